Source: an optimization exercise on an open RTL-to-GDS flow (aim: small area). Production flows keep margins and buffers that such runs may drop. The RTL was checked by simulation tests, not by an equivalence proof against the original design. Order is by start time. A run may have started before the one above it ended, and the first run may already hold edits. The series may have gaps, and a smaller design here may also do less where the tests do not look.

===== config.mk =====
export PLATFORM = sky130hd
export DESIGN_NAME = scan_top
export DESIGN_NICKNAME = scan_top
export VERILOG_FILES = /design/flow/design.v
export SDC_FILE = /design/flow/constraint.sdc
export NUM_CORES = 4
export LEC_CHECK = 0
export CAP_MARGIN = 20
export CORE_MARGIN = 2
export CORE_UTILIZATION = 40
export SLEW_MARGIN = 20

===== design.v =====
`default_nettype none
package scan_pkg;
	typedef struct packed {
		logic [8-1:0] hpf_biasn;
		logic [8-1:0] hpf_biasp;
		logic [8-1:0] ctle_cm_vref;
		logic [8-1:0] abuf_cm_vref;
	} fe_bias_t;
	typedef struct packed {
		logic [2-1:0] sel;
		logic [0:8-1][6-1:0] ctrl;
		logic [8-1:0] ctrln;
		logic [8-1:0] ctrlp;
	} cp16g_t;
	typedef struct packed {
		logic [0:16-1][8-1:0] lane;
	} casc_bias_t;
	typedef struct packed {
		logic [0:16-1][6-1:0] ctrl;
	} cp8g_t;
	typedef struct packed {
		logic [0:16-1][2-1:0] lane;
	} lane_bias2_t;
	typedef struct packed {
		logic [0:8-1][8-1:0] biasn;
		logic [0:8-1][8-1:0] biasp;
	} hpf_bias_t;
	typedef struct packed {
		logic en_div_4to1;
		logic ringosc_en;
		logic [9-1:0] amux;
		logic [16-1:0] sel_clk_inv;
	} misc_ctrl_t;
	typedef struct packed {
		logic [12-1:0] addr;
		logic [128-1:0] data;
	} scan_frame_t;
	typedef enum logic [3:0] {
		CHAIN_FE_BIAS = 4'd0,
		CHAIN_CP16G = 4'd1,
		CHAIN_TNH1_CASC = 4'd2,
		CHAIN_TNH2_CASC = 4'd3,
		CHAIN_CP8G = 4'd4,
		CHAIN_VTC = 4'd5,
		CHAIN_SF = 4'd6,
		CHAIN_TNH2_BIAS = 4'd7,
		CHAIN_HPF = 4'd8,
		CHAIN_MISC = 4'd9,
		CHAIN_TNH1_BIAS = 4'd10,
		CHAIN_NONE = 4'd11
	} scan_chain_e;
endpackage
`default_nettype wire
`timescale 1ns/1ps
`default_nettype none
module scan_shift_frame
(
	input  logic        scan_clk,
	input  logic        rst,
	input  logic        scan_en,
	input  logic        scan_in,
	output scan_pkg::scan_frame_t frame,
	output logic        update,
	output logic        scan_out
);
	logic [140-1:0] shift_q;
	logic scan_en_q;
	logic scan_en_qq;
	always_ff @(posedge scan_clk) begin
		if (rst) begin
			shift_q <= '0;
		end else if (scan_en) begin
			shift_q <= {shift_q[140-2:0], scan_in};
		end
	end
	always_ff @(posedge scan_clk) begin
		if (rst) begin
			scan_en_q <= 1'b0;
			scan_en_qq <= 1'b0;
		end else begin
			scan_en_q <= scan_en;
			scan_en_qq <= scan_en_q;
		end
	end
	assign update = scan_en_qq & ~scan_en_q;
	assign frame = shift_q;
	assign scan_out = shift_q[140-1];
endmodule
`default_nettype wire
`timescale 1ns/1ps
`default_nettype none
module scan_addr_decode
(
	input  logic [12-1:0] addr,
	input  logic                    update,
	output logic [11-1:0] load_en
);
	scan_pkg::scan_chain_e chain;
	always_comb begin
		case (addr)
			12'd300:   chain = scan_pkg::CHAIN_FE_BIAS;
			12'd100:     chain = scan_pkg::CHAIN_CP16G;
			12'd500: chain = scan_pkg::CHAIN_TNH1_CASC;
			12'd800: chain = scan_pkg::CHAIN_TNH2_CASC;
			12'd200:      chain = scan_pkg::CHAIN_CP8G;
			12'd1000:       chain = scan_pkg::CHAIN_VTC;
			12'd700:        chain = scan_pkg::CHAIN_SF;
			12'd900: chain = scan_pkg::CHAIN_TNH2_BIAS;
			12'd400:       chain = scan_pkg::CHAIN_HPF;
			12'd1100:      chain = scan_pkg::CHAIN_MISC;
			12'd600: chain = scan_pkg::CHAIN_TNH1_BIAS;
			default:              chain = scan_pkg::CHAIN_NONE;
		endcase
	end
	always_comb begin
		load_en = '0;
		if (update && (chain != scan_pkg::CHAIN_NONE)) begin
			load_en[chain] = 1'b1;
		end
	end
endmodule
`default_nettype wire
`timescale 1ns/1ps
`default_nettype none
module scan_cfg_bank
(
	input  logic                    scan_clk,
	input  logic                    rst,
	input  logic [128-1:0] data,
	input  logic [11-1:0] load_en,
	output scan_pkg::fe_bias_t                fe_bias,
	output scan_pkg::cp16g_t                  cp16g,
	output scan_pkg::casc_bias_t              tnh1_casc,
	output scan_pkg::casc_bias_t              tnh2_casc,
	output scan_pkg::cp8g_t                   cp8g,
	output scan_pkg::lane_bias2_t             vtc_bias,
	output scan_pkg::lane_bias2_t             sf_bias,
	output scan_pkg::lane_bias2_t             tnh2_bias,
	output scan_pkg::hpf_bias_t               hpf_bias,
	output scan_pkg::misc_ctrl_t              misc_ctrl,
	output scan_pkg::lane_bias2_t             tnh1_bias
);
	localparam logic [31:0] FE_BIAS_RST = {
		8'd175,  
		8'd175,  
		8'd175,  
		8'd163   
	};
	localparam logic [65:0] CP16G_RST = {
		2'd2,
		6'd38, 6'd36, 6'd42, 6'd40, 6'd32, 6'd36, 6'd20, 6'd18,
		8'd0,
		8'd255
	};
	localparam logic [127:0] TNH1_CASC_RST = {16{8'd165}};
	localparam logic [127:0] TNH2_CASC_RST = {16{8'd128}};
	localparam logic [95:0] CP8G_RST = {
		6'd22, 6'd24, 6'd24, 6'd30, 6'd24, 6'd26, 6'd28, 6'd28,
		6'd26, 6'd26, 6'd26, 6'd26, 6'd18, 6'd26, 6'd26, 6'd28
	};
	localparam logic [31:0] LANE_BIAS2_RST = '0;
	localparam logic [127:0] HPF_RST = {2*8{8'd179}};
	localparam logic [26:0] MISC_RST = {1'b0, 1'b0, 9'd1, 16'd0};
	always_ff @(posedge scan_clk) begin
		if (rst) begin
			fe_bias <= FE_BIAS_RST;
			cp16g <= CP16G_RST;
			tnh1_casc <= TNH1_CASC_RST;
			tnh2_casc <= TNH2_CASC_RST;
			cp8g <= CP8G_RST;
			vtc_bias <= LANE_BIAS2_RST;
			sf_bias <= LANE_BIAS2_RST;
			tnh2_bias <= LANE_BIAS2_RST;
			hpf_bias <= HPF_RST;
			misc_ctrl <= MISC_RST;
			tnh1_bias <= LANE_BIAS2_RST;
		end else begin
			if (load_en[scan_pkg::CHAIN_FE_BIAS])
				fe_bias <= data[31:0];
			if (load_en[scan_pkg::CHAIN_CP16G])
				cp16g <= data[65:0];
			if (load_en[scan_pkg::CHAIN_TNH1_CASC])
				tnh1_casc <= data[127:0];
			if (load_en[scan_pkg::CHAIN_TNH2_CASC])
				tnh2_casc <= data[127:0];
			if (load_en[scan_pkg::CHAIN_CP8G])
				cp8g <= data[95:0];
			if (load_en[scan_pkg::CHAIN_VTC])
				vtc_bias <= data[31:0];
			if (load_en[scan_pkg::CHAIN_SF])
				sf_bias <= data[31:0];
			if (load_en[scan_pkg::CHAIN_TNH2_BIAS])
				tnh2_bias <= data[31:0];
			if (load_en[scan_pkg::CHAIN_HPF])
				hpf_bias <= data[127:0];
			if (load_en[scan_pkg::CHAIN_MISC])
				misc_ctrl <= data[26:0];
			if (load_en[scan_pkg::CHAIN_TNH1_BIAS])
				tnh1_bias <= data[31:0];
		end
	end
endmodule
`default_nettype wire
`timescale 1ns/1ps
`default_nettype none
module scan_top
(
	input  logic        scan_clk,
	input  logic        rst,
	input  logic        scan_en,
	input  logic        scan_in,
	output logic        scan_out,
	output logic [31:0]  fe_bias,
	output logic [65:0]  cp16g,
	output logic [127:0] tnh1_casc,
	output logic [127:0] tnh2_casc,
	output logic [95:0]  cp8g,
	output logic [31:0]  vtc_bias,
	output logic [31:0]  sf_bias,
	output logic [31:0]  tnh2_bias,
	output logic [127:0] hpf_bias,
	output logic [26:0]  misc_ctrl,
	output logic [31:0]  tnh1_bias
);
	scan_pkg::scan_frame_t frame;
	logic update;
	logic [11-1:0] load_en;
	scan_shift_frame u_shift_frame (
		.scan_clk(scan_clk),
		.rst(rst),
		.scan_en(scan_en),
		.scan_in(scan_in),
		.frame(frame),
		.update(update),
		.scan_out(scan_out)
	);
	scan_addr_decode u_addr_decode (
		.addr(frame.addr),
		.update(update),
		.load_en(load_en)
	);
	scan_cfg_bank u_cfg_bank (
		.scan_clk(scan_clk),
		.rst(rst),
		.data(frame.data),
		.load_en(load_en),
		.fe_bias(fe_bias),
		.cp16g(cp16g),
		.tnh1_casc(tnh1_casc),
		.tnh2_casc(tnh2_casc),
		.cp8g(cp8g),
		.vtc_bias(vtc_bias),
		.sf_bias(sf_bias),
		.tnh2_bias(tnh2_bias),
		.hpf_bias(hpf_bias),
		.misc_ctrl(misc_ctrl),
		.tnh1_bias(tnh1_bias)
	);
endmodule
`default_nettype wire

===== constraint.sdc =====
create_clock -name core_clock -period 6.0 [get_ports {scan_clk}]
set_input_delay 1.2000 -clock core_clock [delete_from_list [all_inputs] [get_ports {scan_clk}]]
set_output_delay 1.2000 -clock core_clock [all_outputs]
set_load 0.01 [all_outputs]

===== run.sh =====
#!/bin/bash
# synth_recipe.tcl (not shown) runs the flow's synth.tcl, then flattens the netlist and writes it again
# the make line also repeats each setting of config.mk as NAME=value (left out here)
make -C /OpenROAD-flow-scripts/flow DESIGN_CONFIG=/design/flow/config.mk WORK_HOME=/design/flow/orfs CLKGATE_MAP_FILE= SYNTH_SCRIPT=/design/flow/synth_recipe.tcl finish

==> metrics.yaml, run 1 <==
outcome: "no timing/DRC/antenna violations"
cp_slowest_stage_delay_ns: 0.79
synth_area_mm2: 0.0338
crit_required_ns: 6.56
fmax_ghz: 0.193
grt_pass1_vias: 24299
die-area_mm2: 0.0869
crit_family: "simple AND/OR/NAND/NOR gates"
cts.htree.levels: 3
grt_pass1_wl_mm: 163
ctsResizeCount: 0
post_cts_buffers: 0
synth_largest_area_cell: "dfxtp_1"
grt_max_degree: 214
crit_slowest_cell: "or3_4"
ctsRootBufferMaster: "clkbuf_16"
grtUsageTotal_pct: 24.8
async_reset_ff_share_pct: 0
dp_hpwl_mm: 76.3
fin_skew_ns: 0.0260
first_pass_iters: 5
whs_ns: 0.458
maxSlewViolCount: 0
cts_buffers: 94
synth.area.top_cells: "dfxtp_1, mux2i_1, nand2b_1"
yosys.cell_count.top_type: "dfxtp_1"
synth_cell_types: 57
drtIter0Drc: 1267
ios: 738
stdcell_count: 5098
cts_sinks: 875
synthCells: 3278
max_cap_violations: 0
wirelength_mm: 112
tns_ns: 0
crit_path_start_kind: "register"
avgSynthCellArea_um2: 10.3
clk_latency_ns: 0.65
ant_nets: 0
ys_ff_latch: 875
port-buffer-count: 737
viasPerCell: 4.90
crit_top_cell: "inv_1"
ys_warn_count: 3
route.detailed.drc: 0
timing.critical_path.buf_inv: 3
gp_congestion: 0.811
synth-seq-area-share_pct: 51.8
synth_ff_type: "dfxtp_1"
worst_pin_slew_ns: 1.03
finalHoldViolCount: 0
rows: 106
fin_crit_sh_pct: 86.5
critical_path_class: "register to register"
synthTopCellsByCount: "dfxtp_1, mux2i_1, nand2b_1"
syn_nets: 3284
crit_arrival_ns: 5.74
fin_crit_ns: 5.19
antenna_cells: 0
cts_tree: "done"
rsz0062_at_grt: "no"
placed_cells: 4924
cp-end-kind: "register"
fillers: 7535
initial_utilization_pct: 40.4
overflow: 0
core_region_area_mm2: 0.0837
die_h_um: 295
crit_chain: "nor4b_2 -> a22oi_1 -> o211ai_1 -> or3b_1 -> nand3_1 -> inv_1 -> ha_1 -> inv_1 -> nor3_1 -> or3_1 -> or3_4 -> buf_12 -> mux2i_1"
die_w_um: 295
cts_max_path_buffers: 3
finalNetCount: 3892
synth_top_area_share_pct: 51.8
area_growth_pct: 34.0
ctsHoldBuffers: 0
cp_max_fo: 30
grt_antenna_before_repair: 1
dr_total_vias: 24994
rrSetupSlack_ns: 0.81
clk_pin_slew_ns: 0.06
timing.final.setup_violations: 0
drive_gt1_share_pct: 5.90
synth_edf_count: 0
slew_headroom_pct: 31.1
avgRoutedWirePerCell_um: 22.0
min_path_type: "register to register"
worst min-delay path, cell delays in order (launching register included):
cell and delay, ns:
dfxtp_1 0.31, nand2_1 0.05, a21oi_1 0.05
area by class of cell:
class / count / area, µm² / area share [%]
well taps: 1134 / 1420 / 3.13
multi-input cells: 2129 / 15200 / 33.6
inverters: 3 / 11.3 / 0.0248
flip-flops and latches: 875 / 17500 / 38.6
repair buffers: 783 / 7870 / 17.4
clock buffers: 137 / 2780 / 6.13
clock inverters: 37 / 526 / 1.16
cells by family after synthesis:
logic type	Yosys count	share of synthesized area (%)
simple gates	1216	18.6
compound gates	106	2.06
fa+ha+maj	2	0.0739
buf+inv	274	3.63
mux	805	23.8
flops	875	51.8
placed cells by master, fill, tap and decap left out, drive strengths merged, types with 5 or more instances in the layout:
cell and instances:
nand2 71, nand2b 528, o41ai 16, and2 5, o31ai 23, mux2i 803, nor3 11, clkbuf 137
bufinv 10, a21oi 51, nor2 489, clkdlybuf4s50 735, clkinv 19, nor4b 5, nand3 8, nand4 43
inv 7, dfxtp 875, nand3b 23, buf 48
sequential cells by signal, indices dropped and copies added (netlist names), 66 cells and up:
name	cells
u_shift_frame.shift_q	140
u_cfg_bank.tnh2_casc	128
u_cfg_bank.hpf_bias	128
u_cfg_bank.cp16g	66
u_cfg_bank.cp8g	96
u_cfg_bank.tnh1_casc	128
stage by stage:
| step | instance area, µm² | utilization, % | worst slack, ns |
|---|---|---|---|
| global route | 45300 | 54.2 | 0.296 |
| global placement | 42000 | 50.2 | 0.879 |
| CTS | 45300 | 54.2 | 0.790 |
| detailed placement | 42000 | 50.2 | 0.821 |
| finish | 45300 | 54.2 | 0.812 |
| floorplan | 33800 | - | 1.99 |
path summary, 6_finish.rpt:
path,to,startpoint,depth (start not counted)
max reg2reg,u_cfg_bank.tnh1_casc[30]$_SDFFE_PP0P_,u_shift_frame.shift_q[131]$_SDFFE_PP0P_,13
max,u_cfg_bank.tnh1_casc[30]$_SDFFE_PP0P_,u_shift_frame.shift_q[131]$_SDFFE_PP0P_,13
min reg2reg,u_cfg_bank.fe_bias[3]$_SDFFE_PP0P_,u_cfg_bank.fe_bias[3]$_SDFFE_PP0P_,2
min,u_cfg_bank.fe_bias[3]$_SDFFE_PP0P_,u_cfg_bank.fe_bias[3]$_SDFFE_PP0P_,2
layer usage:
layer	routed length, µm	vias to the layer above	global-route usage (%)
met5	0	-	0
met4	2870	0	7.21
met3	9350	143	7.81
met2	52100	676	40.6
met1	47600	12019	31.2
li1	-	12156	-
Power of run 1 is not shown: the default activity estimate is doubtful for this run.
==> run 2: changes to the inputs <==
--- a/design.v
+++ b/design.v
@@ -161,43 +161,35 @@
 	localparam logic [31:0] LANE_BIAS2_RST = '0;
 	localparam logic [127:0] HPF_RST = {2*8{8'd179}};
 	localparam logic [26:0] MISC_RST = {1'b0, 1'b0, 9'd1, 16'd0};
+	logic [128-1:0] d0;
+	logic [128-1:0] d1;
+	logic [11-1:0] ld;
+	assign d0 = data & {128{~rst}};
+	assign d1 = data | {128{rst}};
+	assign ld = load_en | {11{rst}};
 	always_ff @(posedge scan_clk) begin
-		if (rst) begin
-			fe_bias <= FE_BIAS_RST;
-			cp16g <= CP16G_RST;
-			tnh1_casc <= TNH1_CASC_RST;
-			tnh2_casc <= TNH2_CASC_RST;
-			cp8g <= CP8G_RST;
-			vtc_bias <= LANE_BIAS2_RST;
-			sf_bias <= LANE_BIAS2_RST;
-			tnh2_bias <= LANE_BIAS2_RST;
-			hpf_bias <= HPF_RST;
-			misc_ctrl <= MISC_RST;
-			tnh1_bias <= LANE_BIAS2_RST;
-		end else begin
-			if (load_en[scan_pkg::CHAIN_FE_BIAS])
-				fe_bias <= data[31:0];
-			if (load_en[scan_pkg::CHAIN_CP16G])
-				cp16g <= data[65:0];
-			if (load_en[scan_pkg::CHAIN_TNH1_CASC])
-				tnh1_casc <= data[127:0];
-			if (load_en[scan_pkg::CHAIN_TNH2_CASC])
-				tnh2_casc <= data[127:0];
-			if (load_en[scan_pkg::CHAIN_CP8G])
-				cp8g <= data[95:0];
-			if (load_en[scan_pkg::CHAIN_VTC])
-				vtc_bias <= data[31:0];
-			if (load_en[scan_pkg::CHAIN_SF])
-				sf_bias <= data[31:0];
-			if (load_en[scan_pkg::CHAIN_TNH2_BIAS])
-				tnh2_bias <= data[31:0];
-			if (load_en[scan_pkg::CHAIN_HPF])
-				hpf_bias <= data[127:0];
-			if (load_en[scan_pkg::CHAIN_MISC])
-				misc_ctrl <= data[26:0];
-			if (load_en[scan_pkg::CHAIN_TNH1_BIAS])
-				tnh1_bias <= data[31:0];
-		end
+		if (ld[scan_pkg::CHAIN_FE_BIAS])
+			fe_bias <= (FE_BIAS_RST & d1[31:0]) | (~FE_BIAS_RST & d0[31:0]);
+		if (ld[scan_pkg::CHAIN_CP16G])
+			cp16g <= (CP16G_RST & d1[65:0]) | (~CP16G_RST & d0[65:0]);
+		if (ld[scan_pkg::CHAIN_TNH1_CASC])
+			tnh1_casc <= (TNH1_CASC_RST & d1) | (~TNH1_CASC_RST & d0);
+		if (ld[scan_pkg::CHAIN_TNH2_CASC])
+			tnh2_casc <= (TNH2_CASC_RST & d1) | (~TNH2_CASC_RST & d0);
+		if (ld[scan_pkg::CHAIN_CP8G])
+			cp8g <= (CP8G_RST & d1[95:0]) | (~CP8G_RST & d0[95:0]);
+		if (ld[scan_pkg::CHAIN_VTC])
+			vtc_bias <= d0[31:0];
+		if (ld[scan_pkg::CHAIN_SF])
+			sf_bias <= d0[31:0];
+		if (ld[scan_pkg::CHAIN_TNH2_BIAS])
+			tnh2_bias <= d0[31:0];
+		if (ld[scan_pkg::CHAIN_HPF])
+			hpf_bias <= (HPF_RST & d1) | (~HPF_RST & d0);
+		if (ld[scan_pkg::CHAIN_MISC])
+			misc_ctrl <= (MISC_RST & d1[26:0]) | (~MISC_RST & d0[26:0]);
+		if (ld[scan_pkg::CHAIN_TNH1_BIAS])
+			tnh1_bias <= d0[31:0];
 	end
 endmodule
 `default_nettype wire
==> metrics.yaml, run 2 <==
cp-end-kind: "register"  # unchanged
port-buffer-count: 737  # unchanged
drtIter0Drc: 1206  # was 1267
synth-seq-area-share_pct: 85.2  # was 51.8%
dp_hpwl_mm: 54.3  # was 76.3 mm
area_growth_pct: 39.5  # was 34.0%
cts_buffers: 87  # was 94
die_w_um: 274  # was 295 µm
gp_congestion: 0.839  # was 0.811
ctsResizeCount: 0  # unchanged
layout_common_cells: "clkdlybuf4s50_1, edfxtp_1, nor2_1, dfxtp_1, mux2i_1"  # was dfxtp_1, mux2i_1, clkdlybuf4s50_1, nand2b_1, nor2_1
fin_crit_ns: 4.77  # was 5.19 ns
grt_pass1_wl_mm: 113  # was 163 mm
fin_skew_ns: 0.0288  # was 0.0260 ns
crit_arrival_ns: 5.02  # was 5.74 ns
outcome: "no timing/DRC/antenna violations"  # unchanged
ios: 738  # unchanged
synthTopCellsByCount: "edfxtp_1, nor2_1, dfxtp_1"  # was dfxtp_1, mux2i_1, nand2b_1
postLayoutCellArea_mm2: 0.0407  # was 0.0453 mm²
fmax_ghz: 0.209  # was 0.193 GHz
synthCells: 1531  # was 3278
largest_reg_flops: 140  # unchanged
first_pass_iters: 5  # unchanged
finalHoldViolCount: 0  # unchanged
crit_required_ns: 6.25  # was 6.56 ns
synth_top_area_share_pct: 75.5  # was 51.8%
cts.htree.levels: 3  # unchanged
initial_utilization_pct: 40.2  # was 40.4%
cts_tree: "done"  # unchanged
core_region_area_mm2: 0.0726  # was 0.0837 mm²
synth_largest_area_cell: "edfxtp_1"  # was dfxtp_1
grt_pass1_vias: 16145  # was 24299
viasPerCell: 4.80  # was 4.90
cp_max_fo: 39  # was 30
ys_ff_latch: 875  # unchanged
fin_crit_sh_pct: 79.6  # was 86.5%
antenna_cells: 0  # unchanged
clk_pin_slew_ns: 0.06  # about the same
crit_chain: "or4b_1 -> o22a_1 -> nor2_2 -> nor3b_1 -> a31oi_4 -> inv_2 -> ha_1 -> and2_1 -> and4bb_1 -> a31o_4 -> buf_4"  # was nor4b_2 -> a22oi_1 -> o211ai_1 -> or3b_1 -> nand3_1 -> inv_1 -> ha_1 -> inv_1 -> nor3_1 -> or3_1 -> or3_4 -> buf_12 -> mux2i_1
cts_max_path_buffers: 3  # unchanged
crit_path_start_kind: "register"  # unchanged
whs_ns: 0.469  # was 0.458 ns
grt_max_degree: 136  # was 214
timing.final.setup_violations: 0  # unchanged
drive_gt1_share_pct: 12.1  # was 5.90%
avgRoutedWirePerCell_um: 23.9  # was 22.0 µm
grtUsageTotal_pct: 20.6  # was 24.8%
dpl_cell_area_mm2: 0.0378  # was 0.0420 mm²
die_h_um: 274  # was 295 µm
worst_pin_slew_ns: 0.995  # was 1.03 ns
syn_nets: 1537  # was 3284
critical_path_class: "register to register"  # unchanged
crit_slowest_cell: "a31o_4"  # was or3_4
ctsHoldBuffers: 0  # unchanged
synth_edf_count: 733  # was 0
wirelength_mm: 79.7  # was 112 mm
overflow: 0  # unchanged
ctsRootBufferMaster: "clkbuf_16"  # unchanged
avgSynthCellArea_um2: 19.0  # was 10.3 µm²
tns_ns: 0  # unchanged
maxSlewViolCount: 0  # unchanged
synth_area_mm2: 0.0292  # was 0.0338 mm²
die-area_mm2: 0.0751  # was 0.0869 mm²
cts_sinks: 875  # unchanged
post_cts_buffers: 0  # unchanged
async_reset_ff_share_pct: 0  # unchanged
route.detailed.drc: 0  # unchanged
slew_headroom_pct: 33.6  # was 31.1%
dr_total_vias: 16020  # was 24994
rows: 99  # was 106
ys_warn_count: 3  # unchanged
yosys.cell_count.top_type: "edfxtp_1"  # was dfxtp_1
rsz0062_at_grt: "no"  # unchanged
synth_cell_types: 57  # unchanged
synth.area.top_cells: "edfxtp_1, dfxtp_1, mux2i_1"  # was dfxtp_1, mux2i_1, nand2b_1
synth_ff_type: "edfxtp_1"  # was dfxtp_1
layout_commonest_cell: "clkdlybuf4s50_1"  # was dfxtp_1
largest_register: "u_shift_frame.shift_q"  # unchanged
cp_slowest_stage_delay_ns: 0.68  # was 0.79 ns
max_cap_violations: 0  # unchanged
min_path_type: "register to register"  # unchanged
grt_antenna_before_repair: 0  # was 1
finalNetCount: 2314  # was 3892
ant_nets: 0  # unchanged
clk_latency_ns: 0.62  # was 0.65 ns
## run 2: final cells by class
cell class                      count  area (µm²)
Clock buffer                      106        2340
Clock inverter                     55         579
Fill cell                        5654       31900
Inverter                            2        7.51
Multi-Input combinational cell    590        4110
Sequential cell                   875       24900
Tap cell                          959        1200
Timing Repair Buffer              752        7590
## run 2: routing by layer
metal,share of wire [%],vias to the layer above,GRT usage [%]
met1,39,8107,25.1
met3,8.6,93,6.80
met5,0,-,0
met4,2.1,0,5.41
li1,-,7200,-
met2,50,620,35.2
## run 2: stage by stage
step	util, %	setup slack (ns)	cells
3_5_place_dp	52.0	1.29	3178
3_3_place_gp	52.0	1.54	3178
2_1_floorplan	-	0.0543	1531
6_report	56.0	1.23	3339
5_1_grt	56.0	0.984	3339
4_1_cts	56.0	1.30	3339
## run 2: cells by family after synthesis
| group | share of synthesized area (%) |
|---|---|
| flops | 85.2 |
| simple gates | 8.07 |
| mux | 4.80 |
| buf+inv | 0.888 |
| compound gates | 0.905 |
| fa+ha+maj | 0.0858 |
| xor+xnor | 0.0300 |
## run 2: path summary, 6_finish.rpt
| kind | from | to | slack, ns | cells past startpoint |
|---|---|---|---|---|
| setup / recovery | u_shift_frame.shift_q[133]$_SDFFE_PP0P_ | u_cfg_bank.tnh1_casc[16]$_DFFE_PP_ | 1.23 | 11 |
| hold / removal | u_shift_frame.scan_en_q$_SDFF_PP0_ | u_shift_frame.scan_en_qq$_SDFF_PP0_ | 0.47 | 1 |
| setup reg to reg | u_shift_frame.shift_q[133]$_SDFFE_PP0P_ | u_cfg_bank.tnh1_casc[16]$_DFFE_PP_ | 1.23 | 11 |
| hold reg to reg | u_shift_frame.scan_en_q$_SDFF_PP0_ | u_shift_frame.scan_en_qq$_SDFF_PP0_ | 0.47 | 1 |
## run 2: critical path: cells and delay by family (launching register included)
family / cells / cell delay [ns]
simple gates: 5 / 1.40
compound gates: 3 / 1.25
buf+inv: 2 / 0.69
flops: 1 / 0.61
fa+ha+maj: 1 / 0.33
Power of run 2 is not shown: the default activity estimate is doubtful for this run.
==> run 3: changes to the inputs <==
--- a/design.v
+++ b/design.v
@@ -60,29 +60,34 @@
 	input  logic        scan_en,
 	input  logic        scan_in,
 	output scan_pkg::scan_frame_t frame,
-	output logic        update,
+	output logic        en_q,
+	output logic        en_qq,
 	output logic        scan_out
 );
 	logic [140-1:0] shift_q;
-	logic scan_en_q;
-	logic scan_en_qq;
+	logic [140-1:0] shift_d;
+	logic [140-1:0] shift_in;
+	logic shift;
+	logic hold;
+	assign shift = scan_en & ~rst;
+	assign hold = ~scan_en & ~rst;
+	assign shift_in = {shift_q[140-2:0], scan_in};
+	for (genvar i = 0; i < 140; i++) begin : g_bit
+		scan_ao22 u_nxt (
+			.a1(shift_in[i]),
+			.a2(shift),
+			.b1(shift_q[i]),
+			.b2(hold),
+			.y(shift_d[i])
+		);
+	end
 	always_ff @(posedge scan_clk) begin
-		if (rst) begin
-			shift_q <= '0;
-		end else if (scan_en) begin
-			shift_q <= {shift_q[140-2:0], scan_in};
-		end
+		shift_q <= shift_d;
 	end
 	always_ff @(posedge scan_clk) begin
-		if (rst) begin
-			scan_en_q <= 1'b0;
-			scan_en_qq <= 1'b0;
-		end else begin
-			scan_en_q <= scan_en;
-			scan_en_qq <= scan_en_q;
-		end
-	end
-	assign update = scan_en_qq & ~scan_en_q;
+		en_q <= scan_en & ~rst;
+		en_qq <= en_q & ~rst;
+	end
 	assign frame = shift_q;
 	assign scan_out = shift_q[140-1];
 endmodule
@@ -92,42 +97,77 @@
 module scan_addr_decode
 (
 	input  logic [12-1:0] addr,
-	input  logic                    update,
-	output logic [11-1:0] load_en
-);
-	scan_pkg::scan_chain_e chain;
-	always_comb begin
-		case (addr)
-			12'd300:   chain = scan_pkg::CHAIN_FE_BIAS;
-			12'd100:     chain = scan_pkg::CHAIN_CP16G;
-			12'd500: chain = scan_pkg::CHAIN_TNH1_CASC;
-			12'd800: chain = scan_pkg::CHAIN_TNH2_CASC;
-			12'd200:      chain = scan_pkg::CHAIN_CP8G;
-			12'd1000:       chain = scan_pkg::CHAIN_VTC;
-			12'd700:        chain = scan_pkg::CHAIN_SF;
-			12'd900: chain = scan_pkg::CHAIN_TNH2_BIAS;
-			12'd400:       chain = scan_pkg::CHAIN_HPF;
-			12'd1100:      chain = scan_pkg::CHAIN_MISC;
-			12'd600: chain = scan_pkg::CHAIN_TNH1_BIAS;
-			default:              chain = scan_pkg::CHAIN_NONE;
-		endcase
-	end
-	always_comb begin
-		load_en = '0;
-		if (update && (chain != scan_pkg::CHAIN_NONE)) begin
-			load_en[chain] = 1'b1;
+	output logic [11-1:0] match
+);
+	assign match[scan_pkg::CHAIN_FE_BIAS]   = (addr == 12'd300);
+	assign match[scan_pkg::CHAIN_CP16G]     = (addr == 12'd100);
+	assign match[scan_pkg::CHAIN_TNH1_CASC] = (addr == 12'd500);
+	assign match[scan_pkg::CHAIN_TNH2_CASC] = (addr == 12'd800);
+	assign match[scan_pkg::CHAIN_CP8G]      = (addr == 12'd200);
+	assign match[scan_pkg::CHAIN_VTC]       = (addr == 12'd1000);
+	assign match[scan_pkg::CHAIN_SF]        = (addr == 12'd700);
+	assign match[scan_pkg::CHAIN_TNH2_BIAS] = (addr == 12'd900);
+	assign match[scan_pkg::CHAIN_HPF]       = (addr == 12'd400);
+	assign match[scan_pkg::CHAIN_MISC]      = (addr == 12'd1100);
+	assign match[scan_pkg::CHAIN_TNH1_BIAS] = (addr == 12'd600);
+endmodule
+`default_nettype wire
+`timescale 1ns/1ps
+`default_nettype none
+module scan_ao22
+(
+	input  logic a1,
+	input  logic a2,
+	input  logic b1,
+	input  logic b2,
+	output logic y
+);
+	assign y = (a1 & a2) | (b1 & b2);
+endmodule
+module scan_oa22
+(
+	input  logic a1,
+	input  logic a2,
+	input  logic b1,
+	input  logic b2,
+	output logic y
+);
+	assign y = (a1 | a2) & (b1 | b2);
+endmodule
+module scan_cfg_reg
+#(
+	parameter int W = 32,
+	parameter logic [W-1:0] RST = '0
+)
+(
+	input  logic         scan_clk,
+	input  logic [W-1:0] s,
+	input  logic         ld,
+	input  logic         hd,
+	input  logic         ld_n,
+	input  logic         hd_n,
+	output logic [W-1:0] q
+);
+	logic [W-1:0] nxt;
+	for (genvar i = 0; i < W; i++) begin : g_bit
+		if (RST[i]) begin : g_one
+			scan_oa22 u_nxt (.a1(s[i]), .a2(ld_n), .b1(q[i]), .b2(hd_n), .y(nxt[i]));
+		end else begin : g_zero
+			scan_ao22 u_nxt (.a1(s[i]), .a2(ld), .b1(q[i]), .b2(hd), .y(nxt[i]));
 		end
 	end
-endmodule
-`default_nettype wire
-`timescale 1ns/1ps
-`default_nettype none
+	always_ff @(posedge scan_clk) begin
+		q <= nxt;
+	end
+endmodule
 module scan_cfg_bank
 (
 	input  logic                    scan_clk,
 	input  logic                    rst,
+	input  logic                    en_q,
+	input  logic                    en_qq,
 	input  logic [128-1:0] data,
-	input  logic [11-1:0] load_en,
+	input  logic [11-1:0] match,
 	output scan_pkg::fe_bias_t                fe_bias,
 	output scan_pkg::cp16g_t                  cp16g,
 	output scan_pkg::casc_bias_t              tnh1_casc,
@@ -161,36 +201,76 @@
 	localparam logic [31:0] LANE_BIAS2_RST = '0;
 	localparam logic [127:0] HPF_RST = {2*8{8'd179}};
 	localparam logic [26:0] MISC_RST = {1'b0, 1'b0, 9'd1, 16'd0};
-	logic [128-1:0] d0;
-	logic [128-1:0] d1;
 	logic [11-1:0] ld;
-	assign d0 = data & {128{~rst}};
-	assign d1 = data | {128{rst}};
-	assign ld = load_en | {11{rst}};
-	always_ff @(posedge scan_clk) begin
-		if (ld[scan_pkg::CHAIN_FE_BIAS])
-			fe_bias <= (FE_BIAS_RST & d1[31:0]) | (~FE_BIAS_RST & d0[31:0]);
-		if (ld[scan_pkg::CHAIN_CP16G])
-			cp16g <= (CP16G_RST & d1[65:0]) | (~CP16G_RST & d0[65:0]);
-		if (ld[scan_pkg::CHAIN_TNH1_CASC])
-			tnh1_casc <= (TNH1_CASC_RST & d1) | (~TNH1_CASC_RST & d0);
-		if (ld[scan_pkg::CHAIN_TNH2_CASC])
-			tnh2_casc <= (TNH2_CASC_RST & d1) | (~TNH2_CASC_RST & d0);
-		if (ld[scan_pkg::CHAIN_CP8G])
-			cp8g <= (CP8G_RST & d1[95:0]) | (~CP8G_RST & d0[95:0]);
-		if (ld[scan_pkg::CHAIN_VTC])
-			vtc_bias <= d0[31:0];
-		if (ld[scan_pkg::CHAIN_SF])
-			sf_bias <= d0[31:0];
-		if (ld[scan_pkg::CHAIN_TNH2_BIAS])
-			tnh2_bias <= d0[31:0];
-		if (ld[scan_pkg::CHAIN_HPF])
-			hpf_bias <= (HPF_RST & d1) | (~HPF_RST & d0);
-		if (ld[scan_pkg::CHAIN_MISC])
-			misc_ctrl <= (MISC_RST & d1[26:0]) | (~MISC_RST & d0[26:0]);
-		if (ld[scan_pkg::CHAIN_TNH1_BIAS])
-			tnh1_bias <= d0[31:0];
-	end
+	logic [11-1:0] hd;
+	assign ld = match & {11{en_qq & ~en_q & ~rst}};
+	assign hd = ~ld & {11{~rst}};
+	scan_cfg_reg #(.W(32), .RST(FE_BIAS_RST)) u_fe_bias (
+		.scan_clk(scan_clk), .s(data[31:0]),
+		.ld(ld[scan_pkg::CHAIN_FE_BIAS]), .hd(hd[scan_pkg::CHAIN_FE_BIAS]),
+		.ld_n(~ld[scan_pkg::CHAIN_FE_BIAS]), .hd_n(~hd[scan_pkg::CHAIN_FE_BIAS]),
+		.q(fe_bias)
+	);
+	scan_cfg_reg #(.W(66), .RST(CP16G_RST)) u_cp16g (
+		.scan_clk(scan_clk), .s(data[65:0]),
+		.ld(ld[scan_pkg::CHAIN_CP16G]), .hd(hd[scan_pkg::CHAIN_CP16G]),
+		.ld_n(~ld[scan_pkg::CHAIN_CP16G]), .hd_n(~hd[scan_pkg::CHAIN_CP16G]),
+		.q(cp16g)
+	);
+	scan_cfg_reg #(.W(128), .RST(TNH1_CASC_RST)) u_tnh1_casc (
+		.scan_clk(scan_clk), .s(data[127:0]),
+		.ld(ld[scan_pkg::CHAIN_TNH1_CASC]), .hd(hd[scan_pkg::CHAIN_TNH1_CASC]),
+		.ld_n(~ld[scan_pkg::CHAIN_TNH1_CASC]), .hd_n(~hd[scan_pkg::CHAIN_TNH1_CASC]),
+		.q(tnh1_casc)
+	);
+	scan_cfg_reg #(.W(128), .RST(TNH2_CASC_RST)) u_tnh2_casc (
+		.scan_clk(scan_clk), .s(data[127:0]),
+		.ld(ld[scan_pkg::CHAIN_TNH2_CASC]), .hd(hd[scan_pkg::CHAIN_TNH2_CASC]),
+		.ld_n(~ld[scan_pkg::CHAIN_TNH2_CASC]), .hd_n(~hd[scan_pkg::CHAIN_TNH2_CASC]),
+		.q(tnh2_casc)
+	);
+	scan_cfg_reg #(.W(96), .RST(CP8G_RST)) u_cp8g (
+		.scan_clk(scan_clk), .s(data[95:0]),
+		.ld(ld[scan_pkg::CHAIN_CP8G]), .hd(hd[scan_pkg::CHAIN_CP8G]),
+		.ld_n(~ld[scan_pkg::CHAIN_CP8G]), .hd_n(~hd[scan_pkg::CHAIN_CP8G]),
+		.q(cp8g)
+	);
+	scan_cfg_reg #(.W(32), .RST(LANE_BIAS2_RST)) u_vtc_bias (
+		.scan_clk(scan_clk), .s(data[31:0]),
+		.ld(ld[scan_pkg::CHAIN_VTC]), .hd(hd[scan_pkg::CHAIN_VTC]),
+		.ld_n(~ld[scan_pkg::CHAIN_VTC]), .hd_n(~hd[scan_pkg::CHAIN_VTC]),
+		.q(vtc_bias)
+	);
+	scan_cfg_reg #(.W(32), .RST(LANE_BIAS2_RST)) u_sf_bias (
+		.scan_clk(scan_clk), .s(data[31:0]),
+		.ld(ld[scan_pkg::CHAIN_SF]), .hd(hd[scan_pkg::CHAIN_SF]),
+		.ld_n(~ld[scan_pkg::CHAIN_SF]), .hd_n(~hd[scan_pkg::CHAIN_SF]),
+		.q(sf_bias)
+	);
+	scan_cfg_reg #(.W(32), .RST(LANE_BIAS2_RST)) u_tnh2_bias (
+		.scan_clk(scan_clk), .s(data[31:0]),
+		.ld(ld[scan_pkg::CHAIN_TNH2_BIAS]), .hd(hd[scan_pkg::CHAIN_TNH2_BIAS]),
+		.ld_n(~ld[scan_pkg::CHAIN_TNH2_BIAS]), .hd_n(~hd[scan_pkg::CHAIN_TNH2_BIAS]),
+		.q(tnh2_bias)
+	);
+	scan_cfg_reg #(.W(128), .RST(HPF_RST)) u_hpf_bias (
+		.scan_clk(scan_clk), .s(data[127:0]),
+		.ld(ld[scan_pkg::CHAIN_HPF]), .hd(hd[scan_pkg::CHAIN_HPF]),
+		.ld_n(~ld[scan_pkg::CHAIN_HPF]), .hd_n(~hd[scan_pkg::CHAIN_HPF]),
+		.q(hpf_bias)
+	);
+	scan_cfg_reg #(.W(27), .RST(MISC_RST)) u_misc_ctrl (
+		.scan_clk(scan_clk), .s(data[26:0]),
+		.ld(ld[scan_pkg::CHAIN_MISC]), .hd(hd[scan_pkg::CHAIN_MISC]),
+		.ld_n(~ld[scan_pkg::CHAIN_MISC]), .hd_n(~hd[scan_pkg::CHAIN_MISC]),
+		.q(misc_ctrl)
+	);
+	scan_cfg_reg #(.W(32), .RST(LANE_BIAS2_RST)) u_tnh1_bias (
+		.scan_clk(scan_clk), .s(data[31:0]),
+		.ld(ld[scan_pkg::CHAIN_TNH1_BIAS]), .hd(hd[scan_pkg::CHAIN_TNH1_BIAS]),
+		.ld_n(~ld[scan_pkg::CHAIN_TNH1_BIAS]), .hd_n(~hd[scan_pkg::CHAIN_TNH1_BIAS]),
+		.q(tnh1_bias)
+	);
 endmodule
 `default_nettype wire
 `timescale 1ns/1ps
@@ -215,27 +295,30 @@
 	output logic [31:0]  tnh1_bias
 );
 	scan_pkg::scan_frame_t frame;
-	logic update;
-	logic [11-1:0] load_en;
+	logic en_q;
+	logic en_qq;
+	logic [11-1:0] match;
 	scan_shift_frame u_shift_frame (
 		.scan_clk(scan_clk),
 		.rst(rst),
 		.scan_en(scan_en),
 		.scan_in(scan_in),
 		.frame(frame),
-		.update(update),
+		.en_q(en_q),
+		.en_qq(en_qq),
 		.scan_out(scan_out)
 	);
 	scan_addr_decode u_addr_decode (
 		.addr(frame.addr),
-		.update(update),
-		.load_en(load_en)
+		.match(match)
 	);
 	scan_cfg_bank u_cfg_bank (
 		.scan_clk(scan_clk),
 		.rst(rst),
+		.en_q(en_q),
+		.en_qq(en_qq),
 		.data(frame.data),
-		.load_en(load_en),
+		.match(match),
 		.fe_bias(fe_bias),
 		.cp16g(cp16g),
 		.tnh1_casc(tnh1_casc),
--- a/config.mk
+++ b/config.mk
@@ -9,3 +9,4 @@
 export CORE_MARGIN = 2
 export CORE_UTILIZATION = 40
 export SLEW_MARGIN = 20
+export SYNTH_HIERARCHICAL = 1
==> metrics.yaml, run 3 <==
wirelength_mm: 109  # was 79.7 mm
finalHoldViolCount: 0  # unchanged
overflow: 0  # unchanged
reg2regPathDepth: 5  # was 11
clk_pin_slew_ns: 0.06  # about the same
fmax_ghz: 0.287  # was 0.209 GHz
first_pass_iters: 5  # unchanged
core_region_area_mm2: 0.0633  # was 0.0726 mm²
grt_max_degree: 97  # was 136
clk_latency_ns: 0.63  # was 0.62 ns
postLayoutCellArea_mm2: 0.0376  # was 0.0407 mm²
rows: 92  # was 99
ys_warn_count: 15  # was 3
cts_tree: "done"  # unchanged
slew_headroom_pct: 17.9  # was 33.6%
ctsHoldBuffers: 0  # unchanged
cts.htree.levels: 3  # unchanged
grt_pass1_wl_mm: 155  # was 113 mm
fillers: 5039  # was 5654
cts_max_path_buffers: 3  # unchanged
grt_antenna_before_repair: 1  # was 0
syn_nets: 1831  # was 1537
viasPerCell: 5.86  # was 4.80
synthCells: 1827  # was 1531
maxSlewViolCount: 0  # unchanged
dp_hpwl_mm: 71.6  # was 54.3 mm
grt_pass1_vias: 20418  # was 16145
grtUsageTotal_pct: 31.5  # was 20.6%
cp_max_fo: 67  # was 39
cp-end-kind: "register"  # unchanged
initial_utilization_pct: 40.6  # was 40.2%
timing.final.setup_violations: 0  # unchanged
cts_buffers: 89  # was 87
drive_gt1_share_pct: 7.74  # was 12.1%
ant_nets: 0  # unchanged
die-area_mm2: 0.0663  # was 0.0751 mm²
cts_sinks: 875  # unchanged
dr_total_vias: 21084  # was 16020
largest_register: "u_shift_frame.shift_q"  # unchanged
crit_arrival_ns: 4.05  # was 5.02 ns
max_cap_violations: 0  # unchanged
avgRoutedWirePerCell_um: 30.3  # was 23.9 µm
tns_ns: 0  # unchanged
dpl_cell_area_mm2: 0.0346  # was 0.0378 mm²
holdPathStages: 1  # unchanged
finalNetCount: 2687  # was 2314
die_w_um: 257  # was 274 µm
layout_common_cells: "dfxtp_1, clkdlybuf4s50_1, a22o_1, o22a_1, clkbuf_16"  # was clkdlybuf4s50_1, edfxtp_1, nor2_1, dfxtp_1, mux2i_1
outcome: "no timing/DRC/antenna violations"  # unchanged
avgSynthCellArea_um2: 14.1  # was 19.0 µm²
rsz0062_at_grt: "no"  # unchanged
area_growth_pct: 46.5  # was 39.5%
layout_commonest_cell: "dfxtp_1"  # was clkdlybuf4s50_1
fin_skew_ns: 0.0200  # was 0.0288 ns
crit_path_start_kind: "primary input"  # was register
largest_reg_flops: 140  # unchanged
port-buffer-count: 737  # unchanged
crit_required_ns: 6.56  # was 6.25 ns
route.detailed.drc: 0  # unchanged
drtIter0Drc: 1909  # was 1206
min_path_type: "register to register"  # unchanged
fin_crit_ns: 3.48  # was 4.77 ns
post_cts_buffers: 0  # unchanged
whs_ns: 0.461  # was 0.469 ns
synth_area_mm2: 0.0257  # was 0.0292 mm²
ctsRootBufferMaster: "clkbuf_16"  # unchanged
ios: 738  # unchanged
ctsResizeCount: 0  # unchanged
fin_crit_sh_pct: 58.1  # was 79.6%
die_h_um: 257  # was 274 µm
critical_path_class: "primary input to register"  # was register to register
gp_congestion: 0.846  # was 0.839
worst_pin_slew_ns: 1.23  # was 0.995 ns
## run 3: routing by layer
metal / up-vias / track usage [%] / part of all wire [%]
met5: - / 0 / 0
met1: 10675 / 39.0 / 40
met2: 1055 / 50.4 / 46
met3: 168 / 11.3 / 10
li1: 9186 / - / -
met4: 0 / 11.8 / 3.5
## run 3: worst paths after layout
kind                                      startpoint                                   end  slack (ns)
hold / removal       u_cfg_bank.u_cp8g.q[75]$_DFF_P_       u_cfg_bank.u_cp8g.q[75]$_DFF_P_        0.46
setup / recovery                                 rst  u_cfg_bank.u_tnh2_casc.q[28]$_DFF_P_        2.52
hold reg to reg      u_cfg_bank.u_cp8g.q[75]$_DFF_P_       u_cfg_bank.u_cp8g.q[75]$_DFF_P_        0.46
setup reg to reg  u_shift_frame.shift_q[133]$_DFF_P_  u_cfg_bank.u_tnh2_casc.q[28]$_DFF_P_        2.63
## run 3: area by class of cell
class	instances	area, µm²	share of cell area [%]
Inverter	1	3.75	0.00998
Tap cell	846	1060	2.81
Antenna cell	1	2.50	0.00665
Clock inverter	23	293	0.778
Timing Repair Buffer	772	7670	20.4
Sequential cell	875	17500	46.6
Multi-Input combinational cell	944	8300	22.1
Clock buffer	137	2760	7.35
## run 3: critical path, cell delays in order
cell and delay, ns:
buf_2 0.34, nor3b_4 0.75, and2_4 0.89, buf_4 0.47, a22o_1 0.22
## run 3: metrics by stage
step	std cells	utilization (%)	worst slack, ns
3_3_place_gp	3436	54.5	1.86
5_1_grt	3599	59.4	2.49
6_report	3599	59.4	2.52
4_1_cts	3598	59.4	2.38
2_1_floorplan	1827	-	0.110
3_5_place_dp	3438	54.6	1.71
Power of run 3 is not shown: the default activity estimate is doubtful for this run.
==> run 4: changes to the inputs <==
==> flow/run.sh (new file) <==
#!/bin/bash
# The standard ORFS layout (standard.sh), with two changes:
#  - the input and output ports get the smallest buffer, buf_1, instead of
#    the default pick (clkdlybuf4s50_1)
#  - clock tree synthesis inserts no dummy loads
# Each step's full output goes to a log of its own in this folder.
set -euo pipefail
export BUFFER_PORTS_ARGS="-buffer_cell sky130_fd_sc_hd__buf_1"
export CTS_ARGS="-sink_clustering_enable -repair_clock_nets -dont_use_dummy_load"
bash standard.sh synth > synth.log 2>&1
bash standard.sh floorplan > floorplan.log 2>&1
bash standard.sh place > place.log 2>&1
bash standard.sh cts > cts.log 2>&1
bash standard.sh route > route.log 2>&1
bash standard.sh finish > finish.log 2>&1
==> standard.sh (new file) <==
#!/bin/bash
# synth_recipe.tcl (not shown) runs the flow's synth.tcl, then flattens the netlist and writes it again
# the make line also repeats each setting of config.mk as NAME=value (left out here)
make -C /OpenROAD-flow-scripts/flow DESIGN_CONFIG=/design/flow/config.mk WORK_HOME=/design/flow/orfs CLKGATE_MAP_FILE= SYNTH_SCRIPT=/design/flow/synth_recipe.tcl "${@:-finish}"
removed: run.sh
==> metrics.yaml, run 4 <==
syn_nets: 1831  # unchanged
drtIter0Drc: 1901  # was 1909
clk_latency_ns: 0.63  # about the same
tns_ns: 0  # unchanged
crit_path_start_kind: "primary input"  # unchanged
grtUsageTotal_pct: 28.7  # was 31.5%
grt_antenna_before_repair: 1  # unchanged
crit_family: "simple AND/OR/NAND/NOR gates"  # unchanged
max_cap_violations: 0  # unchanged
ctsResizeCount: 0  # unchanged
port-buffer-count: 737  # unchanged
cts_max_path_buffers: 3  # unchanged
area_growth_pct: 25.2  # was 46.5%
fin_skew_ns: 0.0624  # was 0.0200 ns
ios: 738  # unchanged
cts_sinks: 875  # unchanged
largest_register: "u_shift_frame.shift_q"  # unchanged
min_path_type: "register to register"  # unchanged
ctsHoldBuffers: 0  # unchanged
die_h_um: 257  # unchanged
cts_tree: "done"  # unchanged
fmax_ghz: 0.285  # was 0.287 GHz
dp_hpwl_mm: 64.2  # was 71.6 mm
worst_pin_slew_ns: 1.19  # was 1.23 ns
die_w_um: 257  # unchanged
synth_area_mm2: 0.0257  # unchanged
critical_path_class: "primary input to register"  # unchanged
slew_headroom_pct: 20.6  # was 17.9%
rrSetupSlack_ns: 2.83  # was 2.63 ns
largest_reg_flops: 140  # unchanged
ctsRootBufferMaster: "clkbuf_16"  # unchanged
initial_utilization_pct: 40.6  # unchanged
cp-end-kind: "register"  # unchanged
placed_cells: 3431  # was 3438
core_region_area_mm2: 0.0633  # unchanged
wirelength_mm: 100  # was 109 mm
gp_congestion: 0.861  # was 0.846
grt_max_degree: 98  # was 97
route.detailed.drc: 0  # unchanged
layout_commonest_cell: "dfxtp_1"  # unchanged
grt_pass1_vias: 20060  # was 20418
die-area_mm2: 0.0663  # unchanged
ant_nets: 0  # unchanged
dpl_cell_area_mm2: 0.0299  # was 0.0346 mm²
layout_common_cells: "dfxtp_1, buf_1, a22o_1, o22a_1, clkbuf_16"  # was dfxtp_1, clkdlybuf4s50_1, a22o_1, o22a_1, clkbuf_16
cp_max_fo: 82  # was 67
crit_slowest_cell: "nor3b_4"  # was and2_4
dr_total_vias: 21167  # was 21084
cts.htree.levels: 3  # unchanged
postLayoutCellArea_mm2: 0.0321  # was 0.0376 mm²
fillers: 5675  # was 5039
cts_buffers: 88  # was 89
rsz0062_at_grt: "no"  # unchanged
clk_pin_slew_ns: 0.06  # about the same
fin_crit_ns: 3.50  # was 3.48 ns
finalNetCount: 2680  # was 2687
viasPerCell: 6.01  # was 5.86
post_cts_buffers: 0  # unchanged
antenna_cells: 0  # was 1
stdcell_count: 3520  # was 3599
crit_chain: "clkbuf_2 -> nor3b_4 -> and2_4 -> buf_12 -> a22o_1"  # was buf_2 -> nor3b_4 -> and2_4 -> buf_4 -> a22o_1
drive_gt1_share_pct: 5.80  # was 7.74%
rows: 92  # unchanged
fin_crit_sh_pct: 58.4  # was 58.1%
timing.critical_path.buf_inv: 2  # unchanged
avgSynthCellArea_um2: 14.1  # unchanged
crit_arrival_ns: 4.02  # was 4.05 ns
first_pass_iters: 5  # unchanged
maxSlewViolCount: 0  # unchanged
outcome: "no timing/DRC/antenna violations"  # unchanged
crit_required_ns: 6.51  # was 6.56 ns
grt_pass1_wl_mm: 143  # was 155 mm
cp_slowest_stage_delay_ns: 0.82  # was 0.89 ns
overflow: 0  # unchanged
ys_warn_count: 15  # unchanged
finalHoldViolCount: 0  # unchanged
synthCells: 1827  # unchanged
timing.final.setup_violations: 0  # unchanged
avgRoutedWirePerCell_um: 28.5  # was 30.3 µm
run 4: path summary, 6_finish.rpt:
check                                              end  depth (start not counted)                               start
hold reg to reg     u_cfg_bank.u_fe_bias.q[10]$_DFF_P_                          1  u_cfg_bank.u_fe_bias.q[10]$_DFF_P_
setup / recovery  u_cfg_bank.u_tnh2_casc.q[59]$_DFF_P_                          5                                 rst
setup reg to reg      u_cfg_bank.u_cp16g.q[63]$_DFF_P_                          4  u_shift_frame.shift_q[130]$_DFF_P_
hold / removal      u_cfg_bank.u_fe_bias.q[10]$_DFF_P_                          1  u_cfg_bank.u_fe_bias.q[10]$_DFF_P_
run 4: final cells by class:
type / count / area (µm²) / area share (%)
multi-input cells: 944 / 8310 / 25.9
clock buffers: 88 / 2200 / 6.85
repair buffers: 766 / 3050 / 9.49
inverters: 1 / 3.75 / 0.0117
well taps: 846 / 1060 / 3.29
flip-flops and latches: 875 / 17500 / 54.5
run 4: layer usage:
| layer | wire length, µm | vias to the layer above | GRT usage (%) | share of wire (%) |
|---|---|---|---|---|
| met5 | 0 | - | 0 | 0 |
| met4 | 3830 | 0 | 11.0 | 3.8 |
| met3 | 9290 | 202 | 7.90 | 9.3 |
| met2 | 46400 | 1183 | 46.5 | 46 |
| met1 | 40700 | 10693 | 36.5 | 41 |
| li1 | - | 9089 | - | - |
run 4: stage by stage:
stage | utilization [%] | worst slack, ns | hold slack, ns
6_report | 50.8 | 2.50 | 0.458
5_1_grt | 50.8 | 2.46 | 0.475
4_1_cts | 50.7 | 2.38 | 0.461
3_5_place_dp | 47.2 | 1.74 | 0.448
3_3_place_gp | 47.2 | 1.80 | 0.443
2_1_floorplan | - | 0.110 | 0.469
Power of run 4 is not shown: the default activity estimate is doubtful for this run.
==> run 5: changes to the inputs <==
--- a/flow/run.sh
+++ b/flow/run.sh
@@ -6,7 +6,7 @@
 # Each step's full output goes to a log of its own in this folder.
 set -euo pipefail
 export BUFFER_PORTS_ARGS="-buffer_cell sky130_fd_sc_hd__buf_1"
-export CTS_ARGS="-sink_clustering_enable -repair_clock_nets -dont_use_dummy_load"
+export CTS_ARGS="-sink_clustering_enable -repair_clock_nets -dont_use_dummy_load -buf_list {sky130_fd_sc_hd__clkbuf_4}"
 bash standard.sh synth > synth.log 2>&1
 bash standard.sh floorplan > floorplan.log 2>&1
 bash standard.sh place > place.log 2>&1
==> metrics.yaml, run 5 <==
outcome: "no timing/DRC/antenna violations"  # unchanged
tns_ns: 0  # unchanged
dp_hpwl_mm: 64.2  # unchanged
grt_pass1_wl_mm: 145  # was 143 mm
fillers: 5855  # was 5675
worst_pin_slew_ns: 1.21  # was 1.19 ns
synthCells: 1827  # unchanged
layout_commonest_cell: "dfxtp_1"  # unchanged
rows: 92  # unchanged
viasPerCell: 5.94  # was 6.01
crit_start: "u_shift_frame.shift_q[128]$_DFF_P_"  # was rst
clk_latency_ns: 1.03  # was 0.63 ns
holdPathStages: 2  # was 1
ant_nets: 0  # unchanged
worst-path-stages: 5  # unchanged
max_cap_violations: 0  # unchanged
first_pass_iters: 6  # was 5
finalHoldViolCount: 0  # unchanged
dpl_cell_area_mm2: 0.0299  # unchanged
rrSetupSlack_ns: 2.81  # was 2.83 ns
largest_register: "u_shift_frame.shift_q"  # unchanged
avgSynthCellArea_um2: 14.1  # unchanged
die-area_mm2: 0.0663  # unchanged
regArea_mm2: 0.0175  # unchanged
clk_pin_slew_ns: 0.07  # was 0.06 ns
slew_headroom_pct: 19.1  # was 20.6%
grt_max_degree: 98  # unchanged
crit_path_start_kind: "register"  # was primary input
avgRoutedWirePerCell_um: 27.7  # was 28.5 µm
min_path_type: "primary input to register"  # was register to register
die_h_um: 257  # unchanged
port-buffer-count: 737  # unchanged
cts_sinks: 875  # unchanged
fin_crit_sh_pct: 53.1  # was 58.4%
ctsResizeCount: 0  # unchanged
grt_pass1_vias: 20928  # was 20060
ys_warn_count: 15  # unchanged
synth_area_mm2: 0.0257  # unchanged
timing.critical_path.buf_inv: 1  # was 2
critical_path_class: "register to register"  # was primary input to register
crit_arrival_ns: 4.05  # was 4.02 ns
r2r_start: "u_shift_frame.shift_q[128]$_DFF_P_"  # was u_shift_frame.shift_q[130]$_DFF_P_
cp_max_fo: 44  # was 82
crit_required_ns: 6.86  # was 6.51 ns
ctsHoldBuffers: 0  # unchanged
postLayoutCellArea_mm2: 0.0316  # was 0.0321 mm²
timing.final.setup_violations: 0  # unchanged
fin_skew_ns: 0.141  # was 0.0624 ns
crit_family: "simple AND/OR/NAND/NOR gates"  # unchanged
largest_reg_flops: 140  # unchanged
fmax_ghz: 0.314  # was 0.285 GHz
pre_cts_slack_ns: 1.74  # unchanged
timing.rr.end: "u_cfg_bank.u_hpf_bias.q[53]$_DFF_P_"  # was u_cfg_bank.u_cp16g.q[63]$_DFF_P_
ctsRootBufferMaster: "clkbuf_4"  # was clkbuf_16
cts_tree: "done"  # unchanged
rsz0062_at_grt: "no"  # unchanged
setup.worst_path.end: "u_cfg_bank.u_hpf_bias.q[53]$_DFF_P_"  # was u_cfg_bank.u_tnh2_casc.q[59]$_DFF_P_
cp_slowest_stage_delay_ns: 0.71  # was 0.82 ns
drive_gt1_share_pct: 10.0  # was 5.80%
maxSlewViolCount: 0  # unchanged
grt_antenna_before_repair: 2  # was 1
dr_total_vias: 21696  # was 21167
fin_ws_ns: 2.81  # was 2.50 ns
layout_common_cells: "dfxtp_1, buf_1, a22o_1, o22a_1, clkbuf_4"  # was dfxtp_1, buf_1, a22o_1, o22a_1, clkbuf_16
reg2regPathDepth: 5  # was 4
ios: 738  # unchanged
wirelength_mm: 101  # was 100 mm
core_region_area_mm2: 0.0633  # unchanged
crit_slowest_cell: "nor4_2"  # was nor3b_4
cts_buffers: 213  # was 88
route.detailed.drc: 0  # unchanged
cp-end-kind: "register"  # unchanged
area_growth_pct: 22.9  # was 25.2%
overflow: 0  # unchanged
gp_congestion: 0.861  # unchanged
cts_max_path_buffers: 3  # unchanged
crit_chain: "or4_1 -> nor4_2 -> a21o_4 -> buf_4 -> o22a_1"  # was clkbuf_2 -> nor3b_4 -> and2_4 -> buf_12 -> a22o_1
drtIter0Drc: 1992  # was 1901
syn_nets: 1831  # unchanged
cts.htree.levels: 4  # was 3
fin_crit_ns: 3.19  # was 3.50 ns
finalNetCount: 2806  # was 2680
initial_utilization_pct: 40.6  # unchanged
multi_input_area_mm2: 0.00831  # about the same
post_cts_buffers: 0  # unchanged
grtUsageTotal_pct: 29.2  # was 28.7%
die_w_um: 257  # unchanged
run 5: worst min path at each step:
stage                                              startpoint                                  end
final                                                 scan_in     u_shift_frame.shift_q[0]$_DFF_P_
after global routing                                  scan_in     u_shift_frame.shift_q[0]$_DFF_P_
after CTS                                             scan_in     u_shift_frame.shift_q[0]$_DFF_P_
after detailed placement  u_cfg_bank.u_hpf_bias.q[48]$_DFF_P_  u_cfg_bank.u_hpf_bias.q[48]$_DFF_P_
after global placement       u_cfg_bank.u_cp16g.q[49]$_DFF_P_     u_cfg_bank.u_cp16g.q[49]$_DFF_P_
after floorplan                    u_shift_frame.en_q$_DFF_P_          u_shift_frame.en_qq$_DFF_P_
run 5: layout make-up:
cell class              count  area share (%)
flip-flops and latches    875            55.5
multi-input cells         944            26.3
repair buffers            767            9.73
clock buffers             213            5.07
well taps                 846            3.35
diodes                      4          0.0317
inverters                   1          0.0119
run 5: stage by stage:
step	util, %	std cells	hold slack, ns
final	49.9	3650	0.399
after global routing	49.9	3650	0.288
after CTS	49.8	3644	0.261
after detailed placement	47.2	3431	0.448
after global placement	47.2	3430	0.443
after floorplan	-	1827	0.469
run 5: per-layer routing:
metal  track usage [%]  wire length (µm)  vias to the layer above
met5                 0                 0                        -
met4              12.0              3470                        0
met3              9.90             10000                      198
met2              46.3             46700                     1305
met1              36.4             40800                    10812
li1                  -                 -                     9381
Power of run 5 is not shown: the default activity estimate is doubtful for this run.
==> run 6: changes to the inputs <==
--- a/flow/run.sh
+++ b/flow/run.sh
@@ -6,7 +6,7 @@
 # Each step's full output goes to a log of its own in this folder.
 set -euo pipefail
 export BUFFER_PORTS_ARGS="-buffer_cell sky130_fd_sc_hd__buf_1"
-export CTS_ARGS="-sink_clustering_enable -repair_clock_nets -dont_use_dummy_load -buf_list {sky130_fd_sc_hd__clkbuf_4}"
+export CTS_ARGS="-sink_clustering_enable -repair_clock_nets -dont_use_dummy_load -buf_list {sky130_fd_sc_hd__clkbuf_2 sky130_fd_sc_hd__clkbuf_4 sky130_fd_sc_hd__clkbuf_8}"
 bash standard.sh synth > synth.log 2>&1
 bash standard.sh floorplan > floorplan.log 2>&1
 bash standard.sh place > place.log 2>&1
==> metrics.yaml, run 6 <==
clk_pin_slew_ns: 0.06  # was 0.07 ns
dpl_cell_area_mm2: 0.0299  # unchanged
viasPerCell: 5.97  # was 5.94
first_pass_iters: 6  # unchanged
rrSetupSlack_ns: 2.81  # about the same
max_cap_violations: 0  # unchanged
largest_reg_flops: 140  # unchanged
cp-end-kind: "register"  # unchanged
core_region_area_mm2: 0.0633  # unchanged
postLayoutCoreUtil_pct: 50.4  # was 49.9%
dr_total_vias: 21355  # was 21696
slew_headroom_pct: 20.1  # was 19.1%
gp_congestion: 0.861  # unchanged
ctsRootBufferMaster: "clkbuf_8"  # was clkbuf_4
area_growth_pct: 24.2  # was 22.9%
postLayoutCellArea_mm2: 0.0319  # was 0.0316 mm²
largest_register: "u_shift_frame.shift_q"  # unchanged
ios: 738  # unchanged
grtUsageTotal_pct: 29.1  # was 29.2%
worst_pin_slew_ns: 1.20  # was 1.21 ns
die_w_um: 257  # unchanged
synth_area_mm2: 0.0257  # unchanged
grt_antenna_before_repair: 2  # unchanged
rsz0062_at_grt: "no"  # unchanged
critical_path_class: "primary input to register"  # was register to register
crit_path_start_kind: "primary input"  # was register
port-buffer-count: 737  # unchanged
drive_gt1_share_pct: 7.66  # was 10.0%
grt_pass1_vias: 20442  # was 20928
ys_warn_count: 15  # unchanged
post_cts_buffers: 0  # unchanged
crit_arrival_ns: 4.01  # was 4.05 ns
cts.htree.levels: 4  # unchanged
ctsResizeCount: 0  # unchanged
wirelength_mm: 101  # about the same
cts_max_path_buffers: 3  # unchanged
die-area_mm2: 0.0663  # unchanged
overflow: 0  # unchanged
clk_latency_ns: 0.79  # was 1.03 ns
cts_sinks: 875  # unchanged
syn_nets: 1831  # unchanged
finalHoldViolCount: 0  # unchanged
initial_utilization_pct: 40.6  # unchanged
synthCells: 1827  # unchanged
ant_nets: 0  # unchanged
fin_crit_ns: 3.32  # was 3.19 ns
outcome: "no timing/DRC/antenna violations"  # unchanged
layout_common_cells: "dfxtp_1, buf_1, a22o_1, o22a_1, clkbuf_8"  # was dfxtp_1, buf_1, a22o_1, o22a_1, clkbuf_4
fin_crit_sh_pct: 55.3  # was 53.1%
tns_ns: 0  # unchanged
crit_required_ns: 6.70  # was 6.86 ns
rows: 92  # unchanged
grt_pass1_wl_mm: 144  # was 145 mm
fin_skew_ns: 0.0889  # was 0.141 ns
grt_max_degree: 98  # unchanged
drtIter0Drc: 1827  # was 1992
dp_hpwl_mm: 64.2  # unchanged
timing.final.setup_violations: 0  # unchanged
cp_max_fo: 82  # was 44
maxSlewViolCount: 0  # unchanged
avgRoutedWirePerCell_um: 28.2  # was 27.7 µm
min_path_type: "register to register"  # was primary input to register
route.detailed.drc: 0  # unchanged
avgSynthCellArea_um2: 14.1  # unchanged
die_h_um: 257  # unchanged
cts_buffers: 141  # was 213
layout_commonest_cell: "dfxtp_1"  # unchanged
fillers: 5721  # was 5855
cts_tree: "done"  # unchanged
finalNetCount: 2734  # was 2806
fmax_ghz: 0.301  # was 0.314 GHz
ctsHoldBuffers: 0  # unchanged
[run 6: layer usage]
metal  track usage (%)  vias to the layer above  part of all wire (%)
met2              46.3                     1261                    46
li1                  -                     9179                     -
met4              11.2                        0                   3.6
met5                 0                        -                     0
met1              36.5                    10709                    40
met3              9.76                      206                   9.8
[run 6: area by class of cell]
cell class,instances,area (µm²),share of cell area (%)
Inverter,1,3.75,0.0118
Antenna cell,4,10.0,0.0314
Multi-Input combinational cell,944,8310,26.0
Timing Repair Buffer,767,3070,9.62
Sequential cell,875,17500,54.9
Tap cell,846,1060,3.32
Clock buffer,141,1940,6.08
[run 6: metrics by stage]
step / worst slack [ns] / cells / hold WS, ns
2_1_floorplan: 0.110 / 1827 / 0.469
4_1_cts: 2.56 / 3572 / 0.461
3_3_place_gp: 1.80 / 3430 / 0.443
5_1_grt: 2.67 / 3578 / 0.474
6_report: 2.68 / 3578 / 0.458
3_5_place_dp: 1.74 / 3431 / 0.448
[run 6: worst paths after layout]
| path | startpoint | to | cells past startpoint |
|---|---|---|---|
| hold reg to reg | u_cfg_bank.u_fe_bias.q[10]$_DFF_P_ | u_cfg_bank.u_fe_bias.q[10]$_DFF_P_ | 1 |
| hold / removal | u_cfg_bank.u_fe_bias.q[10]$_DFF_P_ | u_cfg_bank.u_fe_bias.q[10]$_DFF_P_ | 1 |
| setup reg to reg | u_shift_frame.shift_q[128]$_DFF_P_ | u_cfg_bank.u_hpf_bias.q[73]$_DFF_P_ | 5 |
| setup / recovery | rst | u_cfg_bank.u_tnh2_casc.q[56]$_DFF_P_ | 5 |
[run 6: critical path, stage by stage]
cell and delay (ns):
clkbuf_2 0.46, nor3b_4 0.81, and2_4 0.67, buf_12 0.38, a22o_1 0.26
Power of run 6 is not shown: the default activity estimate is doubtful for this run.
==> run 7: changes to the inputs <==
--- a/flow/run.sh
+++ b/flow/run.sh
@@ -6,7 +6,7 @@
 # Each step's full output goes to a log of its own in this folder.
 set -euo pipefail
 export BUFFER_PORTS_ARGS="-buffer_cell sky130_fd_sc_hd__buf_1"
-export CTS_ARGS="-sink_clustering_enable -repair_clock_nets -dont_use_dummy_load -buf_list {sky130_fd_sc_hd__clkbuf_2 sky130_fd_sc_hd__clkbuf_4 sky130_fd_sc_hd__clkbuf_8}"
+export CTS_ARGS="-sink_clustering_enable -repair_clock_nets -dont_use_dummy_load -buf_list {sky130_fd_sc_hd__clkbuf_2 sky130_fd_sc_hd__clkbuf_4 sky130_fd_sc_hd__clkbuf_8} -sink_clustering_size 20 -sink_clustering_max_diameter 60"
 bash standard.sh synth > synth.log 2>&1
 bash standard.sh floorplan > floorplan.log 2>&1
 bash standard.sh place > place.log 2>&1
==> metrics.yaml, run 7 <==
crit_arrival_ns: 4.00  # was 4.01 ns
cp_slowest_stage_delay_ns: 0.81  # about the same
maxSlewViolCount: 0  # unchanged
cts_buffers: 54  # was 141
post_cts_buffers: 0  # unchanged
overflow: 0  # unchanged
grt_antenna_before_repair: 2  # unchanged
cts_tree: "done"  # unchanged
cts_sinks: 875  # unchanged
core_region_area_mm2: 0.0633  # unchanged
ant_nets: 0  # unchanged
fin_crit_sh_pct: 56.2  # was 55.3%
timing.critical_path.buf_inv: 2  # unchanged
initial_utilization_pct: 40.6  # unchanged
layout_common_cells: "dfxtp_1, buf_1, a22o_1, o22a_1, clkbuf_8"  # unchanged
die-area_mm2: 0.0663  # unchanged
rsz0062_at_grt: "no"  # unchanged
crit_start: "rst"  # unchanged
min_path_type: "register to register"  # unchanged
grtUsageTotal_pct: 28.4  # was 29.1%
finalHoldViolCount: 0  # unchanged
synthCells: 1827  # unchanged
fin_skew_ns: 0.0541  # was 0.0889 ns
fin_crit_ns: 3.37  # was 3.32 ns
worst_pin_slew_ns: 1.17  # was 1.20 ns
crit_path_start_kind: "primary input"  # unchanged
synth_area_mm2: 0.0257  # unchanged
slew_headroom_pct: 22.0  # was 20.1%
wirelength_mm: 99.5  # was 101 mm
pre_cts_slack_ns: 1.74  # unchanged
ctsResizeCount: 0  # unchanged
crit_slowest_cell: "nor3b_4"  # unchanged
cp-end-kind: "register"  # unchanged
critical_path_class: "primary input to register"  # unchanged
avgSynthCellArea_um2: 14.1  # unchanged
area_growth_pct: 19.6  # was 24.2%
dr_total_vias: 20879  # was 21355
fillers: 5844  # was 5721
cts.htree.levels: 2  # was 4
rows: 92  # unchanged
outcome: "no timing/DRC/antenna violations"  # unchanged
syn_nets: 1831  # unchanged
clk_latency_ns: 0.71  # was 0.79 ns
r2r_start: "u_shift_frame.shift_q[128]$_DFF_P_"  # unchanged
tns_ns: 0  # unchanged
clk_pin_slew_ns: 0.08  # was 0.06 ns
crit_chain: "clkbuf_2 -> nor3b_4 -> and2_4 -> buf_12 -> a22o_1"  # unchanged
ctsHoldBuffers: 0  # unchanged
ios: 738  # unchanged
multi_input_area_mm2: 0.00831  # unchanged
ctsRootBufferMaster: "clkbuf_8"  # unchanged
die_w_um: 257  # unchanged
worst-path-stages: 5  # unchanged
grt_pass1_wl_mm: 142  # was 144 mm
stdcell_count: 3489  # was 3578
placed_cells: 3431  # unchanged
timing.rr.end: "u_cfg_bank.u_hpf_bias.q[97]$_DFF_P_"  # was u_cfg_bank.u_hpf_bias.q[73]$_DFF_P_
viasPerCell: 5.98  # was 5.97
layout_commonest_cell: "dfxtp_1"  # unchanged
crit_required_ns: 6.63  # was 6.70 ns
regArea_mm2: 0.0175  # unchanged
grt_pass1_vias: 19627  # was 20442
drive_gt1_share_pct: 4.62  # was 7.66%
crit_family: "simple AND/OR/NAND/NOR gates"  # unchanged
route.detailed.drc: 0  # unchanged
avgRoutedWirePerCell_um: 28.5  # was 28.2 µm
reg2regPathDepth: 5  # unchanged
min-delay-start: "u_cfg_bank.u_fe_bias.q[10]$_DFF_P_"  # unchanged
ys_warn_count: 15  # unchanged
finalNetCount: 2647  # was 2734
cts_max_path_buffers: 3  # unchanged
fmax_ghz: 0.297  # was 0.301 GHz
cp_max_fo: 82  # unchanged
largest_register: "u_shift_frame.shift_q"  # unchanged
fin_ws_ns: 2.63  # was 2.68 ns
gp_congestion: 0.861  # unchanged
drtIter0Drc: 1991  # was 1827
setup.worst_path.end: "u_cfg_bank.u_tnh2_casc.q[16]$_DFF_P_"  # was u_cfg_bank.u_tnh2_casc.q[56]$_DFF_P_
timing.final.setup_violations: 0  # unchanged
rrSetupSlack_ns: 2.84  # was 2.81 ns
grt_max_degree: 98  # unchanged
largest_reg_flops: 140  # unchanged
die_h_um: 257  # unchanged
port-buffer-count: 737  # unchanged
first_pass_iters: 5  # was 6
dp_hpwl_mm: 64.2  # unchanged
max_cap_violations: 0  # unchanged
-- run 7: worst min-delay path by stage --
stage,endpoint,slack (ns),cells after the start
after floorplan,u_shift_frame.en_qq$_DFF_P_,0.47,1
after global placement,u_cfg_bank.u_cp16g.q[49]$_DFF_P_,0.44,1
after detailed placement,u_cfg_bank.u_hpf_bias.q[48]$_DFF_P_,0.45,1
after CTS,u_cfg_bank.u_tnh2_casc.q[23]$_DFF_P_,0.47,1
after global routing,u_cfg_bank.u_tnh2_casc.q[23]$_DFF_P_,0.48,1
final,u_cfg_bank.u_fe_bias.q[10]$_DFF_P_,0.47,1
-- run 7: metal layers --
layer / share of wire, % / GRT usage (%) / up-vias
met5: 0 / 0 / -
met4: 3.2 / 8.98 / 0
met3: 9.5 / 7.82 / 160
met2: 46 / 46.1 / 1133
met1: 41 / 36.7 / 10590
li1: - / - / 8996
-- run 7: cell type report --
| cell class | count | share of cell area [%] |
|---|---|---|
| sequential | 875 | 57.0 |
| multi-input combinational | 944 | 27.1 |
| timing repair buffer | 767 | 10.0 |
| antenna | 2 | 0.0163 |
| clock buffer | 54 | 2.42 |
| tap | 846 | 3.45 |
| inverter | 1 | 0.0122 |
-- run 7: stage by stage --
stage | instance area [µm²] | utilization, % | hold slack [ns]
6_report | 30700 | 48.5 | 0.465
5_1_grt | 30700 | 48.5 | 0.477
4_1_cts | 30600 | 48.4 | 0.469
3_5_place_dp | 29900 | 47.2 | 0.448
3_3_place_gp | 29900 | 47.2 | 0.443
2_1_floorplan | 25700 | - | 0.469
-- run 7: worst register-to-register path: cells and delay by family (launching register included) --
| family | cells | cell delay, ns |
|---|---|---|
| simple gates | 2 | 1.28 |
| compound gates | 2 | 0.87 |
| buf+inv | 1 | 0.57 |
| flops | 1 | 0.37 |
Power of run 7 is not shown: the default activity estimate is doubtful for this run.
==> run 8: changes to the inputs <==
--- a/flow/run.sh
+++ b/flow/run.sh
@@ -6,7 +6,7 @@
 # Each step's full output goes to a log of its own in this folder.
 set -euo pipefail
 export BUFFER_PORTS_ARGS="-buffer_cell sky130_fd_sc_hd__buf_1"
-export CTS_ARGS="-sink_clustering_enable -repair_clock_nets -dont_use_dummy_load -buf_list {sky130_fd_sc_hd__clkbuf_2 sky130_fd_sc_hd__clkbuf_4 sky130_fd_sc_hd__clkbuf_8} -sink_clustering_size 20 -sink_clustering_max_diameter 60"
+export CTS_ARGS="-sink_clustering_enable -repair_clock_nets -dont_use_dummy_load -buf_list {sky130_fd_sc_hd__clkbuf_4} -sink_clustering_size 10 -sink_clustering_max_diameter 40"
 bash standard.sh synth > synth.log 2>&1
 bash standard.sh floorplan > floorplan.log 2>&1
 bash standard.sh place > place.log 2>&1
==> metrics.yaml, run 8 <==
outcome: "no timing/DRC/antenna violations"  # unchanged
maxSlewViolCount: 0  # unchanged
cp-end-kind: "register"  # unchanged
die-area_mm2: 0.0663  # unchanged
grt_pass1_vias: 20070  # was 19627
crit_arrival_ns: 3.91  # was 4.00 ns
regArea_mm2: 0.0175  # unchanged
post_cts_buffers: 0  # unchanged
drive_gt1_share_pct: 6.77  # was 4.62%
die_h_um: 257  # unchanged
cp_slowest_stage_delay_ns: 0.86  # was 0.81 ns
synthCells: 1827  # unchanged
fillers: 5867  # was 5844
slew_headroom_pct: 20.4  # was 22.0%
layout_commonest_cell: "dfxtp_1"  # unchanged
ctsRootBufferMaster: "clkbuf_4"  # was clkbuf_8
ys_warn_count: 15  # unchanged
cts_sinks: 875  # unchanged
multi_input_area_mm2: 0.00831  # unchanged
grt_pass1_wl_mm: 144  # was 142 mm
fin_crit_ns: 3.22  # was 3.37 ns
dr_total_vias: 21232  # was 20879
cts.htree.levels: 3  # was 2
finalNetCount: 2708  # was 2647
overflow: 0  # unchanged
clk_pin_slew_ns: 0.10  # was 0.08 ns
ant_nets: 0  # unchanged
finalHoldViolCount: 0  # unchanged
rsz0062_at_grt: "no"  # unchanged
crit_required_ns: 6.69  # was 6.63 ns
port-buffer-count: 737  # unchanged
cp_max_fo: 26  # was 82
crit_path_start_kind: "register"  # was primary input
viasPerCell: 5.98  # about the same
ctsResizeCount: 0  # unchanged
avgRoutedWirePerCell_um: 28.2  # was 28.5 µm
largest_reg_flops: 140  # unchanged
fmax_ghz: 0.311  # was 0.297 GHz
grt_antenna_before_repair: 1  # was 2
grt_max_degree: 98  # unchanged
cts_max_path_buffers: 3  # unchanged
timing.final.setup_violations: 0  # unchanged
core_region_area_mm2: 0.0633  # unchanged
dp_hpwl_mm: 64.2  # unchanged
die_w_um: 257  # unchanged
cts_buffers: 115  # was 54
grtUsageTotal_pct: 28.7  # was 28.4%
rows: 92  # unchanged
avgSynthCellArea_um2: 14.1  # unchanged
drtIter0Drc: 1947  # was 1991
fin_crit_sh_pct: 53.6  # was 56.2%
route.detailed.drc: 0  # unchanged
synth_area_mm2: 0.0257  # unchanged
clk_latency_ns: 0.90  # was 0.71 ns
initial_utilization_pct: 40.6  # unchanged
ctsHoldBuffers: 0  # unchanged
layout_common_cells: "dfxtp_1, buf_1, a22o_1, o22a_1, clkbuf_4"  # was dfxtp_1, buf_1, a22o_1, o22a_1, clkbuf_8
wirelength_mm: 100  # was 99.5 mm
max_cap_violations: 0  # unchanged
gp_congestion: 0.861  # unchanged
worst_pin_slew_ns: 1.19  # was 1.17 ns
tns_ns: 0  # unchanged
cts_tree: "done"  # unchanged
crit_chain: "or4b_4 -> nor4_1 -> nand2_2 -> o22a_1"  # was clkbuf_2 -> nor3b_4 -> and2_4 -> buf_12 -> a22o_1
min_path_type: "register to register"  # unchanged
area_growth_pct: 20.1  # was 19.6%
ios: 738  # unchanged
syn_nets: 1831  # unchanged
crit_slowest_cell: "nand2_2"  # was nor3b_4
first_pass_iters: 7  # was 5
critical_path_class: "register to register"  # was primary input to register
largest_register: "u_shift_frame.shift_q"  # unchanged
fin_skew_ns: 0.121  # was 0.0541 ns
run 8: path summary, 6_finish.rpt:
path	from	to	slack (ns)	cells after the start
setup reg to reg	u_shift_frame.shift_q[128]$_DFF_P_	u_cfg_bank.u_cp16g.q[63]$_DFF_P_	2.78	4
hold / removal	u_cfg_bank.u_hpf_bias.q[36]$_DFF_P_	u_cfg_bank.u_hpf_bias.q[36]$_DFF_P_	0.46	1
hold reg to reg	u_cfg_bank.u_hpf_bias.q[36]$_DFF_P_	u_cfg_bank.u_hpf_bias.q[36]$_DFF_P_	0.46	1
setup / recovery	u_shift_frame.shift_q[128]$_DFF_P_	u_cfg_bank.u_cp16g.q[63]$_DFF_P_	2.78	4
run 8: metal layers:
metal	up-vias	share of wire (%)	track usage [%]	wire, µm
met2	1166	47	46.8	47200
met1	10754	41	36.8	41000
met4	0	2.8	9.41	2760
met5	-	0	0	0
met3	145	9.2	7.77	9230
li1	9167	-	-	-
run 8: worst max-delay path, delay by kind of cell, from the launching register on:
| family | cells | cell delay [ns] |
|---|---|---|
| and+or+nand+nor | 3 | 2.20 |
| DFF | 1 | 0.37 |
| AOI/OAI and AO/OA | 1 | 0.45 |
run 8: final cells by class:
class	instances	area share (%)
Antenna cell	4	0.0325
Clock buffer	115	2.80
Inverter	1	0.0122
Multi-Input combinational cell	944	27.0
Sequential cell	875	56.8
Tap cell	846	3.43
Timing Repair Buffer	767	9.96
run 8: stage by stage:
| step | hold WS (ns) | worst slack (ns) | util (%) | instances | instance area (µm²) |
|---|---|---|---|---|---|
| final | 0.464 | 2.78 | 48.7 | 3552 | 30800 |
| after global routing | 0.453 | 2.66 | 48.7 | 3552 | 30800 |
| after CTS | 0.400 | 2.70 | 48.6 | 3546 | 30800 |
| after detailed placement | 0.448 | 1.74 | 47.2 | 3431 | 29900 |
| after global placement | 0.443 | 1.80 | 47.2 | 3430 | 29900 |
| after floorplan | 0.469 | 0.110 | - | 1827 | 25700 |
Power of run 8 is not shown: the default activity estimate is doubtful for this run.
==> run 9: changes to the inputs <==
--- a/flow/run.sh
+++ b/flow/run.sh
@@ -6,7 +6,7 @@
 # Each step's full output goes to a log of its own in this folder.
 set -euo pipefail
 export BUFFER_PORTS_ARGS="-buffer_cell sky130_fd_sc_hd__buf_1"
-export CTS_ARGS="-sink_clustering_enable -repair_clock_nets -dont_use_dummy_load -buf_list {sky130_fd_sc_hd__clkbuf_4} -sink_clustering_size 10 -sink_clustering_max_diameter 40"
+export CTS_ARGS="-sink_clustering_enable -repair_clock_nets -dont_use_dummy_load -buf_list {sky130_fd_sc_hd__clkbuf_2 sky130_fd_sc_hd__clkbuf_4 sky130_fd_sc_hd__clkbuf_8} -sink_clustering_size 20 -sink_clustering_max_diameter 60"
 bash standard.sh synth > synth.log 2>&1
 bash standard.sh floorplan > floorplan.log 2>&1
 bash standard.sh place > place.log 2>&1
--- a/config.mk
+++ b/config.mk
@@ -7,6 +7,7 @@
 export LEC_CHECK = 0
 export CAP_MARGIN = 20
 export CORE_MARGIN = 2
-export CORE_UTILIZATION = 40
+export CORE_UTILIZATION = 60
+export PLACE_DENSITY = 0.7
 export SLEW_MARGIN = 20
 export SYNTH_HIERARCHICAL = 1
==> metrics.yaml, run 9 <==
outcome: "no timing/DRC/antenna violations"  # unchanged
grtUsageTotal_pct: 40.4  # was 28.7%
fin_crit_sh_pct: 63.3  # was 53.6%
maxSlewViolCount: 0  # unchanged
dp_hpwl_mm: 63.0  # was 64.2 mm
max_cap_violations: 0  # unchanged
crit_required_ns: 6.63  # was 6.69 ns
holdPathStages: 1  # unchanged
clk_pin_slew_ns: 0.11  # was 0.10 ns
post_cts_buffers: 0  # unchanged
rows: 75  # was 92
ctsHoldBuffers: 0  # unchanged
timing.final.setup_violations: 0  # unchanged
clk_latency_ns: 0.69  # was 0.90 ns
viasPerCell: 6.67  # was 5.98
dr_total_vias: 21163  # was 21232
overflow: 0  # unchanged
critical_path_class: "primary input to register"  # was register to register
postLayoutCoreUtil_pct: 71.5  # was 48.7%
grt_max_degree: 116  # was 98
avgSynthCellArea_um2: 14.1  # unchanged
finalNetCount: 2637  # was 2708
ctsRootBufferMaster: "clkbuf_8"  # was clkbuf_4
first_pass_iters: 5  # was 7
synth_area_mm2: 0.0257  # unchanged
timing.rr.end: "u_cfg_bank.u_tnh2_casc.q[35]$_DFF_P_"  # was u_cfg_bank.u_cp16g.q[63]$_DFF_P_
layout_commonest_cell: "dfxtp_1"  # unchanged
die_w_um: 211  # was 257 µm
layout_common_cells: "dfxtp_1, buf_1, a22o_1, o22a_1, clkbuf_8"  # was dfxtp_1, buf_1, a22o_1, o22a_1, clkbuf_4
syn_nets: 1831  # unchanged
r2r_start: "u_shift_frame.shift_q[132]$_DFF_P_"  # was u_shift_frame.shift_q[128]$_DFF_P_
core_region_area_mm2: 0.0421  # was 0.0633 mm²
crit_path_start_kind: "primary input"  # was register
largest_reg_flops: 140  # unchanged
route.detailed.drc: 0  # unchanged
drtIter0Drc: 2511  # was 1947
cts_max_path_buffers: 3  # unchanged
grt_pass1_wl_mm: 134  # was 144 mm
cp_max_fo: 73  # was 26
fmax_ghz: 0.263  # was 0.311 GHz
die_h_um: 211  # was 257 µm
ant_nets: 0  # unchanged
drive_gt1_share_pct: 4.18  # was 6.77%
rrSetupSlack_ns: 2.61  # was 2.78 ns
min_to: "u_cfg_bank.u_cp16g.q[26]$_DFF_P_"  # was u_cfg_bank.u_hpf_bias.q[36]$_DFF_P_
fin_skew_ns: 0.0550  # was 0.121 ns
cts_buffers: 50  # was 115
wirelength_mm: 94.7  # was 100 mm
tns_ns: 0  # unchanged
min_path_type: "register to register"  # unchanged
grt_antenna_before_repair: 2  # was 1
cts.htree.levels: 2  # was 3
fin_crit_ns: 3.80  # was 3.22 ns
synthCells: 1827  # unchanged
reg2regPathDepth: 5  # was 4
cts_sinks: 875  # unchanged
gp_congestion: 0.930  # was 0.861
ios: 738  # unchanged
crit_arrival_ns: 4.43  # was 3.91 ns
cp-end-kind: "register"  # unchanged
ys_warn_count: 15  # unchanged
ctsResizeCount: 0  # unchanged
rsz0062_at_grt: "no"  # unchanged
worst_pin_slew_ns: 1.24  # was 1.19 ns
die-area_mm2: 0.0445  # was 0.0663 mm²
slew_headroom_pct: 17.0  # was 20.4%
grt_pass1_vias: 19196  # was 20070
port-buffer-count: 737  # unchanged
finalHoldViolCount: 0  # unchanged
initial_utilization_pct: 61.0  # was 40.6%
cts_tree: "done"  # unchanged
min-delay-start: "u_cfg_bank.u_cp16g.q[26]$_DFF_P_"  # was u_cfg_bank.u_hpf_bias.q[36]$_DFF_P_
avgRoutedWirePerCell_um: 29.9  # was 28.2 µm
area_growth_pct: 17.4  # was 20.1%
largest_register: "u_shift_frame.shift_q"  # unchanged
run 9: how the worst max path moves through the flow:
stage	startpoint	to	slack, ns	depth (start not counted)
after floorplan	rst	u_cfg_bank.u_tnh2_casc.q[0]$_DFF_P_	0.11	3
after global placement	rst	u_cfg_bank.u_tnh2_casc.q[28]$_DFF_P_	1.75	5
after detailed placement	rst	u_cfg_bank.u_tnh2_casc.q[82]$_DFF_P_	1.64	5
after CTS	rst	u_cfg_bank.u_tnh2_casc.q[84]$_DFF_P_	2.36	5
after global routing	rst	u_cfg_bank.u_tnh2_casc.q[36]$_DFF_P_	2.06	5
final	rst	u_cfg_bank.u_tnh2_casc.q[35]$_DFF_P_	2.20	5
run 9: routing by layer:
metal | track usage (%) | part of all wire (%) | vias to the layer above | wire length, µm
li1 | - | - | 8976 | -
met1 | 50.5 | 38 | 10506 | 35800
met2 | 63.7 | 46 | 1389 | 43200
met3 | 10.1 | 9.8 | 292 | 9250
met4 | 23.9 | 6.8 | 0 | 6420
met5 | 0 | 0 | - | 0
run 9: area by class of cell:
type | count | area [µm²]
diodes | 2 | 5.00
clock buffers | 50 | 688
fillers | 3145 | 12000
inverters | 1 | 3.75
multi-input cells | 944 | 8290
flip-flops and latches | 875 | 17500
well taps | 539 | 674
repair buffers | 761 | 2970
run 9: stage by stage:
stage          setup WS, ns  hold WS [ns]  area [µm²]  instances
6_report               2.20         0.471       30100       3172
5_1_grt                2.06         0.488       30100       3172
4_1_cts                2.36         0.472       30100       3170
3_5_place_dp           1.64         0.448       29500       3120
3_3_place_gp           1.75         0.444       29400       3120
2_1_floorplan         0.110         0.469       25700       1827
run 9: critical path, stage by stage:
cell and delay, ns:
clkbuf_2 0.46, nor3b_2 0.95, and2_4 0.96, buf_4 0.55
a22o_1 0.23
Power of run 9 is not shown: the default activity estimate is doubtful for this run.
==> run 10: changes to the inputs <==
--- a/flow/run.sh
+++ b/flow/run.sh
@@ -6,7 +6,7 @@
 # Each step's full output goes to a log of its own in this folder.
 set -euo pipefail
 export BUFFER_PORTS_ARGS="-buffer_cell sky130_fd_sc_hd__buf_1"
-export CTS_ARGS="-sink_clustering_enable -repair_clock_nets -dont_use_dummy_load -buf_list {sky130_fd_sc_hd__clkbuf_2 sky130_fd_sc_hd__clkbuf_4 sky130_fd_sc_hd__clkbuf_8} -sink_clustering_size 20 -sink_clustering_max_diameter 60"
+export CTS_ARGS="-sink_clustering_enable -repair_clock_nets -dont_use_dummy_load -buf_list {sky130_fd_sc_hd__clkbuf_16} -sink_clustering_size 30 -sink_clustering_max_diameter 60"
 bash standard.sh synth > synth.log 2>&1
 bash standard.sh floorplan > floorplan.log 2>&1
 bash standard.sh place > place.log 2>&1
==> metrics.yaml, run 10 <==
outcome: "no timing/DRC/antenna violations"  # unchanged
crit_arrival_ns: 4.35  # was 4.43 ns
layout_commonest_cell: "dfxtp_1"  # unchanged
critical_path_class: "primary input to register"  # unchanged
cp-end-kind: "register"  # unchanged
fin_ws_ns: 2.20  # about the same
cp_max_fo: 73  # unchanged
ctsRootBufferMaster: "clkbuf_16"  # was clkbuf_8
holdPathStages: 1  # unchanged
slew_headroom_pct: 18.2  # was 17.0%
min_path_type: "register to register"  # unchanged
use_met3_pct: 10.2  # was 10.1%
rsz0062_at_grt: "no"  # unchanged
die_h_um: 211  # unchanged
use_met1_pct: 51.0  # was 50.5%
crit_slowest_cell: "nor3b_2"  # was and2_4
largest_register: "u_shift_frame.shift_q"  # unchanged
rrSetupSlack_ns: 2.70  # was 2.61 ns
avgRoutedWirePerCell_um: 30.1  # was 29.9 µm
die_w_um: 211  # unchanged
crit_required_ns: 6.55  # was 6.63 ns
grtUsageMet2_pct: 64.0  # was 63.7%
grt_max_degree: 116  # unchanged
cts.htree.levels: 2  # unchanged
cts_sinks: 875  # unchanged
timing.final.setup_violations: 0  # unchanged
cts_max_path_buffers: 3  # unchanged
first_pass_iters: 6  # was 5
area_growth_pct: 18.8  # was 17.4%
overflow: 0  # unchanged
postLayoutCoreUtil_pct: 72.4  # was 71.5%
fin_crit_sh_pct: 63.3  # about the same
crit_start: "rst"  # unchanged
rows: 75  # unchanged
cts_tree: "done"  # unchanged
fin_crit_ns: 3.80  # about the same
min_to: "u_cfg_bank.u_cp16g.q[26]$_DFF_P_"  # unchanged
route.detailed.drc: 0  # unchanged
synth_area_mm2: 0.0257  # unchanged
core_region_area_mm2: 0.0421  # unchanged
post_cts_buffers: 0  # unchanged
dp_hpwl_mm: 63.0  # unchanged
largest_reg_flops: 140  # unchanged
clk_latency_ns: 0.63  # was 0.69 ns
avgSynthCellArea_um2: 14.1  # unchanged
port-buffer-count: 737  # unchanged
ios: 738  # unchanged
fin_skew_ns: 0.0668  # was 0.0550 ns
tns_ns: 0  # unchanged
worst_pin_slew_ns: 1.23  # was 1.24 ns
crit_path_start_kind: "primary input"  # unchanged
reg2regPathDepth: 5  # unchanged
grtUsageTotal_pct: 40.5  # was 40.4%
ys_warn_count: 15  # unchanged
min-delay-start: "u_cfg_bank.u_cp16g.q[26]$_DFF_P_"  # unchanged
max_cap_violations: 0  # unchanged
grt_pass1_vias: 19167  # was 19196
gp_congestion: 0.930  # unchanged
crit_chain: "clkbuf_2 -> nor3b_2 -> and2_4 -> buf_4 -> a22o_1"  # unchanged
viasPerCell: 6.73  # was 6.67
pre_cts_slack_ns: 1.64  # unchanged
finalNetCount: 2629  # was 2637
fmax_ghz: 0.263  # about the same
top_usage_layer: "met2"  # unchanged
wirelength_mm: 95.2  # was 94.7 mm
grt_pass1_wl_mm: 134  # about the same
grt_antenna_before_repair: 2  # unchanged
clk_pin_slew_ns: 0.07  # was 0.11 ns
cp_slowest_stage_delay_ns: 0.94  # was 0.96 ns
initial_utilization_pct: 61.0  # unchanged
die-area_mm2: 0.0445  # unchanged
layout_common_cells: "dfxtp_1, buf_1, a22o_1, o22a_1, clkbuf_16"  # was dfxtp_1, buf_1, a22o_1, o22a_1, clkbuf_8
ant_nets: 0  # unchanged
r2r_start: "u_shift_frame.shift_q[136]$_DFF_P_"  # was u_shift_frame.shift_q[132]$_DFF_P_
syn_nets: 1831  # unchanged
drive_gt1_share_pct: 3.89  # was 4.18%
ctsHoldBuffers: 0  # unchanged
finalHoldViolCount: 0  # unchanged
timing.rr.end: "u_cfg_bank.u_tnh1_casc.q[95]$_DFF_P_"  # was u_cfg_bank.u_tnh2_casc.q[35]$_DFF_P_
synthCells: 1827  # unchanged
ctsResizeCount: 0  # unchanged
dr_total_vias: 21309  # was 21163
maxSlewViolCount: 0  # unchanged
drtIter0Drc: 2787  # was 2511
cts_buffers: 42  # was 50
==> run 10: cell count changes in the layout (fill, tap and decap cells not counted), sizes merged <==
cell    before  now
clkbuf      51   43
==> run 10: layer usage <==
metal,wire (µm),up-vias
met2,43900,1434
met3,9620,261
met5,0,-
met1,35600,10626
met4,6070,0
li1,-,8988
==> run 10: metrics by stage <==
| step | area, µm² | hold WS [ns] | std cells |
|---|---|---|---|
| 2_1_floorplan | 25700 | 0.469 | 1827 |
| 3_3_place_gp | 29400 | 0.444 | 3120 |
| 3_5_place_dp | 29500 | 0.448 | 3120 |
| 4_1_cts | 30500 | 0.468 | 3162 |
| 5_1_grt | 30500 | 0.484 | 3164 |
| 6_report | 30500 | 0.469 | 3164 |
==> run 10: layout make-up <==
cell class	count	area, µm²
inverters	1	3.75
flip-flops and latches	875	17500
diodes	2	5.00
clock buffers	42	1050
fillers	3113	11600
repair buffers	761	2970
well taps	539	674
multi-input cells	944	8290
==> run 10: worst max path at each step <==
stage                                            to  depth (start not counted)  slack [ns]
6_report       u_cfg_bank.u_tnh2_casc.q[82]$_DFF_P_                          5        2.20
3_3_place_gp   u_cfg_bank.u_tnh2_casc.q[28]$_DFF_P_                          5        1.75
5_1_grt        u_cfg_bank.u_tnh2_casc.q[36]$_DFF_P_                          5        2.02
2_1_floorplan   u_cfg_bank.u_tnh2_casc.q[0]$_DFF_P_                          3        0.11
4_1_cts        u_cfg_bank.u_tnh2_casc.q[82]$_DFF_P_                          5        2.26
3_5_place_dp   u_cfg_bank.u_tnh2_casc.q[82]$_DFF_P_                          5        1.64
==> run 10: worst max-delay path, delay by kind of cell <==
family                 cells  cell delay (ns)
and+or+nand+nor            2             1.88
AOI/OAI and AO/OA          1             0.23
buffers and inverters      2             1.00
Power of run 10 is not shown: the default activity estimate is doubtful for this run.
==> run 11: changes to the inputs <==
--- a/flow/run.sh
+++ b/flow/run.sh
@@ -6,7 +6,7 @@
 # Each step's full output goes to a log of its own in this folder.
 set -euo pipefail
 export BUFFER_PORTS_ARGS="-buffer_cell sky130_fd_sc_hd__buf_1"
-export CTS_ARGS="-sink_clustering_enable -repair_clock_nets -dont_use_dummy_load -buf_list {sky130_fd_sc_hd__clkbuf_16} -sink_clustering_size 30 -sink_clustering_max_diameter 60"
+export CTS_ARGS="-sink_clustering_enable -repair_clock_nets -dont_use_dummy_load -buf_list {sky130_fd_sc_hd__clkbuf_2 sky130_fd_sc_hd__clkbuf_4 sky130_fd_sc_hd__clkbuf_8} -sink_clustering_size 20 -sink_clustering_max_diameter 60"
 bash standard.sh synth > synth.log 2>&1
 bash standard.sh floorplan > floorplan.log 2>&1
 bash standard.sh place > place.log 2>&1
--- a/config.mk
+++ b/config.mk
@@ -7,7 +7,7 @@
 export LEC_CHECK = 0
 export CAP_MARGIN = 20
 export CORE_MARGIN = 2
-export CORE_UTILIZATION = 60
-export PLACE_DENSITY = 0.7
+export CORE_UTILIZATION = 70
+export PLACE_DENSITY = 0.8
 export SLEW_MARGIN = 20
 export SYNTH_HIERARCHICAL = 1
==> metrics.yaml, run 11 <==
outcome: "aborted with a tool error"  # was no timing/DRC/antenna violations
stop_stage: "3_2_place_iop"
tool.error: "[ERROR PPL-0024] Number of IO pins (738) exceeds maximum number of available positions (702). Increase the die perimeter from 782.18um to 1003.68um."
syn_nets: 1831  # unchanged
avgSynthCellArea_um2: 14.1  # unchanged
ys_warn_count: 15  # unchanged
synth_area_mm2: 0.0257  # unchanged
rows: 70  # was 75
initial_utilization_pct: 70.7  # was 61.0%
die_h_um: 196  # was 211 µm
die_w_um: 196  # was 211 µm
synthCells: 1827  # unchanged
==> run 12: changes to the inputs <==
--- a/config.mk
+++ b/config.mk
@@ -7,7 +7,8 @@
 export LEC_CHECK = 0
 export CAP_MARGIN = 20
 export CORE_MARGIN = 2
-export CORE_UTILIZATION = 70
-export PLACE_DENSITY = 0.8
+export CORE_UTILIZATION = 60
+export GPL_TIMING_DRIVEN = 0
+export PLACE_DENSITY = 0.7
 export SLEW_MARGIN = 20
 export SYNTH_HIERARCHICAL = 1
==> metrics.yaml, run 12 <==
cp-end-kind: "register"
min_to: "u_cfg_bank.u_hpf_bias.q[28]$_DFF_P_"
grt_pass1_wl_mm: 140
holdPathStages: 1
avgRoutedWirePerCell_um: 30.7
cts.htree.levels: 2
crit_required_ns: 6.55
grt_pass1_vias: 20297
reg2regPathDepth: 4
layout_commonest_cell: "dfxtp_1"
grtUsageTotal_pct: 42.1
slew_headroom_pct: 23.8
cts_sinks: 875
clk_pin_slew_ns: 0.12
grt_antenna_before_repair: 0
crit_slowest_cell: "nor4_1"
largest_register: "u_shift_frame.shift_q"
fin_crit_ns: 3.19
r2r_start: "u_shift_frame.shift_q[129]$_DFF_P_"
port-buffer-count: 737
dr_total_vias: 21598
initial_utilization_pct: 61.0  # was 70.7%
crit_chain: "or4b_4 -> nor4_1 -> nand2_2 -> o22a_1"
finalNetCount: 2665
max_cap_violations: 0
die_h_um: 211  # was 196 µm
gp_congestion: 0.886
postLayoutCoreUtil_pct: 73.9
avgSynthCellArea_um2: 14.1  # unchanged
finalHoldViolCount: 0
crit_arrival_ns: 3.74
maxSlewViolCount: 0
cts_buffers: 51
ys_warn_count: 15  # unchanged
ctsResizeCount: 0
overflow: 0
postLayoutCellArea_mm2: 0.0311
clk_latency_ns: 0.70
post_cts_buffers: 0
crit_path_start_kind: "register"
core_region_area_mm2: 0.0421
dp_hpwl_mm: 66.5
cp_max_fo: 26
layout_common_cells: "dfxtp_1, buf_1, a22o_1, o22a_1, clkbuf_8"
viasPerCell: 6.75
fin_skew_ns: 0.0747
timing.final.setup_violations: 0
critical_path_class: "register to register"
grt_max_degree: 54
dpl_cell_area_mm2: 0.0304
route.detailed.drc: 0
drive_gt1_share_pct: 5.19
first_pass_iters: 5
timing.critical_path.buf_inv: 0
syn_nets: 1831  # unchanged
whs_ns: 0.474
min_path_type: "register to register"
synth_area_mm2: 0.0257  # unchanged
area_growth_pct: 21.2
synthCells: 1827  # unchanged
rrSetupSlack_ns: 2.81
crit_family: "simple AND/OR/NAND/NOR gates"
cts_max_path_buffers: 3
ctsRootBufferMaster: "clkbuf_8"
cp_slowest_stage_delay_ns: 0.84
outcome: "no timing/DRC/antenna violations"  # was aborted with a tool error
ctsHoldBuffers: 0
rows: 75  # was 70
ios: 738
cts_tree: "done"
die_w_um: 211  # was 196 µm
ant_nets: 0
wirelength_mm: 98.1
rsz0062_at_grt: "no"
drtIter0Drc: 2456
fmax_ghz: 0.313
die-area_mm2: 0.0445
timing.rr.end: "u_cfg_bank.u_cp16g.q[6]$_DFF_P_"
fin_crit_sh_pct: 53.2
min-delay-start: "u_cfg_bank.u_hpf_bias.q[28]$_DFF_P_"
antenna_cells: 0
worst_pin_slew_ns: 1.14
largest_reg_flops: 140
[run 12: how the worst max path moves through the flow]
stage                     cells after the start  slack, ns                                from                                   end
after floorplan                               3       0.11                                 rst   u_cfg_bank.u_tnh2_casc.q[0]$_DFF_P_
after global routing                          4       2.77  u_shift_frame.shift_q[130]$_DFF_P_      u_cfg_bank.u_cp16g.q[24]$_DFF_P_
after detailed placement                      7       2.30                                 rst  u_cfg_bank.u_tnh2_casc.q[43]$_DFF_P_
after CTS                                     4       2.90  u_shift_frame.shift_q[129]$_DFF_P_       u_cfg_bank.u_cp16g.q[6]$_DFF_P_
final                                         4       2.81  u_shift_frame.shift_q[129]$_DFF_P_       u_cfg_bank.u_cp16g.q[6]$_DFF_P_
after global placement                        4      -4.68                                 rst  u_cfg_bank.u_tnh2_casc.q[98]$_DFF_P_
[run 12: per-layer routing]
layer  part of all wire, %  GRT usage [%]
met5                     0              0
met4                   7.2           26.7
met3                    10           10.9
met2                    46           66.5
met1                    37           51.7
[run 12: worst reg2reg max path, cell delays in order, from the launching register on]
cell     delay, ns
dfxtp_1       0.37
or4b_4        0.58
nor4_1        0.84
nand2_2       0.81
o22a_1        0.44
[run 12: layout make-up]
class / instances / area (µm²)
Sequential cell: 875 / 17500
Multi-Input combinational cell: 944 / 8320
Timing Repair Buffer: 781 / 3870
Tap cell: 539 / 674
Fill cell: 3017 / 11000
Buffer: 7 / 35.0
Clock buffer: 51 / 702
Inverter: 1 / 3.75
[run 12: per-stage QoR]
stage | TNS [ns] | setup slack [ns] | instances
2_1_floorplan | 0 | 0.110 | 1827
3_3_place_gp | -692.72 | -4.68 | 3103
3_5_place_dp | 0 | 2.30 | 3147
4_1_cts | 0 | 2.90 | 3198
5_1_grt | 0 | 2.77 | 3198
6_report | 0 | 2.81 | 3198
Power of run 12 is not shown: the default activity estimate is doubtful for this run.
==> run 13: changes to the inputs <==
--- a/config.mk
+++ b/config.mk
@@ -7,8 +7,7 @@
 export LEC_CHECK = 0
 export CAP_MARGIN = 20
 export CORE_MARGIN = 2
-export CORE_UTILIZATION = 60
-export GPL_TIMING_DRIVEN = 0
-export PLACE_DENSITY = 0.7
+export CORE_UTILIZATION = 64
+export PLACE_DENSITY = 0.75
 export SLEW_MARGIN = 20
 export SYNTH_HIERARCHICAL = 1
==> metrics.yaml, run 13 <==
outcome: "aborted with a tool error"  # was no timing/DRC/antenna violations
stop_stage: "3_2_place_iop"
tool.error: "[ERROR PPL-0024] Number of IO pins (738) exceeds maximum number of available positions (732). Increase the die perimeter from 817.30um to 1003.68um."
synth_area_mm2: 0.0257  # unchanged
syn_nets: 1831  # unchanged
avgSynthCellArea_um2: 14.1  # unchanged
ys_warn_count: 15  # unchanged
initial_utilization_pct: 64.8  # was 61.0%
synthCells: 1827  # unchanged
rows: 73  # was 75
die_w_um: 204  # was 211 µm
die_h_um: 204  # was 211 µm
==> run 14: changes to the inputs <==
--- a/design.v
+++ b/design.v
@@ -67,17 +67,29 @@
 	logic [140-1:0] shift_q;
 	logic [140-1:0] shift_d;
 	logic [140-1:0] shift_in;
-	logic shift;
-	logic hold;
-	assign shift = scan_en & ~rst;
-	assign hold = ~scan_en & ~rst;
+	localparam int NG = 4;
+	localparam int GS = (140 + NG - 1) / NG;
+	logic en_n;
+	logic rst_n;
+	logic [NG-1:0] shift;
+	logic [NG-1:0] hold;
+	logic [NG-1:0] shift_n;
+	logic [NG-1:0] hold_n;
+	assign en_n = ~scan_en;
+	assign rst_n = ~rst;
+	for (genvar g = 0; g < NG; g++) begin : g_grp
+		scan_nand2 u_shift_n (.a(scan_en), .b(rst_n), .y(shift_n[g]));
+		scan_inv u_shift (.a(shift_n[g]), .y(shift[g]));
+		scan_nand2 u_hold_n (.a(en_n), .b(rst_n), .y(hold_n[g]));
+		scan_inv u_hold (.a(hold_n[g]), .y(hold[g]));
+	end
 	assign shift_in = {shift_q[140-2:0], scan_in};
 	for (genvar i = 0; i < 140; i++) begin : g_bit
 		scan_ao22 u_nxt (
 			.a1(shift_in[i]),
-			.a2(shift),
+			.a2(shift[i / GS]),
 			.b1(shift_q[i]),
-			.b2(hold),
+			.b2(hold[i / GS]),
 			.y(shift_d[i])
 		);
 	end
@@ -134,26 +146,53 @@
 );
 	assign y = (a1 | a2) & (b1 | b2);
 endmodule
+module scan_nand2
+(
+	input  logic a,
+	input  logic b,
+	output logic y
+);
+	assign y = ~(a & b);
+endmodule
+module scan_inv
+(
+	input  logic a,
+	output logic y
+);
+	assign y = ~a;
+endmodule
 module scan_cfg_reg
 #(
 	parameter int W = 32,
-	parameter logic [W-1:0] RST = '0
+	parameter logic [W-1:0] RST = '0,
+	parameter int G = 43
 )
 (
 	input  logic         scan_clk,
 	input  logic [W-1:0] s,
-	input  logic         ld,
-	input  logic         hd,
-	input  logic         ld_n,
-	input  logic         hd_n,
+	input  logic         m,
+	input  logic         u,
+	input  logic         rst_n,
 	output logic [W-1:0] q
 );
+	localparam int NG = (W + G - 1) / G;
+	localparam int GS = (W + NG - 1) / NG;
 	logic [W-1:0] nxt;
+	logic [NG-1:0] ld;
+	logic [NG-1:0] hd;
+	logic [NG-1:0] ld_n;
+	logic [NG-1:0] hd_n;
+	for (genvar g = 0; g < NG; g++) begin : g_grp
+		scan_nand2 u_ld_n (.a(m), .b(u), .y(ld_n[g]));
+		scan_inv u_ld (.a(ld_n[g]), .y(ld[g]));
+		scan_nand2 u_hd_n (.a(ld_n[g]), .b(rst_n), .y(hd_n[g]));
+		scan_inv u_hd (.a(hd_n[g]), .y(hd[g]));
+	end
 	for (genvar i = 0; i < W; i++) begin : g_bit
 		if (RST[i]) begin : g_one
-			scan_oa22 u_nxt (.a1(s[i]), .a2(ld_n), .b1(q[i]), .b2(hd_n), .y(nxt[i]));
+			scan_oa22 u_nxt (.a1(s[i]), .a2(ld_n[i / GS]), .b1(q[i]), .b2(hd_n[i / GS]), .y(nxt[i]));
 		end else begin : g_zero
-			scan_ao22 u_nxt (.a1(s[i]), .a2(ld), .b1(q[i]), .b2(hd), .y(nxt[i]));
+			scan_ao22 u_nxt (.a1(s[i]), .a2(ld[i / GS]), .b1(q[i]), .b2(hd[i / GS]), .y(nxt[i]));
 		end
 	end
 	always_ff @(posedge scan_clk) begin
@@ -201,74 +240,63 @@
 	localparam logic [31:0] LANE_BIAS2_RST = '0;
 	localparam logic [127:0] HPF_RST = {2*8{8'd179}};
 	localparam logic [26:0] MISC_RST = {1'b0, 1'b0, 9'd1, 16'd0};
-	logic [11-1:0] ld;
-	logic [11-1:0] hd;
-	assign ld = match & {11{en_qq & ~en_q & ~rst}};
-	assign hd = ~ld & {11{~rst}};
+	logic u;
+	logic rst_n;
+	assign u = en_qq & ~en_q & ~rst;
+	assign rst_n = ~rst;
 	scan_cfg_reg #(.W(32), .RST(FE_BIAS_RST)) u_fe_bias (
 		.scan_clk(scan_clk), .s(data[31:0]),
-		.ld(ld[scan_pkg::CHAIN_FE_BIAS]), .hd(hd[scan_pkg::CHAIN_FE_BIAS]),
-		.ld_n(~ld[scan_pkg::CHAIN_FE_BIAS]), .hd_n(~hd[scan_pkg::CHAIN_FE_BIAS]),
+		.m(match[scan_pkg::CHAIN_FE_BIAS]), .u(u), .rst_n(rst_n),
 		.q(fe_bias)
 	);
 	scan_cfg_reg #(.W(66), .RST(CP16G_RST)) u_cp16g (
 		.scan_clk(scan_clk), .s(data[65:0]),
-		.ld(ld[scan_pkg::CHAIN_CP16G]), .hd(hd[scan_pkg::CHAIN_CP16G]),
-		.ld_n(~ld[scan_pkg::CHAIN_CP16G]), .hd_n(~hd[scan_pkg::CHAIN_CP16G]),
+		.m(match[scan_pkg::CHAIN_CP16G]), .u(u), .rst_n(rst_n),
 		.q(cp16g)
 	);
 	scan_cfg_reg #(.W(128), .RST(TNH1_CASC_RST)) u_tnh1_casc (
 		.scan_clk(scan_clk), .s(data[127:0]),
-		.ld(ld[scan_pkg::CHAIN_TNH1_CASC]), .hd(hd[scan_pkg::CHAIN_TNH1_CASC]),
-		.ld_n(~ld[scan_pkg::CHAIN_TNH1_CASC]), .hd_n(~hd[scan_pkg::CHAIN_TNH1_CASC]),
+		.m(match[scan_pkg::CHAIN_TNH1_CASC]), .u(u), .rst_n(rst_n),
 		.q(tnh1_casc)
 	);
 	scan_cfg_reg #(.W(128), .RST(TNH2_CASC_RST)) u_tnh2_casc (
 		.scan_clk(scan_clk), .s(data[127:0]),
-		.ld(ld[scan_pkg::CHAIN_TNH2_CASC]), .hd(hd[scan_pkg::CHAIN_TNH2_CASC]),
-		.ld_n(~ld[scan_pkg::CHAIN_TNH2_CASC]), .hd_n(~hd[scan_pkg::CHAIN_TNH2_CASC]),
+		.m(match[scan_pkg::CHAIN_TNH2_CASC]), .u(u), .rst_n(rst_n),
 		.q(tnh2_casc)
 	);
 	scan_cfg_reg #(.W(96), .RST(CP8G_RST)) u_cp8g (
 		.scan_clk(scan_clk), .s(data[95:0]),
-		.ld(ld[scan_pkg::CHAIN_CP8G]), .hd(hd[scan_pkg::CHAIN_CP8G]),
-		.ld_n(~ld[scan_pkg::CHAIN_CP8G]), .hd_n(~hd[scan_pkg::CHAIN_CP8G]),
+		.m(match[scan_pkg::CHAIN_CP8G]), .u(u), .rst_n(rst_n),
 		.q(cp8g)
 	);
 	scan_cfg_reg #(.W(32), .RST(LANE_BIAS2_RST)) u_vtc_bias (
 		.scan_clk(scan_clk), .s(data[31:0]),
-		.ld(ld[scan_pkg::CHAIN_VTC]), .hd(hd[scan_pkg::CHAIN_VTC]),
-		.ld_n(~ld[scan_pkg::CHAIN_VTC]), .hd_n(~hd[scan_pkg::CHAIN_VTC]),
+		.m(match[scan_pkg::CHAIN_VTC]), .u(u), .rst_n(rst_n),
 		.q(vtc_bias)
 	);
 	scan_cfg_reg #(.W(32), .RST(LANE_BIAS2_RST)) u_sf_bias (
 		.scan_clk(scan_clk), .s(data[31:0]),
-		.ld(ld[scan_pkg::CHAIN_SF]), .hd(hd[scan_pkg::CHAIN_SF]),
-		.ld_n(~ld[scan_pkg::CHAIN_SF]), .hd_n(~hd[scan_pkg::CHAIN_SF]),
+		.m(match[scan_pkg::CHAIN_SF]), .u(u), .rst_n(rst_n),
 		.q(sf_bias)
 	);
 	scan_cfg_reg #(.W(32), .RST(LANE_BIAS2_RST)) u_tnh2_bias (
 		.scan_clk(scan_clk), .s(data[31:0]),
-		.ld(ld[scan_pkg::CHAIN_TNH2_BIAS]), .hd(hd[scan_pkg::CHAIN_TNH2_BIAS]),
-		.ld_n(~ld[scan_pkg::CHAIN_TNH2_BIAS]), .hd_n(~hd[scan_pkg::CHAIN_TNH2_BIAS]),
+		.m(match[scan_pkg::CHAIN_TNH2_BIAS]), .u(u), .rst_n(rst_n),
 		.q(tnh2_bias)
 	);
 	scan_cfg_reg #(.W(128), .RST(HPF_RST)) u_hpf_bias (
 		.scan_clk(scan_clk), .s(data[127:0]),
-		.ld(ld[scan_pkg::CHAIN_HPF]), .hd(hd[scan_pkg::CHAIN_HPF]),
-		.ld_n(~ld[scan_pkg::CHAIN_HPF]), .hd_n(~hd[scan_pkg::CHAIN_HPF]),
+		.m(match[scan_pkg::CHAIN_HPF]), .u(u), .rst_n(rst_n),
 		.q(hpf_bias)
 	);
 	scan_cfg_reg #(.W(27), .RST(MISC_RST)) u_misc_ctrl (
 		.scan_clk(scan_clk), .s(data[26:0]),
-		.ld(ld[scan_pkg::CHAIN_MISC]), .hd(hd[scan_pkg::CHAIN_MISC]),
-		.ld_n(~ld[scan_pkg::CHAIN_MISC]), .hd_n(~hd[scan_pkg::CHAIN_MISC]),
+		.m(match[scan_pkg::CHAIN_MISC]), .u(u), .rst_n(rst_n),
 		.q(misc_ctrl)
 	);
 	scan_cfg_reg #(.W(32), .RST(LANE_BIAS2_RST)) u_tnh1_bias (
 		.scan_clk(scan_clk), .s(data[31:0]),
-		.ld(ld[scan_pkg::CHAIN_TNH1_BIAS]), .hd(hd[scan_pkg::CHAIN_TNH1_BIAS]),
-		.ld_n(~ld[scan_pkg::CHAIN_TNH1_BIAS]), .hd_n(~hd[scan_pkg::CHAIN_TNH1_BIAS]),
+		.m(match[scan_pkg::CHAIN_TNH1_BIAS]), .u(u), .rst_n(rst_n),
 		.q(tnh1_bias)
 	);
 endmodule
--- a/config.mk
+++ b/config.mk
@@ -7,7 +7,7 @@
 export LEC_CHECK = 0
 export CAP_MARGIN = 20
 export CORE_MARGIN = 2
-export CORE_UTILIZATION = 64
-export PLACE_DENSITY = 0.75
+export CORE_UTILIZATION = 60
+export PLACE_DENSITY = 0.7
 export SLEW_MARGIN = 20
 export SYNTH_HIERARCHICAL = 1
==> metrics.yaml, run 14 <==
grt_pass1_wl_mm: 133
ctsHoldBuffers: 0
cts_sinks: 875
largest_reg_flops: 140
finalNetCount: 2697
tns_ns: 0
die_h_um: 211  # was 204 µm
min-delay-start: "u_cfg_bank.u_tnh2_casc.q[127]$_DFF_P_"
die-area_mm2: 0.0447
critical_path_class: "register to register"
ys_ff_latch: 875
finalHoldViolCount: 0
ys_warn_count: 15  # unchanged
cp_slowest_stage_delay_ns: 0.83
async_reset_ff_share_pct: 0
crit_chain: "or4b_4 -> nor4_2 -> nand2_1 -> nand2_1 -> inv_1 -> a22o_1"
slew_headroom_pct: 26.2
ios: 738
postLayoutCoreUtil_pct: 71.4
port-buffer-count: 737
ctsResizeCount: 0
die_w_um: 211  # was 204 µm
synth.area.top_cells: "dfxtp_1, a22o_1, o22a_1"
layout_commonest_cell: "dfxtp_1"
grt_max_degree: 39
route.detailed.drc: 0
synth-seq-area-share_pct: 67.9
fmax_ghz: 0.258
area_growth_pct: 16.7
clk_pin_slew_ns: 0.12
multi_input_area_mm2: 0.00810
synth_area_mm2: 0.0258  # was 0.0257 mm²
r2r_start: "u_shift_frame.shift_q[138]$_DFF_P_"
crit_top_cell: "nand2_1"
rsz0062_at_grt: "no"
grt_antenna_before_repair: 2
crit_start: "u_shift_frame.shift_q[138]$_DFF_P_"
post_cts_buffers: 0
ant_nets: 0
syn_nets: 1886  # was 1831
rows: 75  # was 73
largest_register: "u_shift_frame.shift_q"
viasPerCell: 6.58
min_path_type: "register to register"
clk_latency_ns: 0.70
holdPathStages: 1
initial_utilization_pct: 61.1  # was 64.8%
synth_largest_area_cell: "dfxtp_1"
maxSlewViolCount: 0
fin_skew_ns: 0.0422
ctsRootBufferMaster: "clkbuf_8"
yosys.cell_count.top_type: "dfxtp_1"
wirelength_mm: 93.3
cts_tree: "done"
core_region_area_mm2: 0.0422
crit_path_start_kind: "register"
synth_top_area_share_pct: 67.9
crit_slowest_cell: "nand2_1"
avgSynthCellArea_um2: 13.7  # was 14.1 µm²
overflow: 0
cts_max_path_buffers: 3
fin_crit_sh_pct: 64.7
avgRoutedWirePerCell_um: 28.9
outcome: "no timing/DRC/antenna violations"  # was aborted with a tool error
fin_crit_ns: 3.88
grt_pass1_vias: 19393
worst_pin_slew_ns: 1.11
synth_cell_types: 18
drtIter0Drc: 2514
max_cap_violations: 0
layout_common_cells: "dfxtp_1, buf_1, a22o_1, o22a_1"
cts_buffers: 50
fillers: 3177
first_pass_iters: 6
crit_arrival_ns: 4.46
regArea_mm2: 0.0175
rrSetupSlack_ns: 2.12
min_to: "u_cfg_bank.u_tnh2_casc.q[127]$_DFF_P_"
synth_edf_count: 0
cp_max_fo: 23
synth_ff_type: "dfxtp_1"
reg2regPathDepth: 6
timing.final.setup_violations: 0
cts.htree.levels: 2
timing.rr.end: "u_cfg_bank.u_tnh1_casc.q[100]$_DFF_P_"
gp_congestion: 0.938
timing.critical_path.buf_inv: 1
synthTopCellsByCount: "dfxtp_1, a22o_1, o22a_1"
synthCells: 1882  # was 1827
dr_total_vias: 21270
crit_required_ns: 6.58
drive_gt1_share_pct: 3.27
dp_hpwl_mm: 64.8
crit_family: "simple AND/OR/NAND/NOR gates"
cp-end-kind: "register"
grtUsageTotal_pct: 39.5
run 14: area by class of cell:
class	instances	share of cell area [%]
Tap cell	539	2.24
Antenna cell	1	0.00830
Inverter	52	0.648
Multi-Input combinational cell	954	26.9
Sequential cell	875	58.1
Clock buffer	50	2.28
Timing Repair Buffer	760	9.84
run 14: how the worst max path moves through the flow:
stage | end | slack [ns] | cells after the start
floorplan | u_cfg_bank.u_hpf_bias.q[27]$_DFF_P_ | 2.16 | 5
global placement | u_cfg_bank.u_cp16g.q[32]$_DFF_P_ | 2.18 | 7
detailed placement | u_cfg_bank.u_tnh1_casc.q[33]$_DFF_P_ | 2.10 | 8
CTS | u_cfg_bank.u_tnh1_casc.q[100]$_DFF_P_ | 2.21 | 6
global route | u_cfg_bank.u_tnh1_casc.q[94]$_DFF_P_ | 1.97 | 6
finish | u_cfg_bank.u_tnh1_casc.q[100]$_DFF_P_ | 2.12 | 6
run 14: worst reg2reg max path, stage by stage, from the launching register on:
cell and delay [ns]:
dfxtp_1 0.39, or4b_4 0.57, nor4_2 0.45, nand2_1 0.60, nand2_1 0.84, inv_1 0.59, a22o_1 0.35
run 14: metal layers:
layer / GRT usage, % / vias up / part of all wire [%]
li1: - / 9100 / -
met1: 48.3 / 10564 / 37
met2: 63.2 / 1353 / 46
met3: 12.1 / 251 / 11
met4: 20.7 / 2 / 5.7
met5: 0 / - / 0.017
run 14: per-module statistics from Yosys, one instance, submodules excluded, a selection:
module            cell area (µm²)  times used
scan_cfg_bank                16.3           1
scan_inv                     3.75          48
scan_addr_decode              248           1
scan_oa22                    8.76         254
scan_shift_frame             2870           1
scan_nand2                   3.75          48
scan_ao22                    8.76         619
run 14: cell families (layout without fill, tap and decap cells):
family                 Yosys count  in the layout  share of synthesized area [%]
buffers and inverters           53            862                          0.785
flip-flops                     875            875                           67.9
other                            0              1                              0
AO/OA/AOI/OAI                  873            873                           29.6
AND/OR/NAND/NOR                 81             81                           1.74
run 14: per-stage QoR:
stage	area (µm²)	std cells	hold slack [ns]	setup slack, ns
2_1_floorplan	25800	1882	0.455	2.16
3_3_place_gp	29400	3176	0.443	2.18
3_5_place_dp	29400	3177	0.448	2.10
4_1_cts	30100	3227	0.472	2.21
5_1_grt	30100	3231	0.488	1.97
6_report	30100	3231	0.474	2.12
Power of run 14 is not shown: the default activity estimate is doubtful for this run.
==> run 15: changes to the inputs <==
==> design.v: back to that of run 3 <==
--- a/flow/run.sh
+++ b/flow/run.sh
@@ -2,10 +2,13 @@
 # The standard ORFS layout (standard.sh), with two changes:
 #  - the input and output ports get the smallest buffer, buf_1, instead of
 #    the default pick (clkdlybuf4s50_1)
-#  - clock tree synthesis inserts no dummy loads
+#  - clock tree synthesis inserts no dummy loads, uses clkbuf_2/4/8 and
+#    clusters of at most 20 sinks
+#  - pins may sit one routing track apart, so the die can be smaller
 # Each step's full output goes to a log of its own in this folder.
 set -euo pipefail
 export BUFFER_PORTS_ARGS="-buffer_cell sky130_fd_sc_hd__buf_1"
+export PLACE_PINS_ARGS="-min_distance 1 -min_distance_in_tracks"
 export CTS_ARGS="-sink_clustering_enable -repair_clock_nets -dont_use_dummy_load -buf_list {sky130_fd_sc_hd__clkbuf_2 sky130_fd_sc_hd__clkbuf_4 sky130_fd_sc_hd__clkbuf_8} -sink_clustering_size 20 -sink_clustering_max_diameter 60"
 bash standard.sh synth > synth.log 2>&1
 bash standard.sh floorplan > floorplan.log 2>&1
--- a/config.mk
+++ b/config.mk
@@ -7,7 +7,7 @@
 export LEC_CHECK = 0
 export CAP_MARGIN = 20
 export CORE_MARGIN = 2
-export CORE_UTILIZATION = 60
-export PLACE_DENSITY = 0.7
+export CORE_UTILIZATION = 75
+export PLACE_DENSITY = 0.85
 export SLEW_MARGIN = 20
 export SYNTH_HIERARCHICAL = 1
==> metrics.yaml, run 15 <==
slew_headroom_pct: 15.1  # was 26.2%
cts_tree: "done"  # unchanged
first_pass_iters: 6  # unchanged
cts_buffers: 49  # was 50
initial_utilization_pct: 76.4  # was 61.1%
port-buffer-count: 737  # unchanged
core_region_area_mm2: 0.0336  # was 0.0422 mm²
regArea_mm2: 0.0175  # unchanged
min_to: "u_cfg_bank.u_tnh2_casc.q[47]$_DFF_P_"  # was u_cfg_bank.u_tnh2_casc.q[127]$_DFF_P_
ant_nets: 0  # unchanged
crit_arrival_ns: 4.12  # was 4.46 ns
wirelength_mm: 94.1  # was 93.3 mm
cts_sinks: 875  # unchanged
rsz0062_at_grt: "no"  # unchanged
finalNetCount: 2634  # was 2697
rrSetupSlack_ns: 2.44  # was 2.12 ns
max_cap_violations: 0  # unchanged
ctsRootBufferMaster: "clkbuf_8"  # unchanged
drive_gt1_share_pct: 4.11  # was 3.27%
grt_antenna_before_repair: 1  # was 2
grt_max_degree: 118  # was 39
route.detailed.drc: 0  # unchanged
clk_latency_ns: 0.65  # was 0.70 ns
post_cts_buffers: 0  # unchanged
cts.htree.levels: 2  # unchanged
crit_required_ns: 6.56  # was 6.58 ns
finalHoldViolCount: 0  # unchanged
overflow: 0  # unchanged
dp_hpwl_mm: 57.4  # was 64.8 mm
fin_crit_ns: 3.56  # was 3.88 ns
die-area_mm2: 0.0357  # was 0.0447 mm²
timing.final.setup_violations: 0  # unchanged
die_w_um: 189  # was 211 µm
r2r_start: "u_shift_frame.shift_q[137]$_DFF_P_"  # was u_shift_frame.shift_q[138]$_DFF_P_
ctsResizeCount: 0  # unchanged
dr_total_vias: 22665  # was 21270
grt_pass1_vias: 21223  # was 19393
synthCells: 1827  # was 1882
avgRoutedWirePerCell_um: 30.6  # was 28.9 µm
area_growth_pct: 16.9  # was 16.7%
timing.rr.end: "u_cfg_bank.u_hpf_bias.q[51]$_DFF_P_"  # was u_cfg_bank.u_tnh1_casc.q[100]$_DFF_P_
cts_max_path_buffers: 3  # unchanged
gp_congestion: 0.938  # about the same
holdPathStages: 1  # unchanged
ys_warn_count: 15  # unchanged
maxSlewViolCount: 0  # unchanged
syn_nets: 1831  # was 1886
fin_skew_ns: 0.0344  # was 0.0422 ns
multi_input_area_mm2: 0.00829  # was 0.00810 mm²
ios: 738  # unchanged
viasPerCell: 7.37  # was 6.58
fillers: 1523  # was 3177
layout_commonest_cell: "dfxtp_1"  # unchanged
worst_pin_slew_ns: 1.27  # was 1.11 ns
min-delay-start: "u_cfg_bank.u_tnh2_casc.q[47]$_DFF_P_"  # was u_cfg_bank.u_tnh2_casc.q[127]$_DFF_P_
reg2regPathDepth: 5  # was 6
antenna_cells: 0  # was 1
synth_area_mm2: 0.0257  # was 0.0258 mm²
largest_register: "u_shift_frame.shift_q"  # unchanged
fmax_ghz: 0.281  # was 0.258 GHz
dpl_cell_area_mm2: 0.0293  # was 0.0294 mm²
outcome: "no timing/DRC/antenna violations"  # unchanged
min_path_type: "register to register"  # unchanged
fin_crit_sh_pct: 59.4  # was 64.7%
cp-end-kind: "register"  # unchanged
cp_max_fo: 59  # was 23
rows: 67  # was 75
drtIter0Drc: 3083  # was 2514
layout_common_cells: "dfxtp_1, buf_1, a22o_1, o22a_1, clkbuf_8"  # was dfxtp_1, buf_1, a22o_1, o22a_1
whs_ns: 0.475  # was 0.474 ns
grt_pass1_wl_mm: 136  # was 133 mm
die_h_um: 189  # was 211 µm
postLayoutCellArea_mm2: 0.0300  # was 0.0301 mm²
largest_reg_flops: 140  # unchanged
avgSynthCellArea_um2: 14.1  # was 13.7 µm²
critical_path_class: "primary input to register"  # was register to register
ctsHoldBuffers: 0  # unchanged
clk_pin_slew_ns: 0.11  # was 0.12 ns
tns_ns: 0  # unchanged
grtUsageTotal_pct: 50.0  # was 39.5%
crit_path_start_kind: "primary input"  # was register
## run 15: through the flow
step                utilization [%]  std cells  setup WS [ns]
finish                         89.3       3076           2.44
CTS                            89.2       3076           2.27
global route                   89.3       3076           2.37
global placement               87.2       3027           1.87
detailed placement             87.2       3027           1.61
floorplan                         -       1827          0.110
## run 15: worst max-delay path, stage by stage
cell,delay (ns)
clkbuf_2,0.44
nor3b_4,0.85
and2_4,0.89
buf_4,0.49
a22o_1,0.22
## run 15: how the worst max path moves through the flow
stage                                             startpoint                               endpoint  slack, ns  cells after the start
after floorplan                                          rst    u_cfg_bank.u_tnh2_casc.q[0]$_DFF_P_       0.11                      3
after global placement                                   rst  u_cfg_bank.u_tnh1_casc.q[105]$_DFF_P_       1.87                      5
after detailed placement                                 rst   u_cfg_bank.u_tnh1_casc.q[35]$_DFF_P_       1.61                      5
after CTS                                                rst   u_cfg_bank.u_tnh1_casc.q[35]$_DFF_P_       2.27                      5
after global routing      u_shift_frame.shift_q[136]$_DFF_P_    u_cfg_bank.u_hpf_bias.q[50]$_DFF_P_       2.37                      5
final                                                    rst   u_cfg_bank.u_tnh2_casc.q[82]$_DFF_P_       2.44                      5
## run 15: metal layers
metal	part of all wire (%)	up-vias	GRT usage, %
li1	-	8967	-
met1	33	10927	60.1
met2	42	2263	71.6
met3	17	508	24.1
met4	7.5	0	32.5
met5	0	-	0
## run 15: layout make-up
class | instances | area share, %
inverter | 1 | 0.0125
multi-input combinational | 944 | 27.6
clock buffer | 49 | 2.25
tap | 448 | 1.87
timing repair buffer | 759 | 9.89
sequential | 875 | 58.4
Power of run 15 is not shown: the default activity estimate is doubtful for this run.
==> run 16: changes to the inputs <==
==> flow/run.sh (replaced) <==
#!/bin/bash
# The standard ORFS layout (standard.sh, run step by step), with these
# changes:
#  - the input and output ports get the smallest buffer, buf_1, instead of
#    the default pick (clkdlybuf4s50_1)
#  - clock tree synthesis inserts no dummy loads, uses clkbuf_2/4/8 and
#    clusters of at most 20 sinks within 60 um
# Synthesis is the standard one (standard.sh synth). Each step's full output
# goes to a log of its own in this folder; ORFS keeps each tool's own logs
# under orfs/logs/.
set -euo pipefail
export BUFFER_PORTS_ARGS="-buffer_cell sky130_fd_sc_hd__buf_1"
export CTS_ARGS="-sink_clustering_enable -repair_clock_nets -dont_use_dummy_load -buf_list {sky130_fd_sc_hd__clkbuf_2 sky130_fd_sc_hd__clkbuf_4 sky130_fd_sc_hd__clkbuf_8} -sink_clustering_size 20 -sink_clustering_max_diameter 60"
bash standard.sh synth > synth.log 2>&1
bash standard.sh floorplan > floorplan.log 2>&1
bash standard.sh place > place.log 2>&1
bash standard.sh cts > cts.log 2>&1
bash standard.sh route > route.log 2>&1
bash standard.sh finish > finish.log 2>&1
--- a/config.mk
+++ b/config.mk
@@ -7,7 +7,7 @@
 export LEC_CHECK = 0
 export CAP_MARGIN = 20
 export CORE_MARGIN = 2
-export CORE_UTILIZATION = 75
-export PLACE_DENSITY = 0.85
+export CORE_UTILIZATION = 60
+export PLACE_DENSITY = 0.7
 export SLEW_MARGIN = 20
 export SYNTH_HIERARCHICAL = 1
==> metrics.yaml, run 16 <==
outcome: "no timing/DRC/antenna violations"  # unchanged
crit_start: "rst"  # unchanged
area_growth_pct: 17.4  # was 16.9%
maxSlewViolCount: 0  # unchanged
avgSynthCellArea_um2: 14.1  # unchanged
fillers: 3145  # was 1523
ios: 738  # unchanged
r2r_start: "u_shift_frame.shift_q[132]$_DFF_P_"  # was u_shift_frame.shift_q[137]$_DFF_P_
initial_utilization_pct: 61.0  # was 76.4%
critical_path_class: "primary input to register"  # unchanged
largest_register: "u_shift_frame.shift_q"  # unchanged
overflow: 0  # unchanged
grtUsageTotal_pct: 40.4  # was 50.0%
fmax_ghz: 0.263  # was 0.281 GHz
fin_skew_ns: 0.0550  # was 0.0344 ns
min-delay-start: "u_cfg_bank.u_cp16g.q[26]$_DFF_P_"  # was u_cfg_bank.u_tnh2_casc.q[47]$_DFF_P_
timing.rr.end: "u_cfg_bank.u_tnh2_casc.q[35]$_DFF_P_"  # was u_cfg_bank.u_hpf_bias.q[51]$_DFF_P_
cp_max_fo: 73  # was 59
reg2regPathDepth: 5  # unchanged
die-area_mm2: 0.0445  # was 0.0357 mm²
slew_headroom_pct: 17.0  # was 15.1%
ant_nets: 0  # unchanged
min_to: "u_cfg_bank.u_cp16g.q[26]$_DFF_P_"  # was u_cfg_bank.u_tnh2_casc.q[47]$_DFF_P_
crit_required_ns: 6.63  # was 6.56 ns
fin_crit_sh_pct: 63.3  # was 59.4%
min_path_type: "register to register"  # unchanged
cts_buffers: 50  # was 49
ctsHoldBuffers: 0  # unchanged
avgRoutedWirePerCell_um: 29.9  # was 30.6 µm
first_pass_iters: 5  # was 6
finalHoldViolCount: 0  # unchanged
clk_pin_slew_ns: 0.11  # about the same
syn_nets: 1831  # unchanged
synth_area_mm2: 0.0257  # unchanged
ys_warn_count: 15  # unchanged
cts.htree.levels: 2  # unchanged
rows: 75  # was 67
post_cts_buffers: 0  # unchanged
drtIter0Drc: 2511  # was 3083
crit_chain: "clkbuf_2 -> nor3b_2 -> and2_4 -> buf_4 -> a22o_1"  # was clkbuf_2 -> nor3b_4 -> and2_4 -> buf_4 -> a22o_1
synthCells: 1827  # unchanged
wirelength_mm: 94.7  # was 94.1 mm
route.detailed.drc: 0  # unchanged
cts_tree: "done"  # unchanged
port-buffer-count: 737  # unchanged
drive_gt1_share_pct: 4.18  # was 4.11%
clk_latency_ns: 0.69  # was 0.65 ns
crit_arrival_ns: 4.43  # was 4.12 ns
die_w_um: 211  # was 189 µm
worst_pin_slew_ns: 1.24  # was 1.27 ns
grt_max_degree: 116  # was 118
ctsRootBufferMaster: "clkbuf_8"  # unchanged
viasPerCell: 6.67  # was 7.37
ctsResizeCount: 0  # unchanged
crit_slowest_cell: "and2_4"  # unchanged
crit_path_start_kind: "primary input"  # unchanged
grt_pass1_wl_mm: 134  # was 136 mm
fin_crit_ns: 3.80  # was 3.56 ns
dp_hpwl_mm: 63.0  # was 57.4 mm
grt_antenna_before_repair: 2  # was 1
cp-end-kind: "register"  # unchanged
cp_slowest_stage_delay_ns: 0.96  # was 0.89 ns
crit_family: "simple AND/OR/NAND/NOR gates"  # unchanged
grt_pass1_vias: 19196  # was 21223
cts_max_path_buffers: 3  # unchanged
dr_total_vias: 21163  # was 22665
largest_reg_flops: 140  # unchanged
timing.critical_path.buf_inv: 2  # unchanged
die_h_um: 211  # was 189 µm
timing.final.setup_violations: 0  # unchanged
holdPathStages: 1  # unchanged
cts_sinks: 875  # unchanged
finalNetCount: 2637  # was 2634
rrSetupSlack_ns: 2.61  # was 2.44 ns
core_region_area_mm2: 0.0421  # was 0.0336 mm²
tns_ns: 0  # unchanged
rsz0062_at_grt: "no"  # unchanged
gp_congestion: 0.930  # was 0.938
layout_common_cells: "dfxtp_1, buf_1, a22o_1, o22a_1, clkbuf_8"  # unchanged
max_cap_violations: 0  # unchanged
layout_commonest_cell: "dfxtp_1"  # unchanged
run 16: cell count changes in the layout (fill, tap and decap cells not counted), sizes merged:
cell,change
buf,+2
diode,+2
clkbuf,+1
run 16: final cells by class:
class | count | area (µm²) | share of cell area, %
diodes | 2 | 5.00 | 0.0166
clock buffers | 50 | 688 | 2.28
flip-flops and latches | 875 | 17500 | 58.1
multi-input cells | 944 | 8290 | 27.5
repair buffers | 761 | 2970 | 9.86
well taps | 539 | 674 | 2.24
inverters | 1 | 3.75 | 0.0125
run 16: worst max path at each step:
stage / to / slack [ns] / depth (start not counted)
floorplan: u_cfg_bank.u_tnh2_casc.q[0]$_DFF_P_ / 0.11 / 3
global placement: u_cfg_bank.u_tnh2_casc.q[28]$_DFF_P_ / 1.75 / 5
detailed placement: u_cfg_bank.u_tnh2_casc.q[82]$_DFF_P_ / 1.64 / 5
CTS: u_cfg_bank.u_tnh2_casc.q[84]$_DFF_P_ / 2.36 / 5
global route: u_cfg_bank.u_tnh2_casc.q[36]$_DFF_P_ / 2.06 / 5
finish: u_cfg_bank.u_tnh2_casc.q[35]$_DFF_P_ / 2.20 / 5
run 16: worst register-to-register path, delay by kind of cell, from the launching register on:
kind            cells  cell delay [ns]
simple gates        3             2.08
buf+inv             1             0.61
flops               1             0.39
compound gates      1             0.24
run 16: stage by stage:
step / setup WS, ns / std cells / util [%] / instance area [µm²] / hold WS (ns)
2_1_floorplan: 0.110 / 1827 / - / 25700 / 0.469
3_3_place_gp: 1.75 / 3120 / 69.9 / 29400 / 0.444
3_5_place_dp: 1.64 / 3120 / 69.9 / 29500 / 0.448
4_1_cts: 2.36 / 3170 / 71.5 / 30100 / 0.472
5_1_grt: 2.06 / 3172 / 71.5 / 30100 / 0.488
6_report: 2.20 / 3172 / 71.5 / 30100 / 0.471
run 16: per-layer routing:
metal / vias up / GRT usage, % / wire length [µm]
met5: - / 0 / 0
met4: 0 / 23.9 / 6420
met3: 292 / 10.1 / 9250
met2: 1389 / 63.7 / 43200
met1: 10506 / 50.5 / 35800
li1: 8976 / - / -
Power of run 16 is not shown: the default activity estimate is doubtful for this run.

==> separate check: timing with driven ports <==
How much do the figures lean on ideal ports? The routed layouts below were timed once more, with nothing changed but the port constraints. Step 1 (the two cells are an assumption about what drives the block):
set clk [get_ports {scan_clk}]
set_driving_cell -lib_cell sky130_fd_sc_hd__clkbuf_16 $clk
set_driving_cell -lib_cell sky130_fd_sc_hd__buf_2 [delete_from_list [all_inputs] $clk]
Step 2 adds t to the input delays and takes it off the output delays; t is the mean of the earliest and latest rising clock arrival at the registers after step 1. Input paths then give back, and output paths get back, about the clock's delay inside the block. a / b / c = ideal / step 1 / step 2; a / b = the first two.
| run | shift t [ns] | slack for setup (ns) | hold slack, ns | worst register clock-pin slew, ns |
|---|---|---|---|---|
| run 1 | 0.705 | 0.812 / 0.812 / 0.812 | 0.458 / 0.458 / 0.458 | 0.07 / 0.07 |
| run 2 | 0.671 | 1.226 / 1.226 / 1.226 | 0.469 / 0.469 / 0.469 | 0.07 / 0.07 |
| run 3 | 0.685 | 2.515 / 2.525 / 1.840 | 0.461 / 0.461 / 0.461 | 0.07 / 0.07 |
| run 4 | 0.657 | 2.497 / 2.516 / 1.859 | 0.458 / 0.458 / 0.458 | 0.06 / 0.06 |
| run 5 | 1.024 | 2.813 / 2.813 / 1.860 | 0.399 / 0.428 / 0.458 | 0.07 / 0.07 |
| run 6 | 0.811 | 2.681 / 2.707 / 1.896 | 0.458 / 0.458 / 0.458 | 0.06 / 0.06 |
| run 7 | 0.749 | 2.629 / 2.652 / 1.903 | 0.465 / 0.465 / 0.465 | 0.12 / 0.12 |
| run 8 | 0.912 | 2.783 / 2.783 / 1.912 | 0.464 / 0.464 / 0.464 | 0.12 / 0.12 |
| run 9 | 0.728 | 2.203 / 2.207 / 1.479 | 0.471 / 0.471 / 0.471 | 0.12 / 0.12 |
| run 10 | 0.663 | 2.200 / 2.209 / 1.546 | 0.469 / 0.469 / 0.469 | 0.11 / 0.11 |
| run 12 | 0.723 | 2.808 / 2.808 / 2.238 | 0.474 / 0.474 / 0.474 | 0.12 / 0.12 |
| run 14 | 0.732 | 2.121 / 2.121 / 1.978 | 0.474 / 0.474 / 0.474 | 0.12 / 0.12 |
| run 15 | 0.685 | 2.436 / 2.443 / 1.769 | 0.475 / 0.475 / 0.475 | 0.12 / 0.12 |
| run 16 | 0.728 | 2.203 / 2.207 / 1.479 | 0.471 / 0.471 / 0.471 | 0.12 / 0.12 |
After both steps setup and hold are still met in every run listed. For run 5, which loses most, drivers alone change the setup slack by 0.000 ns; drivers and shift together by -0.953 ns.
